This is an optimization exercise on Yosys and OpenROAD, whose aim is small area, a short achievable clock period and few clock cycles, not a production implementation. At most, simulation tests tie the RTL to the original design; equivalence was not proved. The runs stand in the order in which they began. Some may have run side by side, so a run need not build on the results above it, and the first need not be the original design. Some runs may be left out. An edit can pass the tests and still lose a function that they never use. For runs 2 to 4, only the layout was checked, not whether the RTL still works.

## design.v

```verilog
package kscs_pkg;
   localparam int MAX_ENTRIES = 32;                         
   localparam int COVER_BITS  = 32;                         
   localparam int POS_W       = $clog2(MAX_ENTRIES);        
   localparam int CNT_W       = $clog2(MAX_ENTRIES + 1);    
   localparam int STACK_DEPTH = MAX_ENTRIES - 1;            
   localparam int PROFILE_W   = 32;                         
   localparam int REG_W       = 7;                          
   localparam int CSR_IDX_W   = 2;
   localparam int ENTRY_W     = POS_W + COVER_BITS;          
   localparam logic [CSR_IDX_W-1:0] REG_SUBSET_SIZE = CSR_IDX_W'(0);
   localparam logic [CSR_IDX_W-1:0] REG_COVER_WIDTH = CSR_IDX_W'(1);
   localparam logic KIND_LOAD   = 1'b0;
   localparam logic KIND_SEARCH = 1'b1;
   typedef struct packed {
      logic [POS_W-1:0]      pos;
      logic [COVER_BITS-1:0] cov;
   } entry_type;
   typedef struct packed {
      logic push;
      logic pop;
   } stack_op_type;
endpackage
module kscs_cell (
   input  logic                          clock,
   input  logic                          op_push,
   input  logic                          op_pop,
   input  logic [kscs_pkg::ENTRY_W-1:0]  up_entry,
   input  logic [kscs_pkg::ENTRY_W-1:0]  down_entry,
   output logic [kscs_pkg::ENTRY_W-1:0]  entry
);
   logic [kscs_pkg::ENTRY_W-1:0] entry_ff;
   logic [kscs_pkg::ENTRY_W-1:0] entry_in;
   always_comb begin
      entry_in = entry_ff;
      if (op_push) begin
         entry_in = up_entry;
      end else if (op_pop) begin
         entry_in = down_entry;
      end
   end
   always_ff @(posedge clock) begin
      entry_ff <= entry_in;
   end
   assign entry = entry_ff;
endmodule
module k_subset_cover_search (
   input  logic                              clock,
   input  logic                              reset,
   input  logic                              start,
   output logic                              busy,
   input  logic                              req_kind,
   input  logic                              req_start_new,
   input  logic [kscs_pkg::PROFILE_W-1:0]    req_profile_word,
   output logic                              rsp_strobe,
   output logic                              rsp_found,
   output logic [kscs_pkg::PROFILE_W-1:0]    rsp_chosen_mask,
   input  logic                              csr_we,
   input  logic [kscs_pkg::CSR_IDX_W-1:0]    csr_index,
   input  logic [kscs_pkg::REG_W-1:0]        csr_wdata
);
   typedef enum logic [1:0] {
      ST_IDLE,
      ST_PLACE,    
      ST_BACK      
   } state_type;
   logic [kscs_pkg::REG_W-1:0] subset_size_ff, subset_size_in;
   logic [kscs_pkg::REG_W-1:0] cover_width_ff, cover_width_in;
   logic [kscs_pkg::CNT_W-1:0] count_ff, count_in;
   logic load_accept;
   logic search_accept;
   logic list_full;
   logic mem_we;
   logic [kscs_pkg::POS_W-1:0] mem_waddr;
   assign load_accept   = start & ~busy & (req_kind == kscs_pkg::KIND_LOAD);
   assign search_accept = start & ~busy & (req_kind == kscs_pkg::KIND_SEARCH);
   assign list_full     = (count_ff == kscs_pkg::CNT_W'(kscs_pkg::MAX_ENTRIES));
   assign mem_we    = load_accept & (req_start_new | ~list_full);
   assign mem_waddr = req_start_new ? '0 : count_ff[kscs_pkg::POS_W-1:0];
   always_comb begin
      subset_size_in = subset_size_ff;
      cover_width_in = cover_width_ff;
      count_in       = count_ff;
      if (csr_we && csr_index == kscs_pkg::REG_SUBSET_SIZE) begin
         subset_size_in = csr_wdata;
      end
      if (csr_we && csr_index == kscs_pkg::REG_COVER_WIDTH) begin
         cover_width_in = csr_wdata;
      end
      if (load_accept) begin
         if (req_start_new) begin
            count_in = kscs_pkg::CNT_W'(1);
         end else if (!list_full) begin
            count_in = count_ff + 1'b1;
         end
      end
   end
   always_ff @(posedge clock) begin
      if (reset) begin
         subset_size_ff <= kscs_pkg::REG_W'(1);
         cover_width_ff <= kscs_pkg::REG_W'(64);
         count_ff       <= '0;
      end else begin
         subset_size_ff <= subset_size_in;
         cover_width_ff <= cover_width_in;
         count_ff       <= count_in;
      end
   end
   logic [kscs_pkg::COVER_BITS-1:0] profile_mem [kscs_pkg::MAX_ENTRIES];
   logic [kscs_pkg::COVER_BITS-1:0] rdata_ff;
   logic [kscs_pkg::POS_W-1:0]      rd_addr;
   always_ff @(posedge clock) begin
      if (mem_we) begin
         profile_mem[mem_waddr] <= req_profile_word[kscs_pkg::COVER_BITS-1:0];
      end
   end
   always_ff @(posedge clock) begin
      rdata_ff <= profile_mem[rd_addr];
   end
   logic [kscs_pkg::REG_W-1:0]      w_calc;
   logic [kscs_pkg::REG_W-1:0]      k_sw;
   logic [kscs_pkg::REG_W-1:0]      k_all;
   logic [kscs_pkg::CNT_W-1:0]      k_calc;
   logic [kscs_pkg::COVER_BITS-1:0] target_calc;
   assign w_calc = (cover_width_ff > kscs_pkg::REG_W'(kscs_pkg::COVER_BITS)) ?
                   kscs_pkg::REG_W'(kscs_pkg::COVER_BITS) : cover_width_ff;
   assign k_sw   = (subset_size_ff < w_calc) ? subset_size_ff : w_calc;
   assign k_all  = (k_sw < kscs_pkg::REG_W'(count_ff)) ? k_sw : kscs_pkg::REG_W'(count_ff);
   assign k_calc = k_all[kscs_pkg::CNT_W-1:0];    
   for (genvar gi = 0; gi < kscs_pkg::COVER_BITS; gi++) begin : g_target
      assign target_calc[gi] = (kscs_pkg::REG_W'(gi) < w_calc);
   end
   kscs_pkg::stack_op_type stack_op;
   kscs_pkg::entry_type    push_entry;
   logic [kscs_pkg::ENTRY_W-1:0] stack_q [kscs_pkg::STACK_DEPTH];
   kscs_pkg::entry_type    stack_top;
   for (genvar gc = 0; gc < kscs_pkg::STACK_DEPTH; gc++) begin : g_cell
      logic [kscs_pkg::ENTRY_W-1:0] up_entry;
      logic [kscs_pkg::ENTRY_W-1:0] down_entry;
      if (gc == 0) begin : g_head
         assign up_entry = push_entry;
      end else begin : g_mid_up
         assign up_entry = stack_q[gc-1];
      end
      if (gc == kscs_pkg::STACK_DEPTH - 1) begin : g_tail
         assign down_entry = '0;
      end else begin : g_mid_down
         assign down_entry = stack_q[gc+1];
      end
      kscs_cell u_cell (
         .clock      (clock),
         .op_push    (stack_op.push),
         .op_pop     (stack_op.pop),
         .up_entry   (up_entry),
         .down_entry (down_entry),
         .entry      (stack_q[gc])
      );
   end
   assign stack_top = stack_q[0];
   state_type                       state_ff, state_in;
   logic [kscs_pkg::POS_W-1:0]      slot_ff, slot_in;       
   logic [kscs_pkg::POS_W-1:0]      cand_ff, cand_in;       
   logic [kscs_pkg::CNT_W-1:0]      k_ff, k_in;
   logic [kscs_pkg::COVER_BITS-1:0] target_ff, target_in;
   logic [kscs_pkg::MAX_ENTRIES-1:0] mask_ff, mask_in;      
   logic                            rsp_strobe_ff, rsp_strobe_in;
   logic                            rsp_found_ff, rsp_found_in;
   logic [kscs_pkg::MAX_ENTRIES-1:0] rsp_mask_ff, rsp_mask_in;
   logic [kscs_pkg::COVER_BITS-1:0]  new_cov;
   logic                             last_slot;
   logic                             hit;
   logic [kscs_pkg::CNT_W-1:0]       cand_next;
   logic [kscs_pkg::CNT_W-1:0]       back_next;
   logic [kscs_pkg::POS_W-1:0]       slot_dec;
   logic [kscs_pkg::MAX_ENTRIES-1:0] cand_onehot;
   logic [kscs_pkg::MAX_ENTRIES-1:0] top_onehot;
   function automatic logic fits(input logic [kscs_pkg::CNT_W-1:0] nc,
                                 input logic [kscs_pkg::POS_W-1:0] slot,
                                 input logic [kscs_pkg::CNT_W-1:0] k,
                                 input logic [kscs_pkg::CNT_W-1:0] n);
      fits = (({1'b0, nc} + {1'b0, k}) <= ({1'b0, n} + {2'b00, slot}));
   endfunction
   assign new_cov   = ((slot_ff == '0) ? '0 : stack_top.cov) | rdata_ff;
   assign last_slot = (kscs_pkg::CNT_W'(slot_ff) + 1'b1) == k_ff;
   assign hit       = (new_cov & target_ff) == target_ff;
   assign cand_next = kscs_pkg::CNT_W'(cand_ff) + 1'b1;
   assign back_next = kscs_pkg::CNT_W'(stack_top.pos) + 1'b1;
   assign slot_dec  = slot_ff - 1'b1;
   for (genvar gm = 0; gm < kscs_pkg::MAX_ENTRIES; gm++) begin : g_onehot
      assign cand_onehot[gm] = (cand_ff == kscs_pkg::POS_W'(gm));
      assign top_onehot[gm]  = (stack_top.pos == kscs_pkg::POS_W'(gm));
   end
   always_comb begin
      state_in       = state_ff;
      slot_in        = slot_ff;
      cand_in        = cand_ff;
      k_in           = k_ff;
      target_in      = target_ff;
      mask_in        = mask_ff;
      rsp_strobe_in  = 1'b0;
      rsp_found_in   = rsp_found_ff;
      rsp_mask_in    = rsp_mask_ff;
      rd_addr        = cand_ff;
      stack_op       = '0;
      push_entry.pos = cand_ff;
      push_entry.cov = new_cov;
      case (state_ff)
         ST_IDLE: begin
            if (search_accept) begin
               k_in      = k_calc;
               target_in = target_calc;
               mask_in   = '0;
               slot_in   = '0;
               cand_in   = '0;
               rd_addr   = '0;
               if (k_calc == '0) begin
                  rsp_strobe_in = 1'b1;
                  rsp_found_in  = 1'b0;
                  rsp_mask_in   = '0;
               end else begin
                  state_in = ST_PLACE;
               end
            end
         end
         ST_PLACE: begin
            if (last_slot) begin
               if (hit) begin
                  rsp_strobe_in = 1'b1;
                  rsp_found_in  = 1'b1;
                  rsp_mask_in   = mask_ff | cand_onehot;
                  state_in      = ST_IDLE;
               end else if (fits(cand_next, slot_ff, k_ff, count_ff)) begin
                  cand_in = cand_next[kscs_pkg::POS_W-1:0];
                  rd_addr = cand_next[kscs_pkg::POS_W-1:0];
               end else begin
                  state_in = ST_BACK;
               end
            end else begin
               stack_op.push = 1'b1;
               mask_in       = mask_ff | cand_onehot;
               slot_in       = slot_ff + 1'b1;
               cand_in       = cand_next[kscs_pkg::POS_W-1:0];
               rd_addr       = cand_next[kscs_pkg::POS_W-1:0];
            end
         end
         ST_BACK: begin
            if (slot_ff == '0) begin
               rsp_strobe_in = 1'b1;
               rsp_found_in  = 1'b0;
               rsp_mask_in   = '0;
               state_in      = ST_IDLE;
            end else begin
               stack_op.pop = 1'b1;
               mask_in      = mask_ff & ~top_onehot;
               slot_in      = slot_dec;
               if (fits(back_next, slot_dec, k_ff, count_ff)) begin
                  cand_in  = back_next[kscs_pkg::POS_W-1:0];
                  rd_addr  = back_next[kscs_pkg::POS_W-1:0];
                  state_in = ST_PLACE;
               end
            end
         end
         default: begin
            state_in = ST_IDLE;
         end
      endcase
   end
   always_ff @(posedge clock) begin
      if (reset) begin
         state_ff      <= ST_IDLE;
         rsp_strobe_ff <= 1'b0;
      end else begin
         state_ff      <= state_in;
         rsp_strobe_ff <= rsp_strobe_in;
         slot_ff       <= slot_in;
         cand_ff       <= cand_in;
         k_ff          <= k_in;
         target_ff     <= target_in;
         mask_ff       <= mask_in;
         rsp_found_ff  <= rsp_found_in;
         rsp_mask_ff   <= rsp_mask_in;
      end
   end
   assign busy            = (state_ff != ST_IDLE);
   assign rsp_strobe      = rsp_strobe_ff;
   assign rsp_found       = rsp_found_ff;
   assign rsp_chosen_mask = kscs_pkg::PROFILE_W'(rsp_mask_ff);
endmodule
```

## run.sh

```bash
#!/bin/bash
# synth_recipe.tcl (not shown) runs the flow's synth.tcl, then flattens the netlist and writes it again
# the make line also repeats each setting of config.mk as NAME=value (left out here)
make -C /OpenROAD-flow-scripts/flow DESIGN_CONFIG=/design/flow/config.mk WORK_HOME=/design/flow/orfs CLKGATE_MAP_FILE= SYNTH_SCRIPT=/design/flow/synth_recipe.tcl finish
```

## config.mk

```make
export PLATFORM = sky130hd
export DESIGN_NAME = k_subset_cover_search
export DESIGN_NICKNAME = k_subset_cover_search
export VERILOG_FILES = /design/flow/design.v
export SDC_FILE = /design/flow/constraint.sdc
export NUM_CORES = 4
export LEC_CHECK = 0
export CAP_MARGIN = 20
export CORE_MARGIN = 2
export CORE_UTILIZATION = 40
export SLEW_MARGIN = 20
```

## constraint.sdc

```tcl
create_clock -name core_clock -period 6.5 [get_ports {clock}]
set_input_delay 1.3000 -clock core_clock [delete_from_list [all_inputs] [get_ports {clock}]]
set_output_delay 1.3000 -clock core_clock [all_outputs]
set_load 0.01 [all_outputs]
```

==> flow_summary.yaml, run 1 <==
die:
  core_area_um2: 240000
  die-area_um2: 245000
  start_util: 0.402
  num_rows: 180
  io_pins: 82
  die_h_um: 495
  dieWidth_um: 495
sta:
  max_slew.worst_pin.slew_ns: 1.16
  setup_viol: 0
  period_share: 0.929
  slew_headroom: 0.225
  hold_viol_final: 0
  max_freq_mhz: 166
  final-max-slew-violation-count: 0
  finalClockSkew_ns: 0.107
  rsz0062_at_grt: "no"
  finalSetupTns_ns: 0
  post-route-min-period_ns: 6.04
  finalWorstSetupSlack_ns: 0.460
synth:
  syn_area_per_cell_um2: 17.9
  syn_nets: 5504
  synth_ff_type: "edfxtp_1"
  ys_seq_area_frac: 0.722
  synth_cell_types: 77
  synth_edf_count: 2284
  synth_area_um2: 96500
  synth.ff_latch_count: 2339
  yosys_warnings: 3
  synth-async-reset-ratio: 0
  synthCells: 5384
placed_design:
  finalWeightedCongestion: 0.824
  dpl.cell_count: 8479
  io_buffers: 81
  dp_worst_setup_slack_ns: 0.443
  post-dp-hpwl_um: 118000
worst_hold_path:
  hold_class: "flip-flop to flip-flop"
critical_path:
  cp-end-kind: "flip-flop"
  worstSetupPathType: "flip-flop to flip-flop"
  crit_fanout: 59
  reg2reg_to: "rdata_ff[8]"
  required_ns: 7.22
  cp-startpoint: "slot_ff[0]"
  rr_worst_depth: 17
  crit_end: "rdata_ff[8]"
  worstReg2RegStart: "slot_ff[0]"
  crit_path_start_kind: "flip-flop"
  rrSetupSlack_ns: 0.46
  critPathArrivalTime_ns: 6.76
clock_network:
  clk_latency_ns: 0.93
  cts_buffers: 236
  hold_buffers: 0
  clk_pin_slew_ns: 0.07
  clkSinkCount: 2339
  htreeDepth: 4
  clk_path_buf_depth: 3
  post_cts_buffers: 0
  cts_tree: "built"
  cts_resized: 0
  cts-root-buf: "clkbuf_16"
detailed_routing:
  drt-total-wl_um: 203000
  drc_errors: 0
  via_per_inst: 5.34
  first_iter_violations: 4526
  wl_per_cell_um: 22.7
  antenna_left: 0
  first_pass_iters: 6
  num_vias: 47679
grt:
  grt_pass1_vias: 47786
  grt_use_total: 0.162
  grt_pass1_wl_um: 303000
  antenna_found_initial: 21
  overflow: 0
  grt_max_degree: 218
outcome:
  status: "finished clean"
finish:
  fin_cells: 8934
  layout.nets: 5653
  area_delta_synth_final_pct: 13.3
  drive_gt1_frac: 0.300
job:
  max_cap_viol_count: 0
-- layer usage --
layer  vias up  track usage  part of all wire
met5         -            0           0.00034
met4        10       0.0541             0.029
met3       351       0.0317             0.059
met2      1166        0.266              0.48
met1     24449        0.218              0.43
li1      21703            -                 -
-- cells in the mapped netlist, types with 4 or more instances --
cell type	number	share of area
nor2b_1	9	0.00058
a21oi_1	91	0.0047
o211a_1	32	0.0033
a2111oi_0	12	0.0011
a21o_1	18	0.0014
nor2_1	237	0.0092
buf_4	10	0.00078
o21a_1	32	0.0025
nand2_1	129	0.0050
a22oi_1	95	0.0074
a221oi_1	4	0.00036
a211oi_1	12	0.00093
clkbuf_1	202	0.0079
buf_1	16	0.00062
xor2_1	12	0.0011
mux2_2	1073	0.13
o22ai_1	32	0.0021
mux2i_1	311	0.032
inv_1	58	0.0023
o21bai_1	4	0.00031
nand2b_1	40	0.0026
and3_1	45	0.0029
buf_2	55	0.0029
nor3_1	19	0.00099
dfxtp_1	55	0.011
nand4_1	35	0.0023
or3_1	5	0.00032
ha_1	69	0.0089
nand3_1	26	0.0013
fa_1	4	0.00083
buf_6	5	0.00058
mux4_2	124	0.029
o32ai_1	31	0.0028
xnor2_1	16	0.0015
o21ai_0	119	0.0062
edfxtp_1	2284	0.71
-- cells in the final DEF (no fill, tap or decap), types with 40 or more instances in the layout --
cell type        Yosys  final
inv_1               58     56
buf_4               10     88
mux2i_1            311    311
dfxtp_1             55     55
a22oi_1             95     95
clkbuf_1           202     55
mux4_2             124    124
a21oi_1             91     90
clkdlybuf4s50_1      0     77
o21ai_0            119    119
and3_1              45     45
clkbuf_16            0    236
nand2_1            129    127
nor2_1             237    202
clkinv_1             0     59
clkinv_2             0     46
edfxtp_1          2284   2284
mux2_2            1073   1073
nand2b_1            40     40
ha_1                69     66
-- state kept, by name, summed over array words and instances, names as in the netlist --
register / flops
profile_mem: 1024
state_ff: 2
target_ff: 32
count_ff: 6
rsp_found_ff: 1
subset_size_ff: 7
k_ff: 6
cand_ff: 5
rdata_ff: 32
slot_ff: 5
g_cell.u_cell.entry_ff: 1147
cover_width_ff: 7
rsp_strobe_ff: 1
mask_ff: 32
rsp_mask_ff: 32
-- how the worst min path moves through the flow --
stage | start | to | slack [ns] | cells after the start
global route | g_cell[5].u_cell.entry_ff[25] | g_cell[4].u_cell.entry_ff[25] | 0.52 | 1
global placement | cover_width_ff[6] | cover_width_ff[6] | 0.49 | 2
finish | cover_width_ff[6] | cover_width_ff[6] | 0.50 | 2
detailed placement | cover_width_ff[6] | cover_width_ff[6] | 0.49 | 2
floorplan | cover_width_ff[6] | cover_width_ff[6] | 0.46 | 2
CTS | g_cell[2].u_cell.entry_ff[0] | g_cell[3].u_cell.entry_ff[0] | 0.50 | 1
-- cell families after synthesis --
logic type,Yosys count,synth area share
AO/OA/AOI/OAI,516,0.0364
AND/OR/NAND/NOR,570,0.0273
XOR/XNOR,28,0.00254
flip-flops,2339,0.722
multiplexers,1508,0.186
adder cells (fa/ha/maj),73,0.00978
buffers and inverters,349,0.0151
other,1,0.0000389
-- area by class of cell --
type                    count  area [µm²]
fillers                 20643      131000
flip-flops and latches   2339       69700
multi-input cells        2696       25700
clock buffers             301        6250
well taps                3185        3990
repair buffers            199        2040
clock inverters           143        1380
inverters                  61         241
diodes                     10        25.0
-- critical path: stages (launching register included) --
cell	delay, ns
edfxtp_1	0.57
inv_4	0.08
ha_4	0.19
or4b_2	0.21
buf_4	0.52
a21oi_1	0.21
a2111oi_0	0.80
buf_4	0.22
and4_1	0.37
and2_4	0.31
o21ai_1	0.13
a2111oi_4	0.70
inv_4	0.35
nand2_1	0.45
buf_4	0.33
o32ai_1	0.12
o21ai_0	0.20
nand4_1	0.11
-- metrics by stage --
step	hold slack [ns]	util	instance area, µm²
final	0.504	0.455	109000
after global routing	0.524	0.455	109000
after CTS	0.505	0.455	109000
after detailed placement	0.486	0.423	102000
after global placement	0.487	0.423	102000
after floorplan	0.461	-	96600
Testbench counts, summed over its fixed seeds: cycles 510,468.
Power of run 1 is not shown: the default activity estimate is doubtful for this run.
==> inputs of run 2 (changes only) <==
==> design.v (replaced) <==
package kscs_pkg;
   localparam int MAX_ENTRIES = 32;                         
   localparam int COVER_BITS  = 32;                         
   localparam int POS_W       = $clog2(MAX_ENTRIES);        
   localparam int CNT_W       = $clog2(MAX_ENTRIES + 1);    
   localparam int PROFILE_W   = 32;                         
   localparam int REG_W       = 7;                          
   localparam int CSR_IDX_W   = 2;
   localparam logic [CSR_IDX_W-1:0] REG_SUBSET_SIZE = CSR_IDX_W'(0);
   localparam logic [CSR_IDX_W-1:0] REG_COVER_WIDTH = CSR_IDX_W'(1);
   localparam logic KIND_LOAD   = 1'b0;
   localparam logic KIND_SEARCH = 1'b1;
endpackage
module kscs_cell (
   input  logic [kscs_pkg::COVER_BITS-1:0] word,
   input  logic [kscs_pkg::COVER_BITS-1:0] need,
   output logic                            covers
);
   assign covers = &(word | ~need);
endmodule
module k_subset_cover_search (
   input  logic                              clock,
   input  logic                              reset,
   input  logic                              start,
   output logic                              busy,
   input  logic                              req_kind,
   input  logic                              req_start_new,
   input  logic [kscs_pkg::PROFILE_W-1:0]    req_profile_word,
   output logic                              rsp_strobe,
   output logic                              rsp_found,
   output logic [kscs_pkg::PROFILE_W-1:0]    rsp_chosen_mask,
   input  logic                              csr_we,
   input  logic [kscs_pkg::CSR_IDX_W-1:0]    csr_index,
   input  logic [kscs_pkg::REG_W-1:0]        csr_wdata
);
   localparam int N  = kscs_pkg::MAX_ENTRIES;
   localparam int CB = kscs_pkg::COVER_BITS;
   localparam int CW = kscs_pkg::CNT_W;
   typedef enum logic [3:0] {
      ST_IDLE,
      ST_CHECK,    
      ST_SETX,     
      ST_SETF,     
      ST_ROOT,     
      ST_MINIT,    
      ST_MDESC,    
      ST_MREPL,    
      ST_MFIX      
   } state_type;
   function automatic logic [N-1:0] prefix_or(input logic [N-1:0] x);
      logic [N-1:0] p;
      p = x;
      for (int d = 1; d < N; d = d * 2) begin
         p = p | (p << d);
      end
      prefix_or = p;
   endfunction
   function automatic logic [N-1:0] suffix_or(input logic [N-1:0] x);
      logic [N-1:0] p;
      p = x;
      for (int d = 1; d < N; d = d * 2) begin
         p = p | (p >> d);
      end
      suffix_or = p;
   endfunction
   function automatic logic [N-1:0] lowbit(input logic [N-1:0] x);
      lowbit = x & ~(prefix_or(x) << 1);
   endfunction
   function automatic logic [N-1:0] highbit(input logic [N-1:0] x);
      highbit = x & ~(suffix_or(x) >> 1);
   endfunction
   function automatic logic [N-1:0] below_low(input logic [N-1:0] x);
      below_low = ~prefix_or(x);
   endfunction
   logic [kscs_pkg::REG_W-1:0] subset_size_ff;
   logic [kscs_pkg::REG_W-1:0] cover_width_ff;
   logic [CW-1:0]              count_ff;
   logic [CB-1:0]              allor_ff;     
   state_type state_ff;
   logic load_accept;
   logic search_accept;
   logic list_full;
   logic mem_we;
   logic [kscs_pkg::POS_W-1:0] mem_waddr;
   assign busy          = (state_ff != ST_IDLE);
   assign load_accept   = start & ~busy & (req_kind == kscs_pkg::KIND_LOAD);
   assign search_accept = start & ~busy & (req_kind == kscs_pkg::KIND_SEARCH);
   assign list_full     = (count_ff == CW'(N));
   assign mem_we    = load_accept & (req_start_new | ~list_full);
   assign mem_waddr = req_start_new ? '0 : count_ff[kscs_pkg::POS_W-1:0];
   always_ff @(posedge clock) begin
      if (reset) begin
         subset_size_ff <= kscs_pkg::REG_W'(1);
         cover_width_ff <= kscs_pkg::REG_W'(64);
         count_ff       <= '0;
      end else begin
         if (csr_we && csr_index == kscs_pkg::REG_SUBSET_SIZE) subset_size_ff <= csr_wdata;
         if (csr_we && csr_index == kscs_pkg::REG_COVER_WIDTH) cover_width_ff <= csr_wdata;
         if (load_accept) begin
            if (req_start_new)   count_ff <= CW'(1);
            else if (!list_full) count_ff <= count_ff + 1'b1;
         end
      end
   end
   always_ff @(posedge clock) begin
      if (mem_we) begin
         if (req_start_new || count_ff == '0) allor_ff <= req_profile_word[CB-1:0];
         else                                 allor_ff <= allor_ff | req_profile_word[CB-1:0];
      end
   end
   logic [CB-1:0] mem [N];
   always_ff @(posedge clock) begin
      if (mem_we) mem[mem_waddr] <= req_profile_word[CB-1:0];
   end
   logic [N-1:0] valid;      
   logic [N-1:0] col0;       
   for (genvar gi = 0; gi < N; gi++) begin : g_valid
      assign valid[gi] = (CW'(gi) < count_ff);
      assign col0[gi]  = mem[gi][0];
   end
   logic [kscs_pkg::REG_W-1:0] w_calc;
   logic [kscs_pkg::REG_W-1:0] k_sw;
   logic [kscs_pkg::REG_W-1:0] k_all;
   logic [CW-1:0]              k_calc;
   logic [CB-1:0]              target_calc;
   logic [4:1]                 k_ge;        
   logic                       quick_nf;
   assign w_calc = (cover_width_ff > kscs_pkg::REG_W'(CB)) ? kscs_pkg::REG_W'(CB) : cover_width_ff;
   assign k_sw   = (subset_size_ff < w_calc) ? subset_size_ff : w_calc;
   assign k_all  = (k_sw < kscs_pkg::REG_W'(count_ff)) ? k_sw : kscs_pkg::REG_W'(count_ff);
   assign k_calc = k_all[CW-1:0];
   for (genvar gj = 1; gj <= 4; gj++) begin : g_kge
      assign k_ge[gj] = (subset_size_ff >= kscs_pkg::REG_W'(gj)) &
                        (cover_width_ff >= kscs_pkg::REG_W'(gj)) &
                        (count_ff >= CW'(gj));
   end
   for (genvar gi = 0; gi < CB; gi++) begin : g_target
      assign target_calc[gi] = (cover_width_ff > kscs_pkg::REG_W'(gi));
   end
   assign quick_nf = ~k_ge[1] | ((allor_ff & target_calc) != target_calc);
   logic [CW-1:0] k_ff;
   logic [kscs_pkg::REG_W-1:0] w_ff;    
   logic [CW-1:0] dm_ff;       
   logic [N-1:0]  j0n_ff;      
   logic [N-1:0]  a_ff;        
   logic [N-1:0]  s_ff;        
   logic [N-1:0]  nxt_ff;      
   logic [N-1:0]  th_ff;       
   logic [N-1:0]  th2_ff;      
   logic [N-1:0]  qp_ff;       
   logic [CB-1:0] r0_ff;       
   logic [CB-1:0] need_ff;     
   logic [N-1:0]  jf_ff;       
   logic          xv_ff;       
   logic          rsp_strobe_ff;
   logic          rsp_found_ff;
   logic [N-1:0]  rsp_mask_ff;
   logic [CB-1:0] t_dec;
   for (genvar gi = 0; gi < CB; gi++) begin : g_tdec
      assign t_dec[gi] = (w_ff > kscs_pkg::REG_W'(gi));
   end
   logic [N-1:0]  m_sel;
   logic [CB-1:0] m_out;
   for (genvar gb = 0; gb < CB; gb++) begin : g_mcol
      logic [N-1:0] col;
      for (genvar gi = 0; gi < N; gi++) begin : g_row
         assign col[gi] = mem[gi][gb];
      end
      assign m_out[gb] = |(col & m_sel);
   end
   logic [N-1:0]  p_cov;
   logic [N-1:0]  ap;          
   logic [N-1:0]  hits;
   logic          found;
   for (genvar gi = 0; gi < N; gi++) begin : g_cell
      kscs_cell u_cell (
         .word   (mem[gi]),
         .need   (need_ff),
         .covers (p_cov[gi])
      );
   end
   assign ap    = a_ff & below_low(s_ff);
   assign hits  = p_cov & ap & ~jf_ff;
   assign found = xv_ff & (|hits);
   logic [CB-1:0] setup_res;
   logic [N-1:0]  qp_low;
   logic [N-1:0]  s_low;
   logic [N-1:0]  j0;          
   logic [N-1:0]  j0n_next;    
   logic [N-1:0]  th2_up;      
   logic [N-1:0]  th_down;     
   logic [N-1:0]  nxt_down;    
   logic          mfits;       
   logic          rfits;       
   logic [N-1:0]  mrepl_s;     
   logic [CW-1:0] rm;          
   logic          pair_done;   
   logic          last_fail;   
   assign qp_low    = lowbit(qp_ff);
   assign s_low     = lowbit(s_ff);
   assign setup_res = t_dec & ~m_out;
   assign rm        = k_ff - CW'(3);
   assign j0        = highbit(valid & ~a_ff);
   assign j0n_next  = lowbit(col0 & a_ff & ~j0n_ff);
   assign th2_up    = lowbit(a_ff & (prefix_or(th2_ff) << 1));
   assign th_down   = highbit(a_ff & below_low(th_ff));
   assign nxt_down  = highbit(a_ff & below_low(nxt_ff));
   assign mfits     = |(nxt_ff & (prefix_or(th_ff) << 1));
   assign rfits     = |(nxt_ff & (prefix_or(th2_ff) << 1));
   assign mrepl_s   = (s_ff ^ s_low) | nxt_ff;
   assign pair_done = (qp_ff == '0);
   assign last_fail = (k_ff <= CW'(2)) | ((k_ff == CW'(3)) & (j0n_ff == '0));
   always_comb begin
      m_sel = j0n_ff;
      if (state_ff == ST_SETF)    m_sel = qp_ff;
      else if (!pair_done)        m_sel = qp_low;
   end
   always_ff @(posedge clock) begin
      if (reset) begin
         state_ff      <= ST_IDLE;
         rsp_strobe_ff <= 1'b0;
      end else begin
         rsp_strobe_ff <= 1'b0;
         case (state_ff)
            ST_IDLE: begin
               if (search_accept) begin
                  if (quick_nf)       rsp_strobe_ff <= 1'b1;
                  else if (k_ge[4])   state_ff <= ST_ROOT;
                  else                state_ff <= ST_CHECK;
               end
            end
            ST_CHECK: begin
               if (found || (pair_done && last_fail)) begin
                  rsp_strobe_ff <= 1'b1;
                  state_ff      <= ST_IDLE;
               end else if (pair_done) begin
                  if (k_ff == CW'(3))   state_ff <= ST_SETX;
                  else if (!rfits)      state_ff <= ST_MFIX;
                  else if (dm_ff == rm) state_ff <= ST_SETF;
                  else                  state_ff <= ST_MDESC;
               end
            end
            ST_SETF: state_ff <= ST_SETX;
            ST_SETX: state_ff <= ST_CHECK;
            ST_ROOT: begin
               if (j0n_ff == '0) begin
                  rsp_strobe_ff <= 1'b1;
                  state_ff      <= ST_IDLE;
               end else begin
                  state_ff <= ST_MINIT;
               end
            end
            ST_MINIT: begin
               if (dm_ff == rm + 1'b1) state_ff <= ST_MDESC;
            end
            ST_MDESC: begin
               if (!mfits)                    state_ff <= ST_MREPL;
               else if (dm_ff + 1'b1 == rm)   state_ff <= ST_SETF;
            end
            ST_MREPL: begin
               if (s_ff == '0)       state_ff <= ST_ROOT;
               else if (!rfits)      state_ff <= ST_MFIX;
               else if (dm_ff == rm) state_ff <= ST_SETF;
               else                  state_ff <= ST_MDESC;
            end
            ST_MFIX: state_ff <= ST_MREPL;
            default: state_ff <= ST_IDLE;
         endcase
      end
   end
   always_ff @(posedge clock) begin
      case (state_ff)
         ST_IDLE: begin
            rsp_found_ff <= 1'b0;
            rsp_mask_ff  <= '0;
         end
         ST_CHECK: begin
            rsp_found_ff <= found;
            rsp_mask_ff  <= lowbit(hits) |
                            ((jf_ff | j0 | s_ff) & {N{found | ~(pair_done & last_fail)}});
         end
         ST_ROOT: begin
            rsp_found_ff <= 1'b0;
            rsp_mask_ff  <= '0;
         end
         default: ;
      endcase
   end
   always_ff @(posedge clock) begin
      case (state_ff)
         ST_IDLE: begin
            k_ff    <= k_calc;
            w_ff    <= cover_width_ff;
            r0_ff   <= target_calc;
            need_ff <= target_calc;
            jf_ff   <= '0;
            s_ff    <= '0;
            a_ff    <= valid;
            j0n_ff  <= lowbit(col0 & valid);
            qp_ff   <= (k_ge[2] & ~k_ge[3]) ? (col0 & valid) : '0;
            xv_ff   <= ~k_ge[2];
         end
         ST_CHECK: begin
            if (!pair_done) begin
               need_ff <= r0_ff & ~m_out;
               jf_ff   <= qp_low;
               qp_ff   <= qp_ff ^ qp_low;
               xv_ff   <= 1'b1;
            end else begin
               xv_ff <= 1'b0;
               jf_ff <= '0;
               if (k_ff == CW'(3)) begin
                  a_ff    <= a_ff & ~j0n_ff;
                  j0n_ff  <= j0n_next;
                  r0_ff   <= setup_res;
                  need_ff <= lowbit(setup_res);
               end else if (rfits) begin
                  s_ff   <= mrepl_s;
                  nxt_ff <= nxt_down;
                  qp_ff  <= j0 | mrepl_s;
               end else begin
                  s_ff   <= s_ff ^ s_low;
                  th_ff  <= th2_ff;
                  th2_ff <= th2_up;
                  dm_ff  <= dm_ff - 1'b1;
               end
            end
         end
         ST_SETF: begin
            r0_ff   <= setup_res;
            need_ff <= lowbit(setup_res);
            jf_ff   <= '0;
            xv_ff   <= 1'b0;
         end
         ST_SETX: begin
            qp_ff <= p_cov & ap;
         end
         ST_ROOT: begin
            a_ff   <= a_ff & ~j0n_ff;
            j0n_ff <= j0n_next;
            s_ff   <= '0;
            qp_ff  <= '0;
            th_ff  <= '0;
            th2_ff <= lowbit(a_ff & ~j0n_ff);
            dm_ff  <= '0;
         end
         ST_MINIT: begin
            if (dm_ff == rm + 1'b1) begin
               dm_ff  <= '0;
               nxt_ff <= highbit(a_ff);
            end else begin
               th_ff  <= th2_ff;
               th2_ff <= th2_up;
               dm_ff  <= dm_ff + 1'b1;
            end
         end
         ST_MDESC: begin
            if (mfits) begin
               s_ff   <= s_ff | nxt_ff;
               nxt_ff <= nxt_down;
               qp_ff  <= j0 | s_ff | nxt_ff;
               th_ff  <= th_down;
               th2_ff <= th_ff;
               dm_ff  <= dm_ff + 1'b1;
            end
         end
         ST_MREPL: begin
            if (rfits) begin
               s_ff   <= mrepl_s;
               nxt_ff <= nxt_down;
               qp_ff  <= j0 | mrepl_s;
            end else begin
               s_ff   <= s_ff ^ s_low;
               th_ff  <= th2_ff;
               th2_ff <= th2_up;
               dm_ff  <= dm_ff - 1'b1;
            end
         end
         ST_MFIX: begin
            nxt_ff <= highbit(a_ff & below_low(s_ff));
         end
         default: ;
      endcase
   end
   assign rsp_strobe      = rsp_strobe_ff;
   assign rsp_found       = rsp_found_ff;
   assign rsp_chosen_mask = kscs_pkg::PROFILE_W'(rsp_mask_ff);
endmodule
--- a/config.mk
+++ b/config.mk
@@ -7,2 +7,3 @@
 export LEC_CHECK = 0
+export ABC_CLOCK_PERIOD_IN_PS = 3000
 export CAP_MARGIN = 20
@@ -10,2 +11,3 @@
 export CORE_UTILIZATION = 40
+export SETUP_SLACK_MARGIN = 3.0
 export SLEW_MARGIN = 20
==> flow_summary.yaml, run 2 <==
synth:
  synth.most_common_cell: "edfxtp_1"
  synth_top_area_frac: 0.553
  synthMuxAreaShare: 0.00344
  synth_fa_ha_area_frac: 0.00290
  synth_ff_type: "edfxtp_1"
  synth-async-reset-ratio: 0
  syn_nets: 7144
  ys_seq_area_frac: 0.560
  synth_compound_area_frac: 0.207
  synthTopCellsByCount: "1429 x edfxtp_1, 514 x nand2b_1, 509 x nand2_1"
  synth_xor_area_frac: 0.00260
  synth_area_um2: 77600
  synth_cell_types: 109
  synth_top_area_cell: "edfxtp_1"
  syn_area_per_cell_um2: 11.0
  synth_comb_area_leader: "compound AO/OA/AOI/OAI gates"
  synth_area_leaders: "edfxtp_1 55%, nand2b_1 4.1%, nand2_1 2.5%"
  synthCells: 7079
  synth.ff_latch_count: 1454
  yosys_warnings: 1
  synth_simple_gate_area_share: 0.192
  synth_edf_count: 1429
outcome:
  stop_stage: "global routing (5_1_grt)"
  status: "aborted with a tool error"
  toolErrorMsg: "[ERROR GRT-0232] Routing congestion too high. Check the congestion heatmap in the GUI."
grt:
  grt_max_degree: 68
  grt_use_total: 0.670
  overflow: 2
die:
  dieWidth_um: 444
  io_pins: 82
  num_rows: 161
  start_util: 0.403
  die_h_um: 444
placed_design:
  post-dp-hpwl_um: 478000
  io_buffers: 81
  dpl-instance-area_um2: 85900
  finalWeightedCongestion: 1.25
clock_network:
  hold_buffers: 0
  clk_path_buf_depth: 3
  cts_buffers: 168
  clkSinkCount: 1454
  cts-root-buf: "clkbuf_16"
  htreeDepth: 4
## run 2: changes by cell type after synthesis, moves of 148 or more
cell / previous run / this run
mux2_2: 1073 / 5
edfxtp_1: 2284 / 1429
nand2b_1: 40 / 514
nand2_1: 129 / 509
mux2i_1: 311 / 21
o21ai_0: 119 / 381
nor2_1: 237 / 478
a21oi_1: 91 / 292
o22ai_1: 32 / 227
nor4_1: 3 / 153
nor3_1: 19 / 167
## run 2: logic make-up after synthesis
kind of cell / after synthesis
AO/OA/AOI/OAI: 2221
XOR/XNOR: 23
adder cells (fa/ha/maj): 18
buffers and inverters: 627
flip-flops: 1454
multiplexers: 26
other: 1
AND/OR/NAND/NOR: 2709
## run 2: metal layers
layer	track usage	overflow
met5	0.263	2
met4	0.636	0
met3	0.488	0
met2	0.819	0
met1	0.711	0
## run 2: per-stage QoR
| step | std cells | setup TNS, ns | hold slack, ns | worst slack [ns] | util |
|---|---|---|---|---|---|
| 2_1_floorplan | 7079 | 0 | 0.406 | 1.52 | - |
| 3_3_place_gp | 9889 | -0.578 | 0.525 | -0.158 | 0.445 |
| 3_5_place_dp | 9895 | 0 | 0.502 | 0.193 | 0.446 |
| 4_1_cts | 10732 | 0 | 0.488 | 1.41 | 0.527 |
## run 2: how the worst min path moves through the flow
stage | end | slack (ns)
floorplan | w_ff[3] | 0.41
global placement | w_ff[6] | 0.52
detailed placement | w_ff[5] | 0.50
CTS | w_ff[5] | 0.49
## run 2: timing repair
| action | in CTS |
|---|---|
| endpoints found under the setup margin | 1413 |
| gates cloned | 37 |
| setup buffers | 490 |
| pin swaps | 382 |
| gates resized for setup | 1127 |
==> inputs of run 3 (changes only) <==
--- a/design.v
+++ b/design.v
@@ -77,3 +77,6 @@
    logic [CW-1:0]              count_ff;
+   logic [N-1:0]               valid_ff;     
    logic [CB-1:0]              allor_ff;     
+   logic                       f0v_ff;       
+   logic [kscs_pkg::POS_W-1:0] f0i_ff;       
    state_type state_ff;
@@ -82,4 +85,4 @@
    logic list_full;
-   logic mem_we;
-   logic [kscs_pkg::POS_W-1:0] mem_waddr;
+   logic list_empty;
+   logic [N-1:0] wrow;       
    assign busy          = (state_ff != ST_IDLE);
@@ -87,5 +90,5 @@
    assign search_accept = start & ~busy & (req_kind == kscs_pkg::KIND_SEARCH);
-   assign list_full     = (count_ff == CW'(N));
-   assign mem_we    = load_accept & (req_start_new | ~list_full);
-   assign mem_waddr = req_start_new ? '0 : count_ff[kscs_pkg::POS_W-1:0];
+   assign list_full     = valid_ff[N-1];
+   assign list_empty    = ~valid_ff[0];
+   assign wrow          = req_start_new ? N'(1) : (~valid_ff & {valid_ff[N-2:0], 1'b1});
    always_ff @(posedge clock) begin
@@ -95,2 +98,3 @@
          count_ff       <= '0;
+         valid_ff       <= '0;
       end else begin
@@ -99,4 +103,9 @@
          if (load_accept) begin
-            if (req_start_new)   count_ff <= CW'(1);
-            else if (!list_full) count_ff <= count_ff + 1'b1;
+            if (req_start_new) begin
+               count_ff <= CW'(1);
+               valid_ff <= N'(1);
+            end else if (!list_full) begin
+               count_ff <= count_ff + 1'b1;
+               valid_ff <= {valid_ff[N-2:0], 1'b1};
+            end
          end
@@ -105,5 +114,14 @@
    always_ff @(posedge clock) begin
-      if (mem_we) begin
-         if (req_start_new || count_ff == '0) allor_ff <= req_profile_word[CB-1:0];
-         else                                 allor_ff <= allor_ff | req_profile_word[CB-1:0];
+      if (load_accept) begin
+         if (req_start_new || list_empty) begin
+            allor_ff <= req_profile_word[CB-1:0];
+            f0v_ff   <= req_profile_word[0];
+            f0i_ff   <= '0;
+         end else if (!list_full) begin
+            allor_ff <= allor_ff | req_profile_word[CB-1:0];
+            if (!f0v_ff && req_profile_word[0]) begin
+               f0v_ff <= 1'b1;
+               f0i_ff <= count_ff[kscs_pkg::POS_W-1:0];
+            end
+         end
       end
@@ -111,10 +129,12 @@
    logic [CB-1:0] mem [N];
-   always_ff @(posedge clock) begin
-      if (mem_we) mem[mem_waddr] <= req_profile_word[CB-1:0];
+   for (genvar gi = 0; gi < N; gi++) begin : g_mem
+      always_ff @(posedge clock) begin
+         if (load_accept && wrow[gi]) mem[gi] <= req_profile_word[CB-1:0];
+      end
    end
-   logic [N-1:0] valid;      
    logic [N-1:0] col0;       
-   for (genvar gi = 0; gi < N; gi++) begin : g_valid
-      assign valid[gi] = (CW'(gi) < count_ff);
-      assign col0[gi]  = mem[gi][0];
+   logic [N-1:0] first0;     
+   for (genvar gi = 0; gi < N; gi++) begin : g_col0
+      assign col0[gi]   = mem[gi][0];
+      assign first0[gi] = f0v_ff & (f0i_ff == kscs_pkg::POS_W'(gi));
    end
@@ -133,4 +153,3 @@
       assign k_ge[gj] = (subset_size_ff >= kscs_pkg::REG_W'(gj)) &
-                        (cover_width_ff >= kscs_pkg::REG_W'(gj)) &
-                        (count_ff >= CW'(gj));
+                        (cover_width_ff >= kscs_pkg::REG_W'(gj)) & valid_ff[gj-1];
    end
@@ -146,6 +165,8 @@
    logic [N-1:0]  s_ff;        
-   logic [N-1:0]  nxt_ff;      
-   logic [N-1:0]  th_ff;       
-   logic [N-1:0]  th2_ff;      
+   logic [N-1:0]  nxt_le;      
+   logic [N-1:0]  th_le;       
+   logic [N-1:0]  th2_le;      
+   logic [N-1:0]  jn_ff;       
    logic [N-1:0]  qp_ff;       
+   logic [N-1:0]  ap_ff;       
    logic [CB-1:0] r0_ff;       
@@ -171,3 +192,2 @@
    logic [N-1:0]  p_cov;
-   logic [N-1:0]  ap;          
    logic [N-1:0]  hits;
@@ -181,6 +201,6 @@
    end
-   assign ap    = a_ff & below_low(s_ff);
-   assign hits  = p_cov & ap & ~jf_ff;
+   assign hits  = p_cov & ap_ff & ~jf_ff;
    assign found = xv_ff & (|hits);
    logic [CB-1:0] setup_res;
+   logic [CB-1:0] first_res;   
    logic [N-1:0]  qp_low;
@@ -189,5 +209,6 @@
    logic [N-1:0]  j0n_next;    
-   logic [N-1:0]  th2_up;      
-   logic [N-1:0]  th_down;     
+   logic [N-1:0]  nxt1;        
    logic [N-1:0]  nxt_down;    
+   logic [N-1:0]  th_down;     
+   logic [N-1:0]  th2_up;      
    logic          mfits;       
@@ -195,2 +216,3 @@
    logic [N-1:0]  mrepl_s;     
+   logic [N-1:0]  setx_q;      
    logic [CW-1:0] rm;          
@@ -201,17 +223,21 @@
    assign setup_res = t_dec & ~m_out;
+   assign first_res = target_calc & ~m_out;
    assign rm        = k_ff - CW'(3);
-   assign j0        = highbit(valid & ~a_ff);
+   assign j0        = highbit(valid_ff & ~a_ff);
    assign j0n_next  = lowbit(col0 & a_ff & ~j0n_ff);
-   assign th2_up    = lowbit(a_ff & (prefix_or(th2_ff) << 1));
-   assign th_down   = highbit(a_ff & below_low(th_ff));
-   assign nxt_down  = highbit(a_ff & below_low(nxt_ff));
-   assign mfits     = |(nxt_ff & (prefix_or(th_ff) << 1));
-   assign rfits     = |(nxt_ff & (prefix_or(th2_ff) << 1));
-   assign mrepl_s   = (s_ff ^ s_low) | nxt_ff;
-   assign pair_done = (qp_ff == '0);
+   assign nxt1      = nxt_le & ~(nxt_le >> 1);
+   assign nxt_down  = suffix_or(a_ff & (nxt_le >> 1));
+   assign th_down   = suffix_or(a_ff & (th_le >> 1));
+   assign th2_up    = ~(prefix_or(a_ff & ~th2_le) << 1);
+   assign mfits     = |(nxt1 & ~th_le);
+   assign rfits     = |(nxt1 & ~th2_le);
+   assign mrepl_s   = (s_ff ^ s_low) | nxt1;
+   assign setx_q    = p_cov & ap_ff;
+   assign pair_done = (jn_ff == '0);
    assign last_fail = (k_ff <= CW'(2)) | ((k_ff == CW'(3)) & (j0n_ff == '0));
    always_comb begin
-      m_sel = j0n_ff;
-      if (state_ff == ST_SETF)    m_sel = qp_ff;
-      else if (!pair_done)        m_sel = qp_low;
+      if (state_ff == ST_IDLE)      m_sel = first0;
+      else if (state_ff == ST_SETF) m_sel = qp_ff;
+      else if (!pair_done)          m_sel = jn_ff;
+      else                          m_sel = j0n_ff;
    end
@@ -228,2 +254,3 @@
                   else if (k_ge[4])   state_ff <= ST_ROOT;
+                  else if (k_ge[3])   state_ff <= ST_SETX;
                   else                state_ff <= ST_CHECK;
@@ -293,10 +320,32 @@
             w_ff    <= cover_width_ff;
-            r0_ff   <= target_calc;
-            need_ff <= target_calc;
-            jf_ff   <= '0;
             s_ff    <= '0;
-            a_ff    <= valid;
-            j0n_ff  <= lowbit(col0 & valid);
-            qp_ff   <= (k_ge[2] & ~k_ge[3]) ? (col0 & valid) : '0;
-            xv_ff   <= ~k_ge[2];
+            if (!k_ge[2]) begin
+               need_ff <= target_calc;
+               jf_ff   <= '0;
+               jn_ff   <= '0;
+               a_ff    <= valid_ff;
+               ap_ff   <= valid_ff;
+               xv_ff   <= 1'b1;
+            end else if (!k_ge[3]) begin
+               r0_ff   <= target_calc;
+               need_ff <= first_res;
+               jf_ff   <= first0;
+               jn_ff   <= lowbit(col0 & valid_ff & ~first0);
+               qp_ff   <= col0 & valid_ff & ~first0 & ~lowbit(col0 & valid_ff & ~first0);
+               a_ff    <= valid_ff;
+               ap_ff   <= valid_ff;
+               xv_ff   <= 1'b1;
+            end else if (k_ge[4]) begin
+               a_ff    <= valid_ff;
+               j0n_ff  <= first0;
+               xv_ff   <= 1'b0;
+            end else begin
+               r0_ff   <= first_res;
+               need_ff <= lowbit(first_res);
+               jf_ff   <= '0;
+               a_ff    <= valid_ff & ~first0;
+               ap_ff   <= valid_ff & ~first0;
+               j0n_ff  <= lowbit(col0 & valid_ff & ~first0);
+               xv_ff   <= 1'b0;
+            end
          end
@@ -305,3 +354,4 @@
                need_ff <= r0_ff & ~m_out;
-               jf_ff   <= qp_low;
+               jf_ff   <= jn_ff;
+               jn_ff   <= qp_low;
                qp_ff   <= qp_ff ^ qp_low;
@@ -313,2 +363,3 @@
                   a_ff    <= a_ff & ~j0n_ff;
+                  ap_ff   <= a_ff & ~j0n_ff;
                   j0n_ff  <= j0n_next;
@@ -318,3 +369,3 @@
                   s_ff   <= mrepl_s;
-                  nxt_ff <= nxt_down;
+                  nxt_le <= nxt_down;
                   qp_ff  <= j0 | mrepl_s;
@@ -322,4 +373,4 @@
                   s_ff   <= s_ff ^ s_low;
-                  th_ff  <= th2_ff;
-                  th2_ff <= th2_up;
+                  th_le  <= th2_le;
+                  th2_le <= th2_up;
                   dm_ff  <= dm_ff - 1'b1;
@@ -331,2 +382,3 @@
             need_ff <= lowbit(setup_res);
+            ap_ff   <= a_ff & below_low(s_ff);
             jf_ff   <= '0;
@@ -335,3 +387,4 @@
          ST_SETX: begin
-            qp_ff <= p_cov & ap;
+            jn_ff <= lowbit(setx_q);
+            qp_ff <= setx_q & ~lowbit(setx_q);
          end
@@ -341,5 +394,4 @@
             s_ff   <= '0;
-            qp_ff  <= '0;
-            th_ff  <= '0;
-            th2_ff <= lowbit(a_ff & ~j0n_ff);
+            th_le  <= '0;
+            th2_le <= ~(prefix_or(a_ff & ~j0n_ff) << 1);
             dm_ff  <= '0;
@@ -349,6 +401,6 @@
                dm_ff  <= '0;
-               nxt_ff <= highbit(a_ff);
+               nxt_le <= suffix_or(a_ff);
             end else begin
-               th_ff  <= th2_ff;
-               th2_ff <= th2_up;
+               th_le  <= th2_le;
+               th2_le <= th2_up;
                dm_ff  <= dm_ff + 1'b1;
@@ -358,7 +410,7 @@
             if (mfits) begin
-               s_ff   <= s_ff | nxt_ff;
-               nxt_ff <= nxt_down;
-               qp_ff  <= j0 | s_ff | nxt_ff;
-               th_ff  <= th_down;
-               th2_ff <= th_ff;
+               s_ff   <= s_ff | nxt1;
+               nxt_le <= nxt_down;
+               qp_ff  <= j0 | s_ff | nxt1;
+               th_le  <= th_down;
+               th2_le <= th_le;
                dm_ff  <= dm_ff + 1'b1;
@@ -369,3 +421,3 @@
                s_ff   <= mrepl_s;
-               nxt_ff <= nxt_down;
+               nxt_le <= nxt_down;
                qp_ff  <= j0 | mrepl_s;
@@ -373,4 +425,4 @@
                s_ff   <= s_ff ^ s_low;
-               th_ff  <= th2_ff;
-               th2_ff <= th2_up;
+               th_le  <= th2_le;
+               th2_le <= th2_up;
                dm_ff  <= dm_ff - 1'b1;
@@ -379,3 +431,3 @@
          ST_MFIX: begin
-            nxt_ff <= highbit(a_ff & below_low(s_ff));
+            nxt_le <= suffix_or(a_ff & below_low(s_ff));
          end
--- a/config.mk
+++ b/config.mk
@@ -7,3 +7,2 @@
 export LEC_CHECK = 0
-export ABC_CLOCK_PERIOD_IN_PS = 3000
 export CAP_MARGIN = 20
@@ -11,3 +10,2 @@
 export CORE_UTILIZATION = 40
-export SETUP_SLACK_MARGIN = 3.0
 export SLEW_MARGIN = 20
==> flow_summary.yaml, run 3 <==
die:
  dieWidth_um: 470
  num_rows: 170
  io_pins: 82
  die_h_um: 470
  start_util: 0.403
clock_network:
  cts_resized: 0
  cts_buffers: 179
  post_cts_buffers: 0
  htreeDepth: 4
  cts-root-buf: "clkbuf_16"
  hold_buffers: 0
  clk_path_buf_depth: 3
  clkSinkCount: 1556
synth:
  ys_seq_area_frac: 0.532
  synth.ff_latch_count: 1556
  synth.most_common_cell: "edfxtp_1"
  synth_ff_type: "edfxtp_1"
  synth_area_leaders: "edfxtp_1 52%, a22oi_1 4.0%, nand2b_1 2.9%"
  synth_area_um2: 86700
  yosys_warnings: 3
  synth-async-reset-ratio: 0
  synthTopCellsByCount: "1499 x edfxtp_1, 586 x nand2_1, 463 x a22oi_1"
  syn_nets: 8341
  synth_cell_types: 104
  synth_edf_count: 1499
  synth_top_area_cell: "edfxtp_1"
  syn_area_per_cell_um2: 10.5
  synth_top_area_frac: 0.519
  synthCells: 8278
placed_design:
  finalWeightedCongestion: 1.42
  dp_worst_setup_slack_ns: 0.433
  post-dp-hpwl_um: 619000
  dpl.cell_count: 11501
  io_buffers: 81
outcome:
  toolErrorMsg: "[ERROR GRT-0116] Global routing finished with congestion. Check the congestion regions in the DRC Viewer."
  status: "aborted with a tool error"
  stop_stage: "global routing (5_1_grt)"
grt:
  overflow: 1310
  grt_pass1_vias: 109613
  grt_max_degree: 96
  grt_use_total: 0.833
  grt_pass1_wl_um: 1250000
==> run 3: changes by cell type after synthesis, sizes merged, moves of 70 or more <==
cell,delta
a211oi,+131
a21oi,+102
a22oi,+256
edfxtp,+70
inv,+162
nand2,+76
nand2b,-113
nand3,+94
nor2b,+87
o2111a,-86
o22ai,+113
==> run 3: metrics by stage <==
step           area (µm²)  TNS [ns]   util
2_1_floorplan       86700         0      -
3_3_place_gp        97600     -4.08  0.454
3_5_place_dp        97700         0  0.454
4_1_cts            104000         0  0.483
==> run 3: how the worst min path moves through the flow <==
| stage | startpoint | depth (start not counted) | to | slack (ns) |
|---|---|---|---|---|
| after floorplan | cover_width_ff[0] | 0 | w_ff[0] | 0.41 |
| after global placement | cover_width_ff[5] | 0 | w_ff[5] | 0.51 |
| after detailed placement | cover_width_ff[5] | 0 | w_ff[5] | 0.53 |
| after CTS | cover_width_ff[5] | 0 | w_ff[5] | 0.54 |
==> run 3: per-layer routing <==
layer | GRT overflow | GRT usage
met5 | 8 | 0.499
met4 | 498 | 0.769
met3 | 39 | 0.754
met2 | 722 | 0.924
met1 | 43 | 0.860
==> run 3: cell families after synthesis <==
group                    synth area share
multiplexers                      0.00560
AND/OR/NAND/NOR                     0.176
adder cells (fa/ha/maj)           0.00277
flip-flops                          0.532
XOR/XNOR                          0.00299
AO/OA/AOI/OAI                       0.240
other                           0.0000432
buffers and inverters              0.0408
==> inputs of run 4 (changes only) <==
--- a/design.v
+++ b/design.v
@@ -38,2 +38,3 @@
    localparam int CW = kscs_pkg::CNT_W;
+   localparam int NR_K = 8;    
    typedef enum logic [3:0] {
@@ -44,3 +45,2 @@
       ST_ROOT,     
-      ST_MINIT,    
       ST_MDESC,    
@@ -52,4 +52,6 @@
       p = x;
-      for (int d = 1; d < N; d = d * 2) begin
-         p = p | (p << d);
+      for (int l = 1; l < N; l = l * 2) begin
+         for (int i = 0; i < N; i++) begin
+            if ((i / l) % 2 == 1) p[i] = p[i] | p[(i / l) * l - 1];
+         end
       end
@@ -60,4 +62,6 @@
       p = x;
-      for (int d = 1; d < N; d = d * 2) begin
-         p = p | (p >> d);
+      for (int l = 1; l < N; l = l * 2) begin
+         for (int i = N - 1; i >= 0; i--) begin
+            if (((N - 1 - i) / l) % 2 == 1) p[i] = p[i] | p[N - ((N - 1 - i) / l) * l];
+         end
       end
@@ -161,3 +165,4 @@
    logic [kscs_pkg::REG_W-1:0] w_ff;    
-   logic [CW-1:0] dm_ff;       
+   logic [CW-1:0] rem_ff;      
+   logic          nr_ff;       
    logic [N-1:0]  j0n_ff;      
@@ -166,5 +171,4 @@
    logic [N-1:0]  nxt_le;      
-   logic [N-1:0]  th_le;       
-   logic [N-1:0]  th2_le;      
    logic [N-1:0]  jn_ff;       
+   logic          iss_ff;      
    logic [N-1:0]  qp_ff;       
@@ -204,3 +208,2 @@
    logic [CB-1:0] setup_res;
-   logic [CB-1:0] first_res;   
    logic [N-1:0]  qp_low;
@@ -209,6 +212,8 @@
    logic [N-1:0]  j0n_next;    
+   logic [N-1:0]  root_take;
+   logic [N-1:0]  nxt_bound;
    logic [N-1:0]  nxt1;        
    logic [N-1:0]  nxt_down;    
-   logic [N-1:0]  th_down;     
-   logic [N-1:0]  th2_up;      
+   logic [N-1:0]  ge_desc;     
+   logic [N-1:0]  ge_repl;     
    logic          mfits;       
@@ -218,2 +223,4 @@
    logic [CW-1:0] rm;          
+   logic          mid_full;    
+   logic          mid_last;    
    logic          pair_done;   
@@ -223,22 +230,26 @@
    assign setup_res = t_dec & ~m_out;
-   assign first_res = target_calc & ~m_out;
-   assign rm        = k_ff - CW'(3);
+   assign rm        = nr_ff ? (k_ff - CW'(2)) : (k_ff - CW'(3));
+   assign mid_full  = (rem_ff == '0);
+   assign mid_last  = (rem_ff == CW'(1));
    assign j0        = highbit(valid_ff & ~a_ff);
-   assign j0n_next  = lowbit(col0 & a_ff & ~j0n_ff);
+   assign root_take = (state_ff == ST_ROOT) ? j0n_ff : jn_ff;
+   assign j0n_next  = lowbit(col0 & a_ff & ~root_take);
+   always_comb begin
+      if (state_ff == ST_MFIX)      nxt_bound = below_low(s_ff);
+      else if (state_ff == ST_ROOT) nxt_bound = ~j0n_ff;
+      else                          nxt_bound = nxt_le >> 1;
+   end
    assign nxt1      = nxt_le & ~(nxt_le >> 1);
-   assign nxt_down  = suffix_or(a_ff & (nxt_le >> 1));
-   assign th_down   = suffix_or(a_ff & (th_le >> 1));
-   assign th2_up    = ~(prefix_or(a_ff & ~th2_le) << 1);
-   assign mfits     = |(nxt1 & ~th_le);
-   assign rfits     = |(nxt1 & ~th2_le);
+   assign nxt_down  = suffix_or(a_ff & nxt_bound);
+   for (genvar gi = 0; gi < N; gi++) begin : g_ge
+      assign ge_desc[gi] = (CW'(gi) > rem_ff);
+      assign ge_repl[gi] = (CW'(gi) > rem_ff + 1'b1);
+   end
+   assign mfits     = |(nxt1 & ge_desc);
+   assign rfits     = |(nxt1 & ge_repl);
    assign mrepl_s   = (s_ff ^ s_low) | nxt1;
    assign setx_q    = p_cov & ap_ff;
-   assign pair_done = (jn_ff == '0);
+   assign pair_done = ~iss_ff;
    assign last_fail = (k_ff <= CW'(2)) | ((k_ff == CW'(3)) & (j0n_ff == '0));
-   always_comb begin
-      if (state_ff == ST_IDLE)      m_sel = first0;
-      else if (state_ff == ST_SETF) m_sel = qp_ff;
-      else if (!pair_done)          m_sel = jn_ff;
-      else                          m_sel = j0n_ff;
-   end
+   assign m_sel = jn_ff;
    always_ff @(posedge clock) begin
@@ -253,4 +264,4 @@
                   if (quick_nf)       rsp_strobe_ff <= 1'b1;
+                  else if (k_calc >= CW'(NR_K)) state_ff <= ST_MDESC;
                   else if (k_ge[4])   state_ff <= ST_ROOT;
-                  else if (k_ge[3])   state_ff <= ST_SETX;
                   else                state_ff <= ST_CHECK;
@@ -265,3 +276,3 @@
                   else if (!rfits)      state_ff <= ST_MFIX;
-                  else if (dm_ff == rm) state_ff <= ST_SETF;
+                  else if (mid_full)    state_ff <= ST_SETF;
                   else                  state_ff <= ST_MDESC;
@@ -272,3 +283,3 @@
             ST_ROOT: begin
-               if (j0n_ff == '0) begin
+               if (j0n_ff == '0 || nr_ff) begin
                   rsp_strobe_ff <= 1'b1;
@@ -276,17 +287,14 @@
                end else begin
-                  state_ff <= ST_MINIT;
+                  state_ff <= ST_MDESC;
                end
             end
-            ST_MINIT: begin
-               if (dm_ff == rm + 1'b1) state_ff <= ST_MDESC;
-            end
             ST_MDESC: begin
-               if (!mfits)                    state_ff <= ST_MREPL;
-               else if (dm_ff + 1'b1 == rm)   state_ff <= ST_SETF;
+               if (!mfits)        state_ff <= ST_MREPL;
+               else if (mid_last) state_ff <= ST_SETF;
             end
             ST_MREPL: begin
-               if (s_ff == '0)       state_ff <= ST_ROOT;
-               else if (!rfits)      state_ff <= ST_MFIX;
-               else if (dm_ff == rm) state_ff <= ST_SETF;
-               else                  state_ff <= ST_MDESC;
+               if (s_ff == '0)    state_ff <= ST_ROOT;
+               else if (!rfits)   state_ff <= ST_MFIX;
+               else if (mid_full) state_ff <= ST_SETF;
+               else               state_ff <= ST_MDESC;
             end
@@ -321,30 +329,24 @@
             s_ff    <= '0;
+            nr_ff   <= (k_calc >= CW'(NR_K));
+            rem_ff  <= k_calc - CW'(2);
+            xv_ff   <= ~k_ge[2];
+            jf_ff   <= '0;
             if (!k_ge[2]) begin
                need_ff <= target_calc;
-               jf_ff   <= '0;
-               jn_ff   <= '0;
+               iss_ff  <= 1'b0;
                a_ff    <= valid_ff;
                ap_ff   <= valid_ff;
-               xv_ff   <= 1'b1;
             end else if (!k_ge[3]) begin
                r0_ff   <= target_calc;
-               need_ff <= first_res;
-               jf_ff   <= first0;
-               jn_ff   <= lowbit(col0 & valid_ff & ~first0);
-               qp_ff   <= col0 & valid_ff & ~first0 & ~lowbit(col0 & valid_ff & ~first0);
+               jn_ff   <= first0;
+               qp_ff   <= col0 & valid_ff & ~first0;
+               iss_ff  <= 1'b1;
                a_ff    <= valid_ff;
                ap_ff   <= valid_ff;
-               xv_ff   <= 1'b1;
-            end else if (k_ge[4]) begin
+            end else begin
                a_ff    <= valid_ff;
                j0n_ff  <= first0;
-               xv_ff   <= 1'b0;
-            end else begin
-               r0_ff   <= first_res;
-               need_ff <= lowbit(first_res);
-               jf_ff   <= '0;
-               a_ff    <= valid_ff & ~first0;
-               ap_ff   <= valid_ff & ~first0;
-               j0n_ff  <= lowbit(col0 & valid_ff & ~first0);
-               xv_ff   <= 1'b0;
+               jn_ff   <= first0;
+               iss_ff  <= 1'b0;
+               nxt_le  <= valid_ff;
             end
@@ -355,3 +357,4 @@
                jf_ff   <= jn_ff;
-               jn_ff   <= qp_low;
+               jn_ff   <= (qp_ff == '0) ? j0n_ff : qp_low;
+               iss_ff  <= (qp_ff != '0);
                qp_ff   <= qp_ff ^ qp_low;
@@ -362,4 +365,4 @@
                if (k_ff == CW'(3)) begin
-                  a_ff    <= a_ff & ~j0n_ff;
-                  ap_ff   <= a_ff & ~j0n_ff;
+                  a_ff    <= a_ff & ~jn_ff;
+                  ap_ff   <= a_ff & ~jn_ff;
                   j0n_ff  <= j0n_next;
@@ -370,8 +373,6 @@
                   nxt_le <= nxt_down;
-                  qp_ff  <= j0 | mrepl_s;
+                  jn_ff  <= j0 | mrepl_s;
                end else begin
                   s_ff   <= s_ff ^ s_low;
-                  th_le  <= th2_le;
-                  th2_le <= th2_up;
-                  dm_ff  <= dm_ff - 1'b1;
+                  rem_ff <= rem_ff + 1'b1;
                end
@@ -387,4 +388,5 @@
          ST_SETX: begin
-            jn_ff <= lowbit(setx_q);
-            qp_ff <= setx_q & ~lowbit(setx_q);
+            jn_ff  <= (setx_q == '0) ? j0n_ff : lowbit(setx_q);
+            iss_ff <= (setx_q != '0);
+            qp_ff  <= setx_q & ~lowbit(setx_q);
          end
@@ -394,15 +396,4 @@
             s_ff   <= '0;
-            th_le  <= '0;
-            th2_le <= ~(prefix_or(a_ff & ~j0n_ff) << 1);
-            dm_ff  <= '0;
-         end
-         ST_MINIT: begin
-            if (dm_ff == rm + 1'b1) begin
-               dm_ff  <= '0;
-               nxt_le <= suffix_or(a_ff);
-            end else begin
-               th_le  <= th2_le;
-               th2_le <= th2_up;
-               dm_ff  <= dm_ff + 1'b1;
-            end
+            nxt_le <= nxt_down;
+            rem_ff <= rm;
          end
@@ -412,6 +403,4 @@
                nxt_le <= nxt_down;
-               qp_ff  <= j0 | s_ff | nxt1;
-               th_le  <= th_down;
-               th2_le <= th_le;
-               dm_ff  <= dm_ff + 1'b1;
+               jn_ff  <= j0 | s_ff | nxt1;
+               rem_ff <= rem_ff - 1'b1;
             end
@@ -422,8 +411,6 @@
                nxt_le <= nxt_down;
-               qp_ff  <= j0 | mrepl_s;
+               jn_ff  <= j0 | mrepl_s;
             end else begin
                s_ff   <= s_ff ^ s_low;
-               th_le  <= th2_le;
-               th2_le <= th2_up;
-               dm_ff  <= dm_ff - 1'b1;
+               rem_ff <= rem_ff + 1'b1;
             end
@@ -431,3 +418,3 @@
          ST_MFIX: begin
-            nxt_le <= suffix_or(a_ff & below_low(s_ff));
+            nxt_le <= nxt_down;
          end
--- a/config.mk
+++ b/config.mk
@@ -9,3 +9,3 @@
 export CORE_MARGIN = 2
-export CORE_UTILIZATION = 40
+export CORE_UTILIZATION = 25
 export SLEW_MARGIN = 20
==> flow_summary.yaml, run 4 <==
finish:
  largest_register_ffs: 1024
  final_common_cell: "edfxtp_1"
  final_core_util: 0.309
  drive_gt1_frac: 0.172
  area_delta_synth_final_pct: 23.2
  final_cell_mix: "1437 x edfxtp_1, 591 x buf_4, 447 x a22oi_1"
  layout.nets: 6900
  regMostFlops: "mem"
worst_hold_path:
  min_to: "allor_ff[8]"
  min_path_cells: 1
  min_from: "allor_ff[8]"
  hold_class: "flip-flop to flip-flop"
clock_network:
  htreeDepth: 4
  cts_buffers: 195
  clkSinkCount: 1493
  cts-root-buf: "clkbuf_16"
  cts_resized: 0
  hold_buffers: 0
  clk_path_buf_depth: 4
  post_cts_buffers: 0
  clk_pin_slew_ns: 0.06
  clk_latency_ns: 0.94
  cts_tree: "built"
critical_path:
  critPathArrivalTime_ns: 6.54
  crit_top_cell: "buf_4"
  rr_worst_depth: 16
  rrSetupSlack_ns: 0.67
  path_cells: "buf_4, nand2b_1, o2111ai_1, or4_1, buf_4, nor4_1, nor4_1, and3_1, and3_1, buf_4, a41oi_2, nand2b_1, buf_12, buf_4, o31ai_1, a21oi_1"
  crit_path_start_kind: "flip-flop"
  required_ns: 7.21
  cp-end-kind: "flip-flop"
  reg2reg_to: "rsp_mask_ff[4]"
  crit_fanout: 11
  critPathSlowestCell: "nor4_1"
  worstSetupPathType: "flip-flop to flip-flop"
  worstReg2RegStart: "need_ff[1]"
  cpPeakStageDelay_ns: 0.85
detailed_routing:
  via_per_inst: 6.58
  wl_per_cell_um: 63.2
  antenna_left: 0
  num_vias: 72213
  drt-total-wl_um: 694000
  drc_errors: 0
  first_pass_iters: 6
  first_iter_violations: 13287
grt:
  overflow: 0
  antenna_found_initial: 127
  grt_pass1_vias: 65003
  grt_pass1_wl_um: 847000
  grt_use_total: 0.449
  grt_max_degree: 53
die:
  die-area_um2: 299000
  core_area_um2: 294000
  num_rows: 199
  die_h_um: 547
  start_util: 0.251
  io_pins: 82
  dieWidth_um: 547
synth:
  yosys_warnings: 3
  synth_top_area_frac: 0.585
  synth_area_leaders: "edfxtp_1 59%, a22oi_1 4.6%, nand2b_1 3.4%"
  synth_simple_gate_area_share: 0.165
  synth-async-reset-ratio: 0
  synth_ff_type: "edfxtp_1"
  syn_nets: 6385
  synth_compound_area_frac: 0.192
  synth_cell_types: 120
  ys_seq_area_frac: 0.600
  syn_area_per_cell_um2: 11.7
  synthMuxAreaShare: 0.00402
  synth.ff_latch_count: 1493
  synth_edf_count: 1437
  synth_top_area_cell: "edfxtp_1"
  synth_xor_area_frac: 0.00261
  synthTopCellsByCount: "1437 x edfxtp_1, 447 x a22oi_1, 437 x nand2_1"
  synth.most_common_cell: "edfxtp_1"
  synthCells: 6315
  synth_comb_area_leader: "compound AO/OA/AOI/OAI gates"
  synth_area_um2: 73700
  synth_fa_ha_area_frac: 0.00404
sta:
  slew_headroom: 0.0943
  final-max-slew-violation-count: 0
  post-route-min-period_ns: 5.83
  setup_viol: 0
  finalSetupTns_ns: 0
  rsz0062_at_grt: "no"
  hold_viol_final: 0
  max_slew.worst_pin.slew_ns: 1.36
  max_freq_mhz: 171
  finalClockSkew_ns: 0.0659
  period_share: 0.897
placed_design:
  finalWeightedCongestion: 1.09
  post-dp-hpwl_um: 526000
  io_buffers: 81
outcome:
  status: "finished clean"
job:
  max_cap_viol_count: 0
[run 4: critical path: cells and delay by family (launching register included)]
kind                   cells  cell delay [ns]
DFF                        1             0.74
and+or+nand+nor            7             2.78
AOI/OAI and AO/OA          4             0.86
buffers and inverters      5             1.17
[run 4: area by class of cell]
type / instances / area [µm²]
fillers: 29799 / 203000
flip-flops and latches: 1493 / 44300
multi-input cells: 4279 / 27700
repair buffers: 751 / 6790
clock buffers: 247 / 5260
well taps: 3919 / 4900
clock inverters: 104 / 1330
inverters: 110 / 413
diodes: 78 / 195
[run 4: how the worst max path moves through the flow]
| stage | startpoint | to | slack [ns] |
|---|---|---|---|
| global route | cover_width_ff[5] | rem_ff[5] | 0.65 |
| detailed placement | need_ff[1] | rsp_mask_ff[4] | 0.99 |
| CTS | need_ff[1] | rsp_mask_ff[4] | 0.93 |
| global placement | cover_width_ff[5] | rem_ff[5] | 0.96 |
| finish | need_ff[1] | rsp_mask_ff[4] | 0.67 |
| floorplan | state_ff[0] | j0n_ff[0] | 0.03 |
[run 4: per-stage QoR]
| stage | std cells | worst slack [ns] | cell area, µm² | hold slack [ns] |
|---|---|---|---|---|
| finish | 10981 | 0.668 | 90800 | 0.557 |
| global route | 10929 | 0.651 | 90700 | 0.557 |
| CTS | 10903 | 0.928 | 90600 | 0.554 |
| detailed placement | 10552 | 0.990 | 84000 | 0.540 |
| global placement | 10545 | 0.959 | 83900 | 0.536 |
| floorplan | 6315 | 0.0289 | 73700 | 0.406 |
[run 4: layer usage]
metal	up-vias	share of wire	track usage	routed length, µm
met1	38335	0.37	0.536	257000
met5	-	0.00043	0	298
met3	1580	0.091	0.108	63000
met2	6066	0.43	0.679	302000
met4	46	0.10	0.387	71700
li1	26186	-	-	-
[run 4: logic make-up after synthesis]
kind of cell,count (synthesis)
DFF,1493
muxes,29
AOI/OAI and AO/OA,1974
xor gates and xnor gates,22
adders and majority gates,24
other,1
and+or+nand+nor,2229
buffers and inverters,543
Power of run 4 is not shown: the default activity estimate is doubtful for this run.
==> inputs of run 5 (changes only) <==
--- a/design.v
+++ b/design.v
@@ -78,2 +78,7 @@
    endfunction
+   function automatic logic [N-1:0] gt_therm(input logic [kscs_pkg::REG_W-1:0] x);
+      logic [N-1:0] oh;
+      oh = N'(1) << x[kscs_pkg::POS_W-1:0];
+      gt_therm = (|x[kscs_pkg::REG_W-1:kscs_pkg::POS_W]) ? '1 : below_low(oh);
+   endfunction
    logic [kscs_pkg::REG_W-1:0] subset_size_ff;
@@ -144,24 +149,16 @@
    end
-   logic [kscs_pkg::REG_W-1:0] w_calc;
-   logic [kscs_pkg::REG_W-1:0] k_sw;
-   logic [kscs_pkg::REG_W-1:0] k_all;
-   logic [CW-1:0]              k_calc;
    logic [CB-1:0]              target_calc;
+   logic [N-1:0]               kt_calc;     
    logic [4:1]                 k_ge;        
+   logic [N-1:0]               k_all_t;
    logic                       quick_nf;
-   assign w_calc = (cover_width_ff > kscs_pkg::REG_W'(CB)) ? kscs_pkg::REG_W'(CB) : cover_width_ff;
-   assign k_sw   = (subset_size_ff < w_calc) ? subset_size_ff : w_calc;
-   assign k_all  = (k_sw < kscs_pkg::REG_W'(count_ff)) ? k_sw : kscs_pkg::REG_W'(count_ff);
-   assign k_calc = k_all[CW-1:0];
-   for (genvar gj = 1; gj <= 4; gj++) begin : g_kge
-      assign k_ge[gj] = (subset_size_ff >= kscs_pkg::REG_W'(gj)) &
-                        (cover_width_ff >= kscs_pkg::REG_W'(gj)) & valid_ff[gj-1];
-   end
-   for (genvar gi = 0; gi < CB; gi++) begin : g_target
-      assign target_calc[gi] = (cover_width_ff > kscs_pkg::REG_W'(gi));
-   end
+   assign k_all_t     = gt_therm(subset_size_ff) & gt_therm(cover_width_ff) & valid_ff;
+   assign k_ge        = k_all_t[3:0];
+   assign kt_calc     = k_all_t >> 1;
+   assign target_calc = gt_therm(cover_width_ff);
    assign quick_nf = ~k_ge[1] | ((allor_ff & target_calc) != target_calc);
-   logic [CW-1:0] k_ff;
+   logic          k3_ff;       
+   logic          kle2_ff;     
    logic [kscs_pkg::REG_W-1:0] w_ff;    
-   logic [CW-1:0] rem_ff;      
+   logic [N-1:0]  remt_ff;     
    logic          nr_ff;       
@@ -183,5 +180,3 @@
    logic [CB-1:0] t_dec;
-   for (genvar gi = 0; gi < CB; gi++) begin : g_tdec
-      assign t_dec[gi] = (w_ff > kscs_pkg::REG_W'(gi));
-   end
+   assign t_dec = gt_therm(w_ff);
    logic [N-1:0]  m_sel;
@@ -222,3 +217,2 @@
    logic [N-1:0]  setx_q;      
-   logic [CW-1:0] rm;          
    logic          mid_full;    
@@ -230,5 +224,4 @@
    assign setup_res = t_dec & ~m_out;
-   assign rm        = nr_ff ? (k_ff - CW'(2)) : (k_ff - CW'(3));
-   assign mid_full  = (rem_ff == '0);
-   assign mid_last  = (rem_ff == CW'(1));
+   assign mid_full  = ~remt_ff[1];
+   assign mid_last  = remt_ff[1] & ~remt_ff[2];
    assign j0        = highbit(valid_ff & ~a_ff);
@@ -243,6 +236,4 @@
    assign nxt_down  = suffix_or(a_ff & nxt_bound);
-   for (genvar gi = 0; gi < N; gi++) begin : g_ge
-      assign ge_desc[gi] = (CW'(gi) > rem_ff);
-      assign ge_repl[gi] = (CW'(gi) > rem_ff + 1'b1);
-   end
+   assign ge_desc = ~remt_ff;
+   assign ge_repl = ~{remt_ff[N-2:0], 1'b1};
    assign mfits     = |(nxt1 & ge_desc);
@@ -252,3 +243,3 @@
    assign pair_done = ~iss_ff;
-   assign last_fail = (k_ff <= CW'(2)) | ((k_ff == CW'(3)) & (j0n_ff == '0));
+   assign last_fail = kle2_ff | (k3_ff & (j0n_ff == '0));
    assign m_sel = jn_ff;
@@ -264,3 +255,3 @@
                   if (quick_nf)       rsp_strobe_ff <= 1'b1;
-                  else if (k_calc >= CW'(NR_K)) state_ff <= ST_MDESC;
+                  else if (kt_calc[NR_K-2]) state_ff <= ST_MDESC;
                   else if (k_ge[4])   state_ff <= ST_ROOT;
@@ -274,3 +265,3 @@
                end else if (pair_done) begin
-                  if (k_ff == CW'(3))   state_ff <= ST_SETX;
+                  if (k3_ff)   state_ff <= ST_SETX;
                   else if (!rfits)      state_ff <= ST_MFIX;
@@ -326,7 +317,8 @@
          ST_IDLE: begin
-            k_ff    <= k_calc;
+            k3_ff   <= k_ge[3] & ~k_ge[4];
+            kle2_ff <= ~k_ge[3];
             w_ff    <= cover_width_ff;
             s_ff    <= '0;
-            nr_ff   <= (k_calc >= CW'(NR_K));
-            rem_ff  <= k_calc - CW'(2);
+            nr_ff   <= kt_calc[NR_K-2];
+            remt_ff <= kt_calc[NR_K-2] ? kt_calc : (kt_calc >> 1);
             xv_ff   <= ~k_ge[2];
@@ -364,3 +356,3 @@
                jf_ff <= '0;
-               if (k_ff == CW'(3)) begin
+               if (k3_ff) begin
                   a_ff    <= a_ff & ~jn_ff;
@@ -376,3 +368,3 @@
                   s_ff   <= s_ff ^ s_low;
-                  rem_ff <= rem_ff + 1'b1;
+                  remt_ff <= {remt_ff[N-2:0], 1'b1};
                end
@@ -397,3 +389,2 @@
             nxt_le <= nxt_down;
-            rem_ff <= rm;
          end
@@ -404,3 +395,3 @@
                jn_ff  <= j0 | s_ff | nxt1;
-               rem_ff <= rem_ff - 1'b1;
+               remt_ff <= remt_ff >> 1;
             end
@@ -414,3 +405,3 @@
                s_ff   <= s_ff ^ s_low;
-               rem_ff <= rem_ff + 1'b1;
+               remt_ff <= {remt_ff[N-2:0], 1'b1};
             end
==> flow_summary.yaml, run 5 <==
critical_path:
  worstSetupPathType: "flip-flop to flip-flop"
  crit_fanout: 13
  critPathArrivalTime_ns: 6.56
  cp-end-kind: "flip-flop"
  crit_path_start_kind: "flip-flop"
  required_ns: 7.14
synth:
  synth.most_common_cell: "edfxtp_1"
  synth_area_leaders: "edfxtp_1 60%, a22oi_1 4.5%, nand2b_1 4.4%"
  synth_cell_types: 89
  synth_top_area_cell: "edfxtp_1"
  syn_nets: 6423
  synthCells: 6375
  synth-async-reset-ratio: 0
  synth_edf_count: 1459
  syn_area_per_cell_um2: 11.5
  synth_area_um2: 73500
  yosys_warnings: 3
  synth_top_area_frac: 0.596
  synth_ff_type: "edfxtp_1"
  synth.ff_latch_count: 1514
  synthTopCellsByCount: "1459 x edfxtp_1, 520 x nand2b_1, 469 x nand2_1"
  ys_seq_area_frac: 0.611
finish:
  final_common_cell: "edfxtp_1"
  final_cell_mix: "1459 x edfxtp_1, 519 x nand2b_1, 512 x buf_4"
  largest_register_ffs: 1024
  fin_cells: 10999
  fill_cells: 30124
  drive_gt1_frac: 0.155
  area_delta_synth_final_pct: 22.9
  regMostFlops: "mem"
  layout.nets: 6862
die:
  die_h_um: 546
  start_util: 0.251
  core_area_um2: 293000
  dieWidth_um: 546
  die-area_um2: 298000
  io_pins: 82
  num_rows: 199
grt:
  antenna_found_initial: 141
  globalRouteMet3Util: 0.132
  overflow: 0
  grt_max_degree: 62
  top_usage_layer: "met2"
  grt_use_total: 0.475
  grt_pass1_wl_um: 888000
  gr-usage-met2: 0.716
  grt_pass1_vias: 66434
  met1_usage: 0.529
detailed_routing:
  drt-total-wl_um: 730000
  antenna_left: 0
  wl_per_cell_um: 66.4
  first_pass_iters: 6
  num_vias: 73785
  first_iter_violations: 14298
  via_per_inst: 6.71
  drc_errors: 0
placed_design:
  post-dp-hpwl_um: 548000
  finalWeightedCongestion: 1.09
  io_buffers: 81
  dpl.cell_count: 10527
job:
  max_cap_viol_count: 0
clock_network:
  cts_tree: "built"
  htreeDepth: 4
  clkSinkCount: 1514
  hold_buffers: 0
  clk_path_buf_depth: 4
  clk_pin_slew_ns: 0.06
  post_cts_buffers: 0
  cts_resized: 0
  cts_buffers: 199
  clk_latency_ns: 0.95
  cts-root-buf: "clkbuf_16"
sta:
  finalClockSkew_ns: 0.0926
  rsz0062_at_grt: "no"
  hold_viol_final: 0
  fin_hold_ws_ns: 0.543
  final-max-slew-violation-count: 0
  post-route-min-period_ns: 5.92
  period_share: 0.911
  max_slew.worst_pin.slew_ns: 1.34
  slew_headroom: 0.109
  max_freq_mhz: 169
  finalSetupTns_ns: 0
  setup_viol: 0
worst_hold_path:
  hold_class: "flip-flop to flip-flop"
outcome:
  status: "finished clean"
==> run 5: cell types whose count changed in the layout (fill, tap and decap cells not counted), sizes merged, moves of 31 or more <==
cell,delta
buf,-85
clkinv,+39
nand2,+31
nand2b,+113
o21ai,+33
o22ai,+76
o31ai,-31
or2b,-92
==> run 5: critical path: stages (launching register included) <==
cell and delay (ns):
edfxtp_1 0.66, nand2b_1 0.76, o2111ai_1 0.51, nor4_2 0.83, nand4_1 0.80, nor2b_1 0.50, and3b_1 0.27, buf_4 0.16
nand4_1 0.19, buf_12 0.17, nor2_1 0.06, buf_4 0.15, a211o_1 0.35, buf_12 0.17
==> run 5: metrics by stage <==
stage / instance area, µm² / utilization / setup WS (ns)
2_1_floorplan: 73500 / - / 0.685
3_3_place_gp: 83300 / 0.284 / 0.455
3_5_place_dp: 83400 / 0.284 / 0.927
4_1_cts: 90000 / 0.307 / 0.845
5_1_grt: 90200 / 0.308 / 0.762
6_report: 90400 / 0.308 / 0.580
==> run 5: routing by layer <==
layer  wire length [µm]  vias to the layer above
li1                   -                    26290
met1             251000                    38682
met2             314000                     6808
met3              71200                     1969
met4              93300                       36
met5                250                        -
==> run 5: layout make-up <==
cell class / count / area (µm²) / share of cell area
Clock buffer: 253 / 5390 / 0.0596
Sequential cell: 1514 / 44900 / 0.497
Tap cell: 3919 / 4900 / 0.0543
Antenna cell: 99 / 248 / 0.00274
Multi-Input combinational cell: 4319 / 27200 / 0.301
Inverter: 113 / 424 / 0.00469
Clock inverter: 115 / 1210 / 0.0133
Timing Repair Buffer: 667 / 6050 / 0.0670
==> run 5: logic make-up after synthesis <==
family          count (synthesis)  share of synthesized area
xor+xnor                        3                   0.000357
buf+inv                       542                     0.0281
simple gates                 2281                      0.165
flops                        1514                      0.611
compound gates               2004                      0.191
fa+ha+maj                       2                   0.000306
mux                            29                    0.00402
==> run 5: final timing paths <==
kind	start	endpoint	slack (ns)	cells past startpoint
worst min-delay path	allor_ff[16]	allor_ff[16]	0.54	1
worst max register to register	need_ff[4]	jn_ff[28]	0.58	13
worst max-delay path	need_ff[4]	jn_ff[28]	0.58	13
worst min register to register	allor_ff[16]	allor_ff[16]	0.54	1
Testbench counts for the RTL of run 5, summed over its fixed seeds: cycles 29,368.
Power of run 5 is not shown: the default activity estimate is doubtful for this run.
==> inputs of run 6 (changes only) <==
--- a/config.mk
+++ b/config.mk
@@ -10,2 +10,5 @@
 export CORE_UTILIZATION = 25
+export CTS_CLUSTER_DIAMETER = 60
+export CTS_CLUSTER_SIZE = 30
+export SETUP_SLACK_MARGIN = 1.5
 export SLEW_MARGIN = 20
==> flow_summary.yaml, run 6 <==
critical_path:
  cpPeakStageDelay_ns: 1.11
  critPathArrivalTime_ns: 5.78
  worstReg2RegStart: "need_ff[7]"
  required_ns: 7.05
  rrSetupSlack_ns: 1.28
  reg2reg_to: "jn_ff[25]"
  rr_worst_depth: 14
  crit_fanout: 19
  critPathSlowestCell: "nor4_2"
  crit_path_start_kind: "flip-flop"
  cp-end-kind: "flip-flop"
  path_cells: "buf_4, inv_1, buf_4, o2111ai_1, nor4_2, nand3_1, nand3_1, nor3_1, nand4_1, buf_4, nor2_2, buf_4, o22ai_1, a32oi_1"
  worstSetupPathType: "flip-flop to flip-flop"
  crit_top_cell: "buf_4"
sta:
  max_slew.worst_pin.slew_ns: 1.28
  setup_viol: 0
  hold_viol_final: 0
  rsz0062_at_grt: "no"
  finalClockSkew_ns: 0.0642
  max_freq_mhz: 191
  post-route-min-period_ns: 5.22
  final-max-slew-violation-count: 0
  slew_headroom: 0.142
  period_share: 0.804
die:
  io_pins: 82
  start_util: 0.251
  die_h_um: 546
  core_area_um2: 293000
  num_rows: 199
  dieWidth_um: 546
  die-area_um2: 298000
detailed_routing:
  wl_per_cell_um: 67.1
  drc_errors: 0
  first_pass_iters: 6
  first_iter_violations: 14321
  num_vias: 74795
  via_per_inst: 6.80
  drt-total-wl_um: 737000
  antenna_left: 0
grt:
  antenna_found_initial: 120
  grt_pass1_wl_um: 891000
  grt_pass1_vias: 66653
  overflow: 0
  grt_max_degree: 56
  grt_use_total: 0.478
finish:
  final_cell_mix: "1459 x edfxtp_1, 538 x buf_4, 516 x nand2b_1"
  area_delta_synth_final_pct: 23.6
  final_common_cell: "edfxtp_1"
  final_core_util: 0.310
  layout.nets: 6882
  regMostFlops: "mem"
  largest_register_ffs: 1024
  drive_gt1_frac: 0.170
synth:
  yosys_warnings: 3
  synth_cell_types: 89
  synth_ff_type: "edfxtp_1"
  synth_top_area_cell: "edfxtp_1"
  synthCells: 6375
  synth.most_common_cell: "edfxtp_1"
  synthTopCellsByCount: "1459 x edfxtp_1, 520 x nand2b_1, 469 x nand2_1"
  synth_area_leaders: "edfxtp_1 60%, a22oi_1 4.5%, nand2b_1 4.4%"
  synth_area_um2: 73500
  synth.ff_latch_count: 1514
  ys_seq_area_frac: 0.611
  synth_top_area_frac: 0.596
  synth_edf_count: 1459
  syn_nets: 6423
  syn_area_per_cell_um2: 11.5
  synth-async-reset-ratio: 0
clock_network:
  cts_tree: "built"
  cts_buffers: 201
  clk_path_buf_depth: 4
  clkSinkCount: 1514
  cts-root-buf: "clkbuf_16"
  hold_buffers: 0
  htreeDepth: 4
  clk_latency_ns: 0.95
  clk_pin_slew_ns: 0.07
placed_design:
  io_buffers: 81
  finalWeightedCongestion: 1.07
  post-dp-hpwl_um: 555000
worst_hold_path:
  hold_class: "flip-flop to flip-flop"
  min_to: "subset_size_ff[6]"
  min_from: "subset_size_ff[6]"
  min_path_cells: 2
outcome:
  status: "finished clean"
job:
  max_cap_viol_count: 0
## run 6: worst max path at each step
stage,startpoint,end,slack [ns],depth (start not counted)
2_1_floorplan,req_kind,mem[10][0],1.38,5
3_3_place_gp,w_ff[1],need_ff[9],-0.15,7
3_5_place_dp,need_ff[23],state_ff[2],0.81,16
4_1_cts,need_ff[1],state_ff[2],1.46,16
5_1_grt,need_ff[8],jn_ff[25],1.50,14
6_report,need_ff[7],jn_ff[25],1.28,14
## run 6: area by class of cell
cell class	instances	area, µm²
Antenna cell	79	198
Clock buffer	221	5320
Clock inverter	148	1730
Fill cell	30108	202000
Inverter	113	458
Multi-Input combinational cell	4319	27300
Sequential cell	1514	44900
Tap cell	3919	4900
Timing Repair Buffer	685	6080
## run 6: per-stage QoR
stage	setup WS [ns]	setup TNS, ns	area [µm²]	hold WS [ns]	std cells
floorplan	1.38	0	73500	0.445	6375
global placement	-0.151	-0.151	82900	0.492	10501
detailed placement	0.812	0	83100	0.505	10513
CTS	1.46	0	90600	0.530	10915
global route	1.50	0	90800	0.572	10943
finish	1.28	0	90900	0.547	10998
## run 6: critical path: cells and delay by family, from the launching register on
family | cells | cell delay [ns]
simple gates | 6 | 2.20
flops | 1 | 0.36
buf+inv | 5 | 1.49
compound gates | 3 | 0.73
## run 6: cell families (layout without fill, tap and decap cells)
family | Yosys count | count (layout) | synth area share
and+or+nand+nor | 2281 | 2281 | 0.165
muxes | 29 | 29 | 0.00402
buffers and inverters | 542 | 1167 | 0.0281
other | 0 | 79 | 0
DFF | 1514 | 1514 | 0.611
xor gates and xnor gates | 3 | 3 | 0.000357
adders and majority gates | 2 | 2 | 0.000306
AOI/OAI and AO/OA | 2004 | 2004 | 0.191
## run 6: routing by layer
metal	global-route usage	routed length, µm
met5	0.00593	439
met4	0.477	91000
met3	0.134	73700
met2	0.713	315000
met1	0.539	257000
## run 6: timing repair
item | 4_1_cts | 5_1_grt
setup buffers | 33 | 1
endpoints found under the setup margin | 83 | 13
resized for setup | 21 | 14
hold endpoints to repair | 0 | 0
pin swaps | 0 | 1
Power of run 6 is not shown: the default activity estimate is doubtful for this run.
==> inputs of run 7 (changes only) <==
--- a/design.v
+++ b/design.v
@@ -216,2 +216,3 @@
    logic [N-1:0]  mrepl_s;     
+   logic [N-1:0]  next_setup;
    logic [N-1:0]  setx_q;      
@@ -241,2 +242,3 @@
    assign mrepl_s   = (s_ff ^ s_low) | nxt1;
+   assign next_setup = k3_ff ? j0n_ff : (j0 | mrepl_s);
    assign setx_q    = p_cov & ap_ff;
@@ -267,4 +269,3 @@
                   else if (!rfits)      state_ff <= ST_MFIX;
-                  else if (mid_full)    state_ff <= ST_SETF;
-                  else                  state_ff <= ST_MDESC;
+                  else                  state_ff <= ST_SETX;
                end
@@ -349,3 +350,3 @@
                jf_ff   <= jn_ff;
-               jn_ff   <= (qp_ff == '0) ? j0n_ff : qp_low;
+               jn_ff   <= (qp_ff == '0) ? next_setup : qp_low;
                iss_ff  <= (qp_ff != '0);
@@ -363,5 +364,7 @@
                end else if (rfits) begin
-                  s_ff   <= mrepl_s;
-                  nxt_le <= nxt_down;
-                  jn_ff  <= j0 | mrepl_s;
+                  s_ff    <= mrepl_s;
+                  nxt_le  <= nxt_down;
+                  ap_ff   <= a_ff & (nxt_le >> 1);
+                  r0_ff   <= setup_res;
+                  need_ff <= lowbit(setup_res);
                end else begin
@@ -380,3 +383,3 @@
          ST_SETX: begin
-            jn_ff  <= (setx_q == '0) ? j0n_ff : lowbit(setx_q);
+            jn_ff  <= (setx_q == '0) ? next_setup : lowbit(setx_q);
             iss_ff <= (setx_q != '0);
--- a/config.mk
+++ b/config.mk
@@ -10,5 +10,3 @@
 export CORE_UTILIZATION = 25
-export CTS_CLUSTER_DIAMETER = 60
-export CTS_CLUSTER_SIZE = 30
-export SETUP_SLACK_MARGIN = 1.5
+export SETUP_SLACK_MARGIN = 2.5
 export SLEW_MARGIN = 20
==> flow_summary.yaml, run 7 <==
placed_design:
  io_buffers: 81
  post-dp-hpwl_um: 616000
  dpl.cell_count: 11373
  finalWeightedCongestion: 1.13
  dpl-instance-area_um2: 87300
synth:
  synth_ff_type: "edfxtp_1"
  synth_top_area_cell: "edfxtp_1"
  ys_seq_area_frac: 0.579
  synth-async-reset-ratio: 0
  syn_nets: 7071
  synth_area_um2: 77600
  yosys_warnings: 3
  synth.most_common_cell: "edfxtp_1"
  synth_area_leaders: "edfxtp_1 56%, nand2b_1 5.0%, a22oi_1 4.3%"
  synth_top_area_frac: 0.565
  synth_edf_count: 1459
  syn_area_per_cell_um2: 11.0
  synth.ff_latch_count: 1514
  synthCells: 7023
  synthTopCellsByCount: "1459 x edfxtp_1, 624 x nand2b_1, 500 x nand2_1"
  synth_cell_types: 110
sta:
  finalClockSkew_ns: 0.0817
  max_freq_mhz: 228
  finalSetupTns_ns: 0
  max_slew.worst_pin.slew_ns: 1.31
  hold_viol_final: 0
  post-route-min-period_ns: 4.39
  final-max-slew-violation-count: 0
  slew_headroom: 0.122
  setup_viol: 0
  period_share: 0.675
  rsz0062_at_grt: "yes"
clock_network:
  cts_tree: "built"
  cts-root-buf: "clkbuf_16"
  htreeDepth: 4
  clk_pin_slew_ns: 0.07
  clkSinkCount: 1514
  clk_path_buf_depth: 4
  cts_buffers: 202
  hold_buffers: 0
  clk_latency_ns: 0.96
die:
  io_pins: 82
  start_util: 0.251
  die_h_um: 561
  dieWidth_um: 561
  core_area_um2: 309000
  num_rows: 204
  die-area_um2: 315000
critical_path:
  rr_worst_depth: 13
  cpPeakStageDelay_ns: 0.70
  crit_top_cell: "nand4_1"
  critPathSlowestCell: "nor4_1"
  cp-end-kind: "flip-flop"
  required_ns: 7.26
  critPathArrivalTime_ns: 5.15
  crit_fanout: 8
  worstSetupPathType: "flip-flop to flip-flop"
  crit_path_start_kind: "flip-flop"
  path_cells: "buf_4, nand2b_1, nand4_1, nor4_1, nand3_2, and4b_4, nand4_1, o31a_1, buf_12, buf_16, buf_6, o211ai_1, nor4b_2"
detailed_routing:
  via_per_inst: 6.91
  first_iter_violations: 16638
  drt-total-wl_um: 812000
  drc_errors: 0
  wl_per_cell_um: 67.0
  antenna_left: 0
  first_pass_iters: 19
  num_vias: 83722
finish:
  finish.instance_area_um2: 99700
  fin_cells: 12120
  multi_input_area_um2: 33200
  area_delta_synth_final_pct: 28.5
  largest_register_ffs: 1024
  final_cell_mix: "1459 x edfxtp_1, 694 x buf_4, 576 x nand2b_1"
  regArea_um2: 44900
  final_core_util: 0.323
  fill_cells: 31507
  drive_gt1_frac: 0.219
  layout.nets: 7774
  regMostFlops: "mem"
  final_common_cell: "edfxtp_1"
grt:
  grt_pass1_vias: 72958
  antenna_found_initial: 172
  grt_use_total: 0.498
  grt_pass1_wl_um: 975000
  overflow: 0
  grt_max_degree: 106
job:
  max_cap_viol_count: 0
worst_hold_path:
  hold_class: "flip-flop to flip-flop"
  min_path_cells: 2
outcome:
  status: "finished clean"
[run 7: changes by cell type in the layout (fill, tap and decap cells not counted), moves of 74 or more]
cell,before,now
nand4_1,169,359
nor2b_1,57,203
o21ai_0,341,256
buf_4,538,694
o2111ai_1,108,34
o22ai_1,281,163
[run 7: final timing paths]
| check | end | slack [ns] | startpoint |
|---|---|---|---|
| worst min-delay path | count_ff[4] | 0.54 | count_ff[4] |
| worst max register to register | state_ff[1] | 2.11 | need_ff[27] |
| worst min register to register | count_ff[4] | 0.54 | count_ff[4] |
| worst max-delay path | state_ff[1] | 2.11 | need_ff[27] |
[run 7: repair_timing]
item	CTS	global route
cloned	10	4
setup buffers	190	63
pin swaps	61	86
setup endpoints to repair	917	300
gates resized for setup	423	207
[run 7: final cells by class]
class | instances | area share
diodes | 112 | 0.00281
clock buffers | 253 | 0.0537
clock inverters | 113 | 0.0110
inverters | 135 | 0.00641
multi-input cells | 4935 | 0.333
flip-flops and latches | 1514 | 0.451
well taps | 4120 | 0.0517
repair buffers | 938 | 0.0909
[run 7: layer usage]
metal / track usage / wire (µm)
met5: 0.00738 / 1070
met4: 0.472 / 97400
met3: 0.209 / 106000
met2: 0.687 / 320000
met1: 0.577 / 288000
[run 7: logic make-up (layout without fill, tap and decap cells)]
family / after synthesis / count (layout) / synth area share
compound gates: 1837 / 1837 / 0.167
xor+xnor: 3 / 3 / 0.000339
fa+ha+maj: 1 / 1 / 0.000161
buf+inv: 576 / 1439 / 0.0297
flops: 1514 / 1514 / 0.579
mux: 27 / 27 / 0.00353
other cells: 0 / 112 / 0
simple gates: 3065 / 3067 / 0.221
[run 7: critical path: cells and delay by family (launching register included)]
kind	cells	cell delay (ns)
compound gates	2	0.28
buf+inv	4	0.68
flops	1	0.52
simple gates	7	2.61
[run 7: through the flow]
step	setup WS, ns	hold slack (ns)
detailed placement	0.899	0.520
finish	2.11	0.539
global route	2.31	0.568
CTS	2.40	0.533
global placement	0.661	0.503
floorplan	1.51	0.406
Testbench counts for the RTL of run 7, summed over its fixed seeds: cycles 28,691.
Power of run 7 is not shown: the default activity estimate is doubtful for this run.
==> inputs of run 8 (changes only) <==
--- a/design.v
+++ b/design.v
@@ -216,3 +216,2 @@
    logic [N-1:0]  mrepl_s;     
-   logic [N-1:0]  next_setup;
    logic [N-1:0]  setx_q;      
@@ -242,3 +241,2 @@
    assign mrepl_s   = (s_ff ^ s_low) | nxt1;
-   assign next_setup = k3_ff ? j0n_ff : (j0 | mrepl_s);
    assign setx_q    = p_cov & ap_ff;
@@ -269,3 +267,4 @@
                   else if (!rfits)      state_ff <= ST_MFIX;
-                  else                  state_ff <= ST_SETX;
+                  else if (mid_full)    state_ff <= ST_SETF;
+                  else                  state_ff <= ST_MDESC;
                end
@@ -350,3 +349,3 @@
                jf_ff   <= jn_ff;
-               jn_ff   <= (qp_ff == '0) ? next_setup : qp_low;
+               jn_ff   <= (qp_ff == '0) ? j0n_ff : qp_low;
                iss_ff  <= (qp_ff != '0);
@@ -364,7 +363,5 @@
                end else if (rfits) begin
-                  s_ff    <= mrepl_s;
-                  nxt_le  <= nxt_down;
-                  ap_ff   <= a_ff & (nxt_le >> 1);
-                  r0_ff   <= setup_res;
-                  need_ff <= lowbit(setup_res);
+                  s_ff   <= mrepl_s;
+                  nxt_le <= nxt_down;
+                  jn_ff  <= j0 | mrepl_s;
                end else begin
@@ -383,3 +380,3 @@
          ST_SETX: begin
-            jn_ff  <= (setx_q == '0) ? next_setup : lowbit(setx_q);
+            jn_ff  <= (setx_q == '0) ? j0n_ff : lowbit(setx_q);
             iss_ff <= (setx_q != '0);
--- a/config.mk
+++ b/config.mk
@@ -10,3 +10,3 @@
 export CORE_UTILIZATION = 25
-export SETUP_SLACK_MARGIN = 2.5
+export SETUP_SLACK_MARGIN = 2.0
 export SLEW_MARGIN = 20
==> flow_summary.yaml, run 8 <==
sta:
  post-route-min-period_ns: 4.75
  period_share: 0.730
  hold_viol_final: 0
  max_slew.worst_pin.slew_ns: 1.37
  final-max-slew-violation-count: 0
  slew_headroom: 0.0874
  fin_hold_ws_ns: 0.523
  max_freq_mhz: 211
  finalClockSkew_ns: 0.124
  finalSetupTns_ns: 0
  setup_viol: 0
  rsz0062_at_grt: "yes"
critical_path:
  rr_worst_depth: 13
  worstSetupPathType: "flip-flop to flip-flop"
  critPathArrivalTime_ns: 5.36
  crit_path_start_kind: "flip-flop"
  required_ns: 7.11
  crit_fanout: 14
  cp-end-kind: "flip-flop"
grt:
  antenna_found_initial: 139
  gr-usage-met2: 0.721
  grt_pass1_wl_um: 898000
  grt_max_degree: 56
  globalRouteMet3Util: 0.133
  met1_usage: 0.540
  overflow: 0
  grt_use_total: 0.482
  top_usage_layer: "met2"
  grt_pass1_vias: 67435
die:
  core_area_um2: 293000
  dieWidth_um: 546
  io_pins: 82
  die_h_um: 546
  die-area_um2: 298000
  num_rows: 199
  start_util: 0.251
synth:
  syn_nets: 6423
  syn_area_per_cell_um2: 11.5
  synth_cell_types: 89
  synth.ff_latch_count: 1514
  synth_area_leaders: "edfxtp_1 60%, a22oi_1 4.5%, nand2b_1 4.4%"
  synth.most_common_cell: "edfxtp_1"
  synth_edf_count: 1459
  synth_area_um2: 73500
  synth-async-reset-ratio: 0
  synth_ff_type: "edfxtp_1"
  synthTopCellsByCount: "1459 x edfxtp_1, 520 x nand2b_1, 469 x nand2_1"
  synth_top_area_frac: 0.596
  ys_seq_area_frac: 0.611
  synth_top_area_cell: "edfxtp_1"
  synthCells: 6375
  yosys_warnings: 3
finish:
  final_cell_mix: "1459 x edfxtp_1, 593 x buf_4, 499 x nand2b_1"
  layout.nets: 6992
  fin_cells: 11172
  finish.instance_area_um2: 92300
  area_delta_synth_final_pct: 25.6
  multi_input_area_um2: 28000
  largest_register_ffs: 1024
  regArea_um2: 44900
  drive_gt1_frac: 0.187
  fill_cells: 30010
  final_common_cell: "edfxtp_1"
  regMostFlops: "mem"
outcome:
  status: "finished clean"
clock_network:
  clk_pin_slew_ns: 0.07
  clk_path_buf_depth: 4
  cts_buffers: 197
  htreeDepth: 4
  clk_latency_ns: 0.98
  cts-root-buf: "clkbuf_16"
  cts_tree: "built"
  clkSinkCount: 1514
placed_design:
  dpl-instance-area_um2: 83800
  post-dp-hpwl_um: 558000
  finalWeightedCongestion: 1.06
  io_buffers: 81
  dpl.cell_count: 10550
detailed_routing:
  first_pass_iters: 8
  drt-total-wl_um: 745000
  num_vias: 75607
  via_per_inst: 6.77
  first_iter_violations: 14604
  wl_per_cell_um: 66.7
  antenna_left: 0
  drc_errors: 0
worst_hold_path:
  min_path_cells: 2
  hold_class: "flip-flop to flip-flop"
job:
  max_cap_viol_count: 0
## run 8: cell types whose count changed after synthesis, moves of 34 or more
| cell | previous run | this run |
|---|---|---|
| buf_2 | 40 | 6 |
| nand2b_1 | 624 | 520 |
| nand4_1 | 359 | 169 |
| nor2b_1 | 241 | 62 |
| nor4_1 | 169 | 81 |
| o2111ai_1 | 40 | 113 |
| o21ai_0 | 285 | 350 |
| o22ai_1 | 197 | 290 |
## run 8: layout make-up
class | count | share of cell area
clock buffers | 245 | 0.0559
diodes | 145 | 0.00393
flip-flops and latches | 1514 | 0.486
clock inverters | 118 | 0.0110
multi-input cells | 4320 | 0.303
well taps | 3919 | 0.0531
repair buffers | 798 | 0.0813
inverters | 113 | 0.00527
## run 8: cell families (layout without fill, tap and decap cells)
kind of cell	after synthesis	in the layout	share of synthesized area
buf+inv	542	1274	0.0281
fa+ha+maj	2	2	0.000306
xor+xnor	3	3	0.000357
other cells	0	145	0
mux	29	29	0.00402
flops	1514	1514	0.611
compound gates	2004	2004	0.191
simple gates	2281	2282	0.165
## run 8: per-stage QoR
stage                     setup WS, ns   util
after floorplan                   1.38      -
after global placement           0.245  0.285
after detailed placement          1.03  0.286
after CTS                         1.85  0.312
after global routing              1.81  0.314
final                             1.75  0.315
## run 8: timing repair
item | CTS | global route
gates cloned | 2 | 2
resized for setup | 128 | 44
hold endpoints to repair | 0 | 0
hold buffers | 0 | 0
pin swaps | 18 | 5
endpoints found under the setup margin | 202 | 174
setup buffers | 92 | 13
## run 8: worst max-delay path: stages (launching register included)
cell	delay [ns]
edfxtp_1	0.48
buf_4	0.30
nand2b_1	0.39
o2111ai_1	0.48
or4_1	0.56
or4_4	0.49
buf_12	0.16
and3_1	0.17
and4b_1	0.31
nand4_1	0.20
o21ai_2	0.12
a2111oi_0	0.48
buf_4	0.19
a21oi_1	0.04
## run 8: per-layer routing
metal	routed length, µm	up-vias	part of all wire
li1	-	26652	-
met1	256000	39483	0.34
met2	317000	7305	0.43
met3	75700	2135	0.10
met4	95900	32	0.13
met5	212	-	0.00028
## run 8: worst paths after layout
path / start / end / slack (ns)
setup reg to reg: need_ff[31] / jn_ff[26] / 1.75
setup / recovery: need_ff[31] / jn_ff[26] / 1.75
hold reg to reg: count_ff[4] / count_ff[4] / 0.52
hold / removal: count_ff[4] / count_ff[4] / 0.52
Testbench counts for the RTL of run 8, summed over its fixed seeds: cycles 29,368.
Power of run 8 is not shown: the default activity estimate is doubtful for this run.
==> inputs of run 9 (changes only) <==
--- a/config.mk
+++ b/config.mk
@@ -10,3 +10,5 @@
 export CORE_UTILIZATION = 25
-export SETUP_SLACK_MARGIN = 2.0
+export CTS_CLUSTER_DIAMETER = 60
+export CTS_CLUSTER_SIZE = 30
+export SETUP_SLACK_MARGIN = 2.5
 export SLEW_MARGIN = 20
==> flow_summary.yaml, run 9 <==
critical_path:
  cp_top_family: "simple AND/OR/NAND/NOR gates"
  crit_fanout: 7
  critPathArrivalTime_ns: 5.08
  required_ns: 7.30
  worst-path-buf-inv: 6
  cp-end-kind: "flip-flop"
  crit_path_start_kind: "flip-flop"
  worst-path-stages: 16
  path_cells: "buf_12, buf_16, nand2b_1, o2111a_1, nand4_1, or4_4, buf_8, o22a_1, nand4_1, o41ai_4, buf_6, buf_12, o21ai_4, buf_6, nor3_2, o311a_1"
  rr_worst_depth: 16
  worstSetupPathType: "flip-flop to flip-flop"
  critPathSlowestCell: "or4_4"
  cpPeakStageDelay_ns: 0.81
  rrSetupSlack_ns: 2.22
job:
  max_cap_viol_count: 0
placed_design:
  post-dp-hpwl_um: 543000
  io_buffers: 81
  dp_worst_setup_slack_ns: 0.914
  finalWeightedCongestion: 1.08
  dpl-instance-area_um2: 83600
sta:
  finalWorstSetupSlack_ns: 2.22
  hold_viol_final: 0
  post-route-min-period_ns: 4.28
  setup_viol: 0
  finalClockSkew_ns: 0.0709
  final-max-slew-violation-count: 0
  max_freq_mhz: 234
  max_slew.worst_pin.slew_ns: 1.28
  rsz0062_at_grt: "yes"
  slew_headroom: 0.145
  period_share: 0.659
  finalSetupTns_ns: 0
clock_network:
  clk_path_buf_depth: 4
  cts_tree: "built"
  clk_pin_slew_ns: 0.06
  clk_latency_ns: 0.95
  cts-root-buf: "clkbuf_16"
  clkSinkCount: 1514
  htreeDepth: 4
  cts_buffers: 192
synth:
  synthMuxAreaShare: 0.00402
  synth_top_area_cell: "edfxtp_1"
  synth_top_area_frac: 0.596
  syn_nets: 6423
  synth_edf_count: 1459
  synth_xor_area_frac: 0.000357
  synth_comb_area_leader: "compound AO/OA/AOI/OAI gates"
  yosys_warnings: 3
  ys_seq_area_frac: 0.611
  synth_ff_type: "edfxtp_1"
  synth.ff_latch_count: 1514
  synth_fa_ha_area_frac: 0.000306
  synth_compound_area_frac: 0.191
  synth_area_um2: 73500
  synth_simple_gate_area_share: 0.165
  synth-async-reset-ratio: 0
  syn_area_per_cell_um2: 11.5
  synth_area_leaders: "edfxtp_1 60%, a22oi_1 4.5%, nand2b_1 4.4%"
  synthTopCellsByCount: "1459 x edfxtp_1, 520 x nand2b_1, 469 x nand2_1"
  synth.most_common_cell: "edfxtp_1"
  synth_cell_types: 89
  synthCells: 6375
detailed_routing:
  num_vias: 77978
  drc_errors: 0
  wl_met3_um: 82200
  wl_per_cell_um: 67.8
  first_iter_violations: 14994
  drt-total-wl_um: 772000
  wl_met2_um: 326000
  via_per_inst: 6.85
  topRoutingLayerUsed: "met5"
  m1WireLength_um: 263000
  antenna_left: 0
  first_pass_iters: 7
die:
  die_h_um: 546
  dieWidth_um: 546
  die-area_um2: 298000
  num_rows: 199
  core_area_um2: 293000
  start_util: 0.251
  io_pins: 82
grt:
  grt_pass1_vias: 69032
  overflow: 0
  grt_max_degree: 54
  grt_pass1_wl_um: 927000
  grt_use_total: 0.499
  antenna_found_initial: 146
finish:
  regMostFlops: "mem"
  finish.instance_area_um2: 99000
  fill_cells: 29580
  drive_gt1_frac: 0.268
  final_common_cell: "edfxtp_1"
  layout.nets: 7247
  largest_register_ffs: 1024
  area_delta_synth_final_pct: 34.7
  final_cell_mix: "1459 x edfxtp_1, 688 x buf_4, 454 x nand2_1"
worst_hold_path:
  min_path_cells: 2
  hold_class: "flip-flop to flip-flop"
outcome:
  status: "finished clean"
## run 9: cell counts after synthesis
No cell type changed its count.
## run 9: worst reg2reg max path, cell delays in order (launching register included)
cell and delay [ns]:
edfxtp_1 0.41, buf_12 0.15, buf_16 0.15, nand2b_1 0.24
o2111a_1 0.29, nand4_1 0.42, or4_4 0.81, buf_8 0.19
o22a_1 0.19, nand4_1 0.31, o41ai_4 0.11, buf_6 0.18
buf_12 0.15, o21ai_4 0.08, buf_6 0.13, nor3_2 0.03
o311a_1 0.29
## run 9: layout make-up
class | count | area (µm²) | share of cell area
clock buffers | 211 | 5080 | 0.0513
flip-flops and latches | 1514 | 44900 | 0.454
diodes | 107 | 268 | 0.00270
clock inverters | 143 | 1630 | 0.0164
repair buffers | 1058 | 11500 | 0.116
well taps | 3919 | 4900 | 0.0495
inverters | 113 | 562 | 0.00567
multi-input cells | 4320 | 30200 | 0.305
## run 9: path summary, 6_finish.rpt
kind,from,end
max,need_ff[5],state_ff[1]
min,count_ff[4],count_ff[4]
max reg2reg,need_ff[5],state_ff[1]
min reg2reg,count_ff[4],count_ff[4]
## run 9: kinds of logic after synthesis
group                    after synthesis
AO/OA/AOI/OAI                       2004
flip-flops                          1514
XOR/XNOR                               3
buffers and inverters                542
AND/OR/NAND/NOR                     2281
adder cells (fa/ha/maj)                2
multiplexers                          29
## run 9: through the flow
step	util	hold WS, ns	instances
floorplan	-	0.445	6375
global placement	0.284	0.491	10519
detailed placement	0.285	0.510	10528
CTS	0.329	0.528	11176
global route	0.337	0.554	11308
finish	0.338	0.524	11385
## run 9: repair_timing
action	CTS	global route
gates resized for setup	617	234
cloned	29	5
pin swaps	80	75
endpoints found under the setup margin	759	174
hold buffers	0	0
setup buffers	265	93
endpoints found under the hold margin	0	0
## run 9: per-layer routing
metal / GRT usage / vias up
met3: 0.156 / 2515
met4: 0.531 / 32
met5: 0.000321 / -
met2: 0.733 / 7595
li1: - / 27191
met1: 0.551 / 40645
Power of run 9 is not shown: the default activity estimate is doubtful for this run.
==> inputs of run 10 (changes only) <==
--- a/design.v
+++ b/design.v
@@ -216,2 +216,3 @@
    logic [N-1:0]  mrepl_s;     
+   logic [N-1:0]  next_setup;
    logic [N-1:0]  setx_q;      
@@ -241,2 +242,3 @@
    assign mrepl_s   = (s_ff ^ s_low) | nxt1;
+   assign next_setup = k3_ff ? j0n_ff : (j0 | mrepl_s);
    assign setx_q    = p_cov & ap_ff;
@@ -267,4 +269,3 @@
                   else if (!rfits)      state_ff <= ST_MFIX;
-                  else if (mid_full)    state_ff <= ST_SETF;
-                  else                  state_ff <= ST_MDESC;
+                  else                  state_ff <= ST_SETX;
                end
@@ -349,3 +350,3 @@
                jf_ff   <= jn_ff;
-               jn_ff   <= (qp_ff == '0) ? j0n_ff : qp_low;
+               jn_ff   <= (qp_ff == '0) ? next_setup : qp_low;
                iss_ff  <= (qp_ff != '0);
@@ -363,5 +364,7 @@
                end else if (rfits) begin
-                  s_ff   <= mrepl_s;
-                  nxt_le <= nxt_down;
-                  jn_ff  <= j0 | mrepl_s;
+                  s_ff    <= mrepl_s;
+                  nxt_le  <= nxt_down;
+                  ap_ff   <= a_ff & (nxt_le >> 1);
+                  r0_ff   <= setup_res;
+                  need_ff <= lowbit(setup_res);
                end else begin
@@ -380,3 +383,3 @@
          ST_SETX: begin
-            jn_ff  <= (setx_q == '0) ? j0n_ff : lowbit(setx_q);
+            jn_ff  <= (setx_q == '0) ? next_setup : lowbit(setx_q);
             iss_ff <= (setx_q != '0);
--- a/config.mk
+++ b/config.mk
@@ -10,5 +10,3 @@
 export CORE_UTILIZATION = 25
-export CTS_CLUSTER_DIAMETER = 60
-export CTS_CLUSTER_SIZE = 30
-export SETUP_SLACK_MARGIN = 2.5
+export SETUP_SLACK_MARGIN = 2.25
 export SLEW_MARGIN = 20
==> flow_summary.yaml, run 10 <==
synth:
  synth_area_um2: 77600
  synth_compound_area_frac: 0.167
  synth_top_area_cell: "edfxtp_1"
  synth.ff_latch_count: 1514
  yosys_warnings: 3
  synth_fa_ha_area_frac: 0.000161
  synth_edf_count: 1459
  synth_comb_area_leader: "simple AND/OR/NAND/NOR gates"
  synth-async-reset-ratio: 0
  synth_simple_gate_area_share: 0.221
  synth_area_leaders: "edfxtp_1 56%, nand2b_1 5.0%, a22oi_1 4.3%"
  syn_nets: 7071
  ys_seq_area_frac: 0.579
  synth_cell_types: 110
  synth_ff_type: "edfxtp_1"
  synthTopCellsByCount: "1459 x edfxtp_1, 624 x nand2b_1, 500 x nand2_1"
  synthCells: 7023
  synth_xor_area_frac: 0.000339
  synth.most_common_cell: "edfxtp_1"
  syn_area_per_cell_um2: 11.0
  synth_top_area_frac: 0.565
  synthMuxAreaShare: 0.00353
detailed_routing:
  drc_errors: 0
  antenna_left: 0
  num_vias: 82735
  wl_per_cell_um: 67.3
  drt-total-wl_um: 809000
  first_iter_violations: 17046
  via_per_inst: 6.89
  first_pass_iters: 19
finish:
  final_common_cell: "edfxtp_1"
  area_delta_synth_final_pct: 24.4
  fill_cells: 31745
  regMostFlops: "mem"
  fin_cells: 12014
  final_cell_mix: "1459 x edfxtp_1, 614 x buf_4, 596 x nand2b_1"
  drive_gt1_frac: 0.175
  largest_register_ffs: 1024
  layout.nets: 7635
critical_path:
  required_ns: 7.14
  rrSetupSlack_ns: 2.01
  crit_path_start_kind: "flip-flop"
  path_cells: "inv_2, buf_4, o22ai_1, nor4_1, nand3_2, and4_1, and3_1, buf_4, a221oi_1, a32oi_1"
  crit_top_cell: "buf_4"
  cp-end-kind: "flip-flop"
  crit_fanout: 10
  worstSetupPathType: "flip-flop to flip-flop"
  worst-path-buf-inv: 3
  cpPeakStageDelay_ns: 0.57
  critPathSlowestCell: "and4_1"
  critPathArrivalTime_ns: 5.13
  cp_top_family: "simple AND/OR/NAND/NOR gates"
placed_design:
  finalWeightedCongestion: 1.16
  io_buffers: 81
  dpl.cell_count: 11369
  post-dp-hpwl_um: 626000
grt:
  grt_max_degree: 106
  grt_use_total: 0.498
  overflow: 0
  grt_pass1_vias: 72469
  grt_pass1_wl_um: 976000
  antenna_found_initial: 176
clock_network:
  clk_path_buf_depth: 4
  htreeDepth: 4
  clkSinkCount: 1514
  cts-root-buf: "clkbuf_16"
  clk_latency_ns: 0.97
  cts_tree: "built"
  hold_buffers: 0
  cts_buffers: 199
  clk_pin_slew_ns: 0.06
sta:
  period_share: 0.690
  hold_viol_final: 0
  max_slew.worst_pin.slew_ns: 1.40
  finalClockSkew_ns: 0.0819
  slew_headroom: 0.0682
  post-route-min-period_ns: 4.49
  final-max-slew-violation-count: 0
  setup_viol: 0
  rsz0062_at_grt: "yes"
  max_freq_mhz: 223
die:
  start_util: 0.251
  die-area_um2: 315000
  io_pins: 82
  dieWidth_um: 561
  num_rows: 204
  die_h_um: 561
  core_area_um2: 309000
job:
  max_cap_viol_count: 0
worst_hold_path:
  hold_class: "flip-flop to flip-flop"
outcome:
  status: "finished clean"
run 10: cell types whose count changed in the layout (fill, tap and decap cells not counted), moves of 45 or more:
cell / delta
nand2b_2: -45
buf_4: -74
buf_6: -45
nand2b_1: +178
nor2b_1: +167
buf_12: -73
o21ai_0: -54
nand4_1: +190
nor4_1: +107
run 10: area by class of cell:
cell class,instances,area [µm²],share of cell area
Clock inverter,119,1240,0.0128
Antenna cell,147,368,0.00381
Timing Repair Buffer,803,7460,0.0772
Tap cell,4120,5150,0.0534
Sequential cell,1514,44900,0.465
Inverter,135,542,0.00561
Clock buffer,242,5180,0.0537
Multi-Input combinational cell,4934,31700,0.328
run 10: kinds of logic (layout without fill, tap and decap cells):
family	count (synthesis)	count (layout)
buffers and inverters	576	1299
xor gates and xnor gates	3	3
and+or+nand+nor	3065	3066
AOI/OAI and AO/OA	1837	1837
adders and majority gates	1	1
DFF	1514	1514
other	0	147
muxes	27	27
run 10: worst paths after layout:
kind                      end  cells past startpoint         from
setup / recovery    jn_ff[28]                     10  need_ff[22]
hold / removal    count_ff[4]                      2  count_ff[4]
setup reg to reg    jn_ff[28]                     10  need_ff[22]
hold reg to reg   count_ff[4]                      2  count_ff[4]
run 10: worst register-to-register path, stage by stage (launching register included):
cell and delay [ns]:
edfxtp_1 0.47, inv_2 0.34, buf_4 0.51, o22ai_1 0.38, nor4_1 0.51, nand3_2 0.52
and4_1 0.59, and3_1 0.26, buf_4 0.21, a221oi_1 0.30, a32oi_1 0.14
run 10: per-stage QoR:
stage               worst slack (ns)  hold WS [ns]  TNS [ns]  utilization  area [µm²]
floorplan                       1.32         0.406         0            -       77600
global placement             -0.0356         0.508    -0.176        0.282       87200
detailed placement              1.03         0.519         0        0.283       87400
CTS                             2.14         0.536         0        0.309       95500
global route                    2.22         0.567         0        0.312       96300
finish                          2.01         0.543         0        0.313       96500
run 10: timing repair:
action	CTS	global route
setup buffers	105	21
setup endpoints to repair	511	176
resized for setup	121	78
cloned	2	1
pin swaps	17	12
run 10: per-layer routing:
| layer | up-vias | track usage | routed length, µm |
|---|---|---|---|
| li1 | 28947 | - | - |
| met1 | 43570 | 0.589 | 295000 |
| met2 | 7996 | 0.690 | 323000 |
| met3 | 2164 | 0.199 | 102000 |
| met4 | 58 | 0.448 | 88200 |
| met5 | - | 0.00527 | 635 |
Testbench counts for the RTL of run 10, summed over its fixed seeds: cycles 28,691.
Power of run 10 is not shown: the default activity estimate is doubtful for this run.

## separate check: timing with driven ports
Ports are ideal in the flow. The routed layouts listed here were re-timed in OpenROAD. Step 1 sets driving cells, clkbuf_16 on the clock port and buf_2 on the other inputs (assumed; they add their load-dependent delay and slew). Step 2 moves the port delays by t, midway between the first and last clock arrival at a register: inputs arrive t later, outputs are due t later. That takes back most of the time a late clock gives input paths. Slacks: ideal / step 1 / step 2; pairs: ideal / step 1.
run	shift t [ns]	setup WS [ns]	worst setup path after step 2	clock arrival spread, ns	cell pins on the clock port's net
run 1	0.952	0.460 / 0.460 / 0.460	register to register	0.134 / 0.133	1
run 4	1.007	0.668 / 0.668 / 0.668	register to register	0.067 / 0.067	1
run 5	1.006	0.580 / 0.580 / 0.580	register to register	0.093 / 0.093	1
run 6	1.030	1.277 / 1.277 / 1.277	register to register	0.066 / 0.065	1
run 7	1.044	2.112 / 2.112 / 1.828	input to register	0.082 / 0.082	1
run 8	1.023	1.753 / 1.753 / 1.534	input to register	0.125 / 0.126	1
run 9	1.016	2.219 / 2.219 / 2.121	input to register	0.076 / 0.076	1
run 10	1.044	2.012 / 2.012 / 1.746	input to register	0.083 / 0.082	1
After both steps every run listed still meets setup and hold. For run 7, which loses most, drivers alone change the setup slack by 0.000 ns; drivers and shift together by -0.284 ns.
